What follows belongs to an exercise in optimizing a design on an open flow for a short achievable clock period and few clock cycles per item; a production flow would make more cautious choices. At most, simulation tests tie the RTL to the original design; equivalence was not proved. Runs are listed by start time; runs that overlapped did not see each other's results, and the first one shown may already differ from the original design. Not every run is shown, and edits may drop behaviour that the tests do not exercise. Only the layout flow was run in run 2; the RTL was not checked for function there. Power and IR drop assume default switching activity.

==> flow/design.v <==
package cache_pkg;
	localparam int WORDS_PER_LINE = 4;
	localparam int WORD_BITS      = 32;
	localparam int PROC_ADDR_BITS = 30;
	localparam int MEM_ADDR_BITS  = 28;
	typedef logic [31:0] word_t;
	typedef logic [WORDS_PER_LINE*WORD_BITS-1:0] line_t;
	typedef logic [29:0] proc_addr_t;    
	typedef logic [27:0] mem_addr_t;     
	typedef struct packed {
		logic       read;
		logic       write;
		proc_addr_t addr;
		word_t      wdata;
	} proc_req_t;
	typedef struct packed {
		logic      read;
		logic      write;
		mem_addr_t addr;
		line_t     wdata;     
	} mem_req_t;
	typedef enum logic [1:0] {
		ST_READY     = 2'd0,
		ST_WRITEBACK = 2'd1,
		ST_FILL      = 2'd2
	} cache_state_e;
endpackage
`timescale 1ns/1ps
module cache_ctrl #(
	parameter int SET_BITS = 2
) (
	input  logic                                           clk,
	input  logic                                           rst_n,
	input  cache_pkg::proc_req_t                           proc_req,
	input  logic                                           hit,
	input  logic                                           victim_valid,
	input  logic [cache_pkg::MEM_ADDR_BITS-SET_BITS-1:0] victim_tag,
	input  cache_pkg::line_t                               victim_line,
	input  logic                                           mem_ready,
	output logic                                           proc_stall,
	output logic                                           wr_en,
	output logic                                           touch_en,
	output logic                                           fill_en,
	output cache_pkg::mem_req_t                            mem_req
);
	localparam int OFFSET_BITS = $clog2(cache_pkg::WORDS_PER_LINE);
	localparam int ADDR_BITS   = cache_pkg::PROC_ADDR_BITS;
	cache_pkg::cache_state_e state_q;
	cache_pkg::cache_state_e state_d;
	logic                req_valid;
	logic [SET_BITS-1:0] set_idx;
	logic                ready_hit;
	assign req_valid = proc_req.read | proc_req.write;
	assign set_idx   = proc_req.addr[OFFSET_BITS +: SET_BITS];
	assign ready_hit = (state_q == cache_pkg::ST_READY) && hit;
	always_ff @(posedge clk or negedge rst_n) begin
		if (!rst_n) begin
			state_q <= cache_pkg::ST_READY;
		end else begin
			state_q <= state_d;
		end
	end
	always_comb begin
		state_d = state_q;
		case (state_q)
			cache_pkg::ST_READY: begin
				if (req_valid && !hit) begin
					state_d = victim_valid ? cache_pkg::ST_WRITEBACK : cache_pkg::ST_FILL;
				end
			end
			cache_pkg::ST_WRITEBACK: begin
				if (mem_ready) begin
					state_d = cache_pkg::ST_FILL;
				end
			end
			cache_pkg::ST_FILL: begin
				if (mem_ready) begin
					state_d = cache_pkg::ST_READY;
				end
			end
			default: state_d = cache_pkg::ST_READY;
		endcase
	end
	assign proc_stall = req_valid && !ready_hit;     
	assign wr_en      = ready_hit && proc_req.write;
	assign touch_en   = ready_hit && req_valid;
	assign fill_en    = (state_q == cache_pkg::ST_FILL) && mem_ready;
	always_comb begin
		mem_req = '0;
		case (state_q)
			cache_pkg::ST_WRITEBACK: begin
				mem_req.write = 1'b1;
				mem_req.addr  = {victim_tag, set_idx};   
				mem_req.wdata = victim_line;
			end
			cache_pkg::ST_FILL: begin
				mem_req.read = 1'b1;
				mem_req.addr = proc_req.addr[ADDR_BITS-1:OFFSET_BITS];
			end
			default: begin
				mem_req = '0;
			end
		endcase
	end
endmodule
`timescale 1ns/1ps
module tag_store #(
	parameter int SET_BITS = 2
) (
	input  logic                                           clk,
	input  logic                                           rst_n,
	input  cache_pkg::proc_addr_t                          addr,
	input  logic                                           touch_en,
	input  logic                                           fill_en,
	output logic                                           hit,
	output logic                                           access_way,
	output logic                                           victim_valid,
	output logic [cache_pkg::MEM_ADDR_BITS-SET_BITS-1:0] victim_tag
);
	localparam int OFFSET_BITS = $clog2(cache_pkg::WORDS_PER_LINE);
	localparam int TAG_BITS    = cache_pkg::MEM_ADDR_BITS - SET_BITS;
	localparam int NUM_SETS    = 1 << SET_BITS;
	logic [TAG_BITS-1:0]      tag_q [NUM_SETS][2];
	logic [NUM_SETS-1:0][1:0] valid_q;
	logic [NUM_SETS-1:0]      lru_q;     
	logic [SET_BITS-1:0] set_idx;
	logic [TAG_BITS-1:0] req_tag;
	logic [1:0]          way_hit;
	logic                victim_way;
	assign set_idx = addr[OFFSET_BITS +: SET_BITS];
	assign req_tag = addr[OFFSET_BITS+SET_BITS +: TAG_BITS];
	always_comb begin
		for (int w = 0; w < 2; w++) begin
			way_hit[w] = valid_q[set_idx][w] && (tag_q[set_idx][w] == req_tag);
		end
	end
	assign hit = |way_hit;
	always_comb begin
		if (!valid_q[set_idx][0]) begin
			victim_way = 1'b0;
		end else if (!valid_q[set_idx][1]) begin
			victim_way = 1'b1;
		end else begin
			victim_way = lru_q[set_idx];
		end
	end
	assign access_way   = hit ? way_hit[1] : victim_way;
	assign victim_valid = valid_q[set_idx][victim_way];
	assign victim_tag   = tag_q[set_idx][victim_way];
	always_ff @(posedge clk or negedge rst_n) begin
		if (!rst_n) begin
			valid_q <= '0;
			lru_q   <= '0;
		end else begin
			if (touch_en || fill_en) begin
				lru_q[set_idx] <= ~access_way;   
			end
			if (fill_en) begin
				valid_q[set_idx][access_way] <= 1'b1;
			end
		end
	end
	always_ff @(posedge clk) begin
		if (fill_en) begin
			tag_q[set_idx][access_way] <= req_tag;
		end
	end
endmodule
`timescale 1ns/1ps
module line_store #(
	parameter int SET_BITS = 2
) (
	input  logic                  clk,
	input  cache_pkg::proc_addr_t addr,
	input  logic                  access_way,
	input  logic                  wr_en,
	input  logic                  fill_en,
	input  cache_pkg::word_t      wdata,
	input  cache_pkg::line_t      fill_line,
	output cache_pkg::word_t      rd_word,
	output cache_pkg::line_t      victim_line
);
	localparam int OFFSET_BITS = $clog2(cache_pkg::WORDS_PER_LINE);
	localparam int WORD_BITS   = cache_pkg::WORD_BITS;
	localparam int NUM_SETS    = 1 << SET_BITS;
	cache_pkg::line_t data_q [NUM_SETS][2];
	logic [SET_BITS-1:0]    set_idx;
	logic [OFFSET_BITS-1:0] word_sel;
	cache_pkg::line_t       cur_line;
	cache_pkg::line_t       next_line;
	assign word_sel = addr[OFFSET_BITS-1:0];
	assign set_idx  = addr[OFFSET_BITS +: SET_BITS];
	assign cur_line = data_q[set_idx][access_way];
	always_comb begin
		next_line = cur_line;
		if (fill_en) begin
			next_line = fill_line;
		end else begin
			for (int w = 0; w < cache_pkg::WORDS_PER_LINE; w++) begin
				if (w == int'(word_sel)) begin
					next_line[w*WORD_BITS +: WORD_BITS] = wdata;
				end
			end
		end
	end
	always_ff @(posedge clk) begin
		if (fill_en || wr_en) begin
			data_q[set_idx][access_way] <= next_line;
		end
	end
	assign victim_line = cur_line;      
	always_comb begin
		rd_word = cur_line[WORD_BITS-1:0];
		for (int w = 1; w < cache_pkg::WORDS_PER_LINE; w++) begin
			if (w == int'(word_sel)) begin
				rd_word = cur_line[w*WORD_BITS +: WORD_BITS];
			end
		end
	end
endmodule
`timescale 1ns/1ps
module cache_top #(
	parameter int SET_BITS = 2
) (
	input  logic                 clk,
	input  logic                 rst_n,
	input  cache_pkg::proc_req_t proc_req,
	output cache_pkg::word_t     proc_rdata,
	output logic                 proc_stall,
	output cache_pkg::mem_req_t  mem_req,
	input  cache_pkg::line_t     mem_rdata,
	input  logic                 mem_ready
);
	localparam int TAG_BITS = cache_pkg::MEM_ADDR_BITS - SET_BITS;
	logic                hit;
	logic                access_way;      
	logic                victim_valid;
	logic [TAG_BITS-1:0] victim_tag;
	logic                wr_en;
	logic                touch_en;
	logic                fill_en;
	cache_pkg::line_t    victim_line;
	cache_ctrl #(.SET_BITS(SET_BITS)) u_ctrl (
		.clk          (clk),
		.rst_n        (rst_n),
		.proc_req     (proc_req),
		.hit          (hit),
		.victim_valid (victim_valid),
		.victim_tag   (victim_tag),
		.victim_line  (victim_line),
		.mem_ready    (mem_ready),
		.proc_stall   (proc_stall),
		.wr_en        (wr_en),
		.touch_en     (touch_en),
		.fill_en      (fill_en),
		.mem_req      (mem_req)
	);
	tag_store #(.SET_BITS(SET_BITS)) u_tags (
		.clk          (clk),
		.rst_n        (rst_n),
		.addr         (proc_req.addr),
		.touch_en     (touch_en),
		.fill_en      (fill_en),
		.hit          (hit),
		.access_way   (access_way),
		.victim_valid (victim_valid),
		.victim_tag   (victim_tag)
	);
	line_store #(.SET_BITS(SET_BITS)) u_lines (
		.clk          (clk),
		.addr         (proc_req.addr),
		.access_way   (access_way),
		.wr_en        (wr_en),
		.fill_en      (fill_en),
		.wdata        (proc_req.wdata),
		.fill_line    (mem_rdata),      
		.rd_word      (proc_rdata),
		.victim_line  (victim_line)
	);
endmodule
`timescale 1ns/1ps
module wb_cache (
	input  logic         clk,
	input  logic         rst_n,
	input  logic         proc_read,
	input  logic         proc_write,
	input  logic [29:0]  proc_addr,
	input  logic [31:0]  proc_wdata,
	output logic [31:0]  proc_rdata,
	output logic         proc_stall,
	output logic         mem_read,
	output logic         mem_write,
	output logic [27:0]  mem_addr,
	output logic [127:0] mem_wdata,
	input  logic [127:0] mem_rdata,
	input  logic         mem_ready
);
	cache_pkg::proc_req_t proc_req;
	cache_pkg::mem_req_t  mem_req;
	assign proc_req.read  = proc_read;
	assign proc_req.write = proc_write;
	assign proc_req.addr  = proc_addr;
	assign proc_req.wdata = proc_wdata;
	assign mem_read  = mem_req.read;
	assign mem_write = mem_req.write;
	assign mem_addr  = mem_req.addr;
	assign mem_wdata = mem_req.wdata;
	cache_top #(.SET_BITS(2)) u_cache (
		.clk        (clk),
		.rst_n      (rst_n),
		.proc_req   (proc_req),
		.proc_rdata (proc_rdata),
		.proc_stall (proc_stall),
		.mem_req    (mem_req),
		.mem_rdata  (mem_rdata),
		.mem_ready  (mem_ready)
	);
endmodule
==> flow/run.sh <==
#!/bin/bash
# synth_recipe.tcl (not shown) runs the flow's synth.tcl, then flattens the netlist and writes it again
# the make line also repeats each setting of config.mk as NAME=value (left out here)
make -C /OpenROAD-flow-scripts/flow DESIGN_CONFIG=/design/flow/config.mk WORK_HOME=/design/flow/orfs CLKGATE_MAP_FILE= SYNTH_SCRIPT=/design/flow/synth_recipe.tcl finish
==> flow/config.mk <==
export PLATFORM = sky130hd
export DESIGN_NAME = wb_cache
export DESIGN_NICKNAME = wb_cache
export VERILOG_FILES = /design/flow/design.v
export SDC_FILE = /design/flow/constraint.sdc
export NUM_CORES = 4
export LEC_CHECK = 0
export CAP_MARGIN = 20
export CORE_MARGIN = 2
export CORE_UTILIZATION = 40
export SLEW_MARGIN = 20
==> flow/constraint.sdc <==
create_clock -name core_clock -period 8.0 [get_ports {clk}]
set_input_delay 1.6000 -clock core_clock [delete_from_list [all_inputs] [get_ports {clk}]]
set_output_delay 1.6000 -clock core_clock [all_outputs]
set_load 0.01 [all_outputs]
==> flow_results.org, run 1 <==
** Run status
- The flow ran to the end and the layout has no timing, DRC or antenna violations.

** Worst setup path
- Required time of the worst setup path :: 6.40 ns
- CP endpoint :: proc_rdata[3]
- The worst register-to-register path begins at u_cache.u_tags.tag_q[6][16]$_DFFE_PP_.
- The worst register-to-register path has a depth of 10.
- The critical path crosses 18 cells after its start point.
- The endpoint identified for the worst register-to-register timing path is u_cache.u_lines.data_q[1][36]$_DFFE_PP_.
- Critical Path Sink Type :: primary output
- Critical path type :: in2out
- Critical Path Fanout Max :: 22
- Register-to-register setup slack :: 3.14 ns
- Largest incremental delay on the critical path :: 0.63 ns
- STA puts the critical path data arrival time at 6.21 ns.
- Walking the worst path, the cells encountered are buf_8 > buf_4 > mux4_2 > xnor2_1 > nand4_1 > or4_1 > nor4_4 > o22ai_4 > buf_12 > buf_12 > buf_4 > mux2i_1 > o22ai_1 > buf_4 > nor2_1 > o21ai_1 > buf_4 > clkdlybuf4s50_1.
- The critical path starts at proc_addr[2].
- Among all stages on the critical path, the largest delay is contributed by or4_1.
- By instance count, the cell type seen most on the critical path is buf_4.
- Count of buffering cells on the critical path with inverters included :: 8
- STA classifies the critical path startpoint as a primary input.
- In this design, the largest share of critical-path delay is due to buffers and inverters.

** Drt
- After detailed routing, the number of remaining DRC violations is 0.
- Routed wirelength normalized by instance count :: 29.5 um
- The detailed router finished its first iteration with 3,270 violations.
- Via count of the routed design :: 30,900
- Antenna Violating Nets Remaining :: 0
- Wires add up to 160,000 um.
- Using the TritonRoute via totals, the vias-per-cell ratio works out to 5.72.
- First drt pass iteration count :: 5

** Clock tree
- The cell sitting at the root of the clock tree is a clkbuf_16.
- Clock transition time at the flip-flop clock pins of the worst setup and hold paths :: 0.05 ns
- At the later pin of the worst-skew pair, clock insertion delay measures 0.77 ns.
- Buffers inserted during clock tree synthesis total 135.
- Hold-fix buffer count after cts :: 0
- In this run the number of H-tree levels came out at 4.
- Deepest clock path buffer count :: 3
- CTS tree :: built
- For this design, the sink count on the clock tree is 1,246.

** Min path
- The path class of the tightest hold or removal check is reg2reg.

** Die
- Placement Rows :: 133
- Die Width :: 368 um
- The die covers 0.135 mm^2.
- Pin placement for this block handled 386 I/O pins.
- The die is 368 um tall.
- Total core area :: 0.131 mm^2
- For this configuration, the core starts out at a cell density of 40.3%.

** Place
- The count of buffers added on input and output ports is 385.
- The congestion estimate from routability-driven global placement came to 0.803.
- DPL Wire Length :: 101,000 um

** Yosys
- Area fraction of the dominant cell type after synthesis :: 69.9%
- In this run the cell area of the synthesized design comes to 0.0529 mm^2.
- The synthesized netlist contains 53 unique library cells.
- Post-synthesis cell type with the largest combined area :: edfxtp_1
- Counting flops with an async set or reset pin after synthesis yields a share of 1.12%.
- Synthesis produced 2,919 cells.
- Net count after synthesis :: 3,126
- Average cell area after synthesis :: 18.1 um^2
- The Yosys step of the flow raised 3 warnings.
- Post-synthesis sequential area ratio :: 70.6%
- Yosys attributes the largest share of cell area to edfxtp_1 (70%), mux4_2 (14%), mux2i_1 (3.6%).
- Most common cell in the netlist :: edfxtp_1
- The synthesized design contains 1,232 enable-type register cells.
- Counting instances in the post-synthesis netlist gives the leading cell types as edfxtp_1 (1,232), mux4_2 (340), nor2_1 (237).
- Flop and latch count out of synthesis :: 1,246
- Leading register cell type out of synthesis :: edfxtp_1

** STA
- Slew Viols, Final :: 0
- Measured slew at the worst slew-check pin :: 1.03 ns
- Endpoints failing hold :: 0
- After routing, the total negative slack on setup checks comes to 0 ns.
- Measured against its own limit, the worst slew margin works out to 31.2%.
- Final worst hold slack :: 0.489 ns
- Setup violations remaining at the end of the flow were counted as 0.
- The clock period could shrink to 7.81 ns.
- Clock skew :: 0.0534 ns
- Peak Freq :: 128 MHz
- Share of the cycle needed by the critical path after routing :: 97.6%

** Final layout
- Net count, final :: 3,748
- The sequential cells in the finished layout cover a total of 0.0373 mm^2.
- Cells with a size suffix above 1 make up 23.6% of the layout.
- Area grow syn2layout :: 23.3%
- Filler Cells Inserted :: 10,800
- In the final layout, the multi-input gates occupy 0.0148 mm^2.

** Global routing
- Antenna violations before repair :: 25
- Entering global routing, the biggest net connects 147 pins.
- Total overflow reported by the global router :: 0
- The number of global-route vias before repair is 31,200.
- Global routing used 23.5% of the available tracks across all layers.
- Wire length of the first global-routing pass :: 227,000 um

** Power
- Summed over all cells, the static leakage comes to 21.6 nW.
- For this design the ratio of total power to cell area is 314 mW/mm^2.
- The worst-case IR drop observed on VDD is 0.000238 V.

** Flow run
- Max-cap violation count :: 0
-- report_power, final --
part | internal (W) | switching (W)
clock network | 0.00346 | 0.00263
logic | 0.00241 | 0.00348
registers | 0.00837 | 0.000103
-- stage by stage --
stage	instance area [um^2]	utilization, %	power (W)	std cells	setup slack (ns)
after CTS	65200	49.6	0.0206	5400	0.0424
after detailed placement	60800	46.3	0.0145	5157	-0.420
final	65200	49.7	0.0204	5408	0.192
after floorplan	52900	-	0.0116	2919	0.215
after global routing	65200	49.7	0.0213	5403	-0.000817
after global placement	60800	46.3	0.0144	5157	-0.460
-- cell usage in the layout (no fill, tap or decap), types with 69 or more instances in the layout --
master	instances
a21oi_1	132
buf_4	256
clkbuf_16	136
clkdlybuf4s50_1	381
edfxtp_1	1232
mux2i_1	190
mux4_2	340
nand2_1	106
nor2_1	235
o21ai_0	69
o22ai_1	97
-- sequential cells by signal (all words and copies together) (netlist names) --
name and cells:
u_cache.u_ctrl.state_q 2, u_cache.u_lines.data_q 1024, u_cache.u_tags.lru_q 4, u_cache.u_tags.tag_q 208
u_cache.u_tags.valid_q 8
-- layer usage --
layer	global-route usage (%)	wire length, um
met1	31.7	64900
met2	37.0	75500
met3	6.94	15000
met4	6.48	3920
met5	0	203
-- what timing repair did --
action	CTS	global route
cloned	0	0
pin swaps	1	2
resized for setup	2	3
setup buffers	1	0
setup endpoints to repair	103	5
-- how the worst min path moves through the flow --
stage                                           from                                     to  depth (start not counted)
4_1_cts        u_cache.u_tags.valid_q[7]$_DFFE_PN0P_  u_cache.u_tags.valid_q[7]$_DFFE_PN0P_                          1
3_3_place_gp   u_cache.u_tags.valid_q[7]$_DFFE_PN0P_  u_cache.u_tags.valid_q[7]$_DFFE_PN0P_                          1
2_1_floorplan  u_cache.u_tags.valid_q[4]$_DFFE_PN0P_  u_cache.u_tags.valid_q[4]$_DFFE_PN0P_                          1
5_1_grt        u_cache.u_tags.valid_q[7]$_DFFE_PN0P_  u_cache.u_tags.valid_q[7]$_DFFE_PN0P_                          1
6_report       u_cache.u_tags.valid_q[7]$_DFFE_PN0P_  u_cache.u_tags.valid_q[7]$_DFFE_PN0P_                          1
3_5_place_dp   u_cache.u_tags.valid_q[7]$_DFFE_PN0P_  u_cache.u_tags.valid_q[7]$_DFFE_PN0P_                          1
-- cell families (layout without fill, tap and decap cells) --
kind of cell	Yosys count	count (layout)	share of synthesized area, %
fa+ha+maj	12	12	0.284
simple gates	430	430	3.45
mux	540	540	18.3
buf+inv	204	931	1.69
flops	1246	1246	70.6
xor+xnor	43	43	0.712
compound gates	444	444	4.98
other cells	0	7	0
-- area by class of cell --
cell class	count	area share [%]
Sequential cell	1246	57.3
Multi-Input combinational cell	1469	22.7
Timing Repair Buffer	675	9.96
Clock buffer	165	5.39
Tap cell	1755	3.37
Clock inverter	77	1.25
Inverter	14	0.0921
Antenna cell	7	0.0269
Testbench counts, summed over its fixed seeds: cycles 152,149, items 24,000.
==> run 2: changes to the inputs <==
==> flow/design.v (replaced) <==
package cache_pkg;
	localparam int WORDS_PER_LINE = 4;
	localparam int WORD_BITS      = 32;
	localparam int PROC_ADDR_BITS = 30;
	localparam int MEM_ADDR_BITS  = 28;
	typedef logic [31:0] word_t;
	typedef logic [WORDS_PER_LINE*WORD_BITS-1:0] line_t;
	typedef logic [29:0] proc_addr_t;    
	typedef logic [27:0] mem_addr_t;     
	typedef struct packed {
		logic       read;
		logic       write;
		proc_addr_t addr;
		word_t      wdata;
	} proc_req_t;
	typedef struct packed {
		logic      read;
		logic      write;
		mem_addr_t addr;
		line_t     wdata;     
	} mem_req_t;
	typedef enum logic [1:0] {
		ST_READY     = 2'd0,
		ST_WRITEBACK = 2'd1,
		ST_FILL      = 2'd2
	} cache_state_e;
endpackage
`timescale 1ns/1ps
module wb_cache (
	input  logic         clk,
	input  logic         rst_n,
	input  logic         proc_read,
	input  logic         proc_write,
	input  logic [29:0]  proc_addr,
	input  logic [31:0]  proc_wdata,
	output logic [31:0]  proc_rdata,
	output logic         proc_stall,
	output logic         mem_read,
	output logic         mem_write,
	output logic [27:0]  mem_addr,
	output logic [127:0] mem_wdata,
	input  logic [127:0] mem_rdata,
	input  logic         mem_ready
);
	logic [25:0]  tag_q  [8];
	logic [127:0] data_q [8];
	logic [7:0]   valid_q;
	logic [7:0]   dirty_q;
	logic [3:0]   lru_q;       
	logic        done_q;       
	logic        wb_q;         
	logic        fill_q;       
	logic        idle;
	logic [2:0]  line_q;       
	logic [1:0]  word_q;
	logic [31:0]  rdata_q;
	logic         mem_read_q;
	logic         mem_write_q;
	logic [27:0]  mem_addr_q;
	logic [127:0] mem_wdata_q;
	assign idle = !(done_q | wb_q | fill_q);
	logic        req;
	logic [1:0]  set;
	logic [25:0] tag;
	logic [7:0]  match;
	logic [1:0]  way_hit;
	logic        hit;
	assign req = proc_read | proc_write;
	assign set = proc_addr[3:2];
	assign tag = proc_addr[29:4];
	always_comb begin
		for (int i = 0; i < 8; i++) begin
			match[i] = valid_q[i] && (tag_q[i] == tag);
		end
		way_hit[0] = match[{set, 1'b0}];
		way_hit[1] = match[{set, 1'b1}];
	end
	assign hit = |way_hit;
	logic [3:0]   vway_s;
	logic [3:0]   vdirty_s;
	logic [25:0]  vtag_s  [4];
	logic [127:0] vline_s [4];
	always_comb begin
		for (int s = 0; s < 4; s++) begin
			if (!valid_q[2*s])          vway_s[s] = 1'b0;
			else if (!valid_q[2*s + 1]) vway_s[s] = 1'b1;
			else                        vway_s[s] = lru_q[s];
			vdirty_s[s] = dirty_q[2*s + vway_s[s]];
			vtag_s[s]   = tag_q[2*s + vway_s[s]];
			vline_s[s]  = data_q[2*s + vway_s[s]];
		end
	end
	logic         vway;
	logic         vdirty;
	assign vway   = vway_s[set];
	assign vdirty = vdirty_s[set];
	logic [31:0] word0, word1;
	assign word0 = data_q[{set, 1'b0}][proc_addr[1:0]*32 +: 32];
	assign word1 = data_q[{set, 1'b1}][proc_addr[1:0]*32 +: 32];
	always_ff @(posedge clk or negedge rst_n) begin
		if (!rst_n) begin
			done_q      <= 1'b0;
			wb_q        <= 1'b0;
			fill_q      <= 1'b0;
			mem_read_q  <= 1'b0;
			mem_write_q <= 1'b0;
		end else begin
			if (idle) begin
				done_q      <= req & hit;
				wb_q        <= req & !hit & vdirty;
				fill_q      <= req & !hit & !vdirty;
				mem_write_q <= req & !hit & vdirty;
				mem_read_q  <= req & !hit & !vdirty;
			end else if (wb_q) begin
				if (mem_ready) begin
					wb_q        <= 1'b0;
					fill_q      <= 1'b1;
					mem_write_q <= 1'b0;
					mem_read_q  <= 1'b1;
				end
			end else if (fill_q) begin
				if (mem_ready) begin
					fill_q     <= 1'b0;
					done_q     <= 1'b1;
					mem_read_q <= 1'b0;
				end
			end else begin
				done_q <= 1'b0;
			end
		end
	end
	always_ff @(posedge clk) begin
		if (idle) begin
			line_q      <= {set, hit ? way_hit[1] : vway};
			word_q      <= proc_addr[1:0];
			rdata_q     <= way_hit[1] ? word1 : word0;
			mem_addr_q  <= vdirty ? {vtag_s[set], set} : proc_addr[29:2];
			mem_wdata_q <= vline_s[set];
		end
		if (wb_q && mem_ready) begin
			mem_addr_q <= proc_addr[29:2];
		end
		if (fill_q) begin
			rdata_q <= mem_rdata[word_q*32 +: 32];
		end
	end
	always_ff @(posedge clk or negedge rst_n) begin
		if (!rst_n) begin
			valid_q <= '0;
			dirty_q <= '0;
			lru_q   <= '0;
		end else begin
			if (fill_q && mem_ready) begin
				valid_q[line_q] <= 1'b1;
				dirty_q[line_q] <= 1'b0;
			end
			if (done_q) begin
				lru_q[line_q[2:1]] <= ~line_q[0];
				if (proc_write) begin
					dirty_q[line_q] <= 1'b1;
				end
			end
		end
	end
	always_ff @(posedge clk) begin
		if (fill_q && mem_ready) begin
			tag_q[line_q] <= proc_addr[29:4];
		end
		for (int i = 0; i < 8; i++) begin
			for (int k = 0; k < 4; k++) begin
				if (fill_q && mem_ready && line_q == 3'(i)) begin
					data_q[i][k*32 +: 32] <= mem_rdata[k*32 +: 32];
				end else if (done_q && proc_write && line_q == 3'(i) && word_q == 2'(k)) begin
					data_q[i][k*32 +: 32] <= proc_wdata;
				end
			end
		end
	end
	assign proc_rdata = rdata_q;
	assign proc_stall = !done_q;
	assign mem_read   = mem_read_q;
	assign mem_write  = mem_write_q;
	assign mem_addr   = mem_addr_q;
	assign mem_wdata  = mem_wdata_q;
endmodule
--- a/flow/config.mk
+++ b/flow/config.mk
@@ -7,5 +7,10 @@
 export LEC_CHECK = 0
+export ABC_AREA = 0
+export ABC_CLOCK_PERIOD_IN_PS = 2500
 export CAP_MARGIN = 20
 export CORE_MARGIN = 2
-export CORE_UTILIZATION = 40
+export CORE_UTILIZATION = 50
+export GPL_TIMING_DRIVEN = 1
+export SETUP_SLACK_MARGIN = 5
 export SLEW_MARGIN = 20
+export TNS_END_PERCENT = 100
==> flow_results.org, run 2 <==
** Run status
- The flow ran to the end and the layout has no timing, DRC or antenna violations.

** Clock tree
- Deepest level of the CTS H-tree :: 4 (unchanged)
- CTS tree :: built
- Clock transition time at the flip-flop clock pins of the worst setup and hold paths :: 0.06 ns (about the same)
- Clock network latency to the later pin of the worst-skew pair :: 0.83 ns (+0.06 ns)
- Clock buffers created by TritonCTS :: 159 (+18%)
- Clock sinks :: 1,450 (+16%)
- The largest buffer count on any clock path is 3 (unchanged).
- Root Buffer :: clkbuf_16

** Yosys
- The average size of a mapped cell was 12.1 um^2 (-33%).
- The fraction of the yosys area taken by sequential cells is 56.9% (-14 points).
- Yosys attributes the largest share of cell area to edfxtp_1 (56%), nand2_1 (12%), mux4_2 (11%).
- Cell variety after synth :: 50 (-5.7%)
- The number of synthesis warnings is 4 (+1).
- Mapped Area :: 0.0763 mm^2 (+44%)
- Cell count after synthesis :: 6,330 (+120%)
- Flop and latch count out of synthesis :: 1,450 (+16%)
- Post-synthesis cell type with the largest combined area :: edfxtp_1
- Among all flip-flop cells after synthesis, the most frequent one is edfxtp_1.
- Cell types with the highest counts after synthesis :: nand2_1 (2,517), edfxtp_1 (1,425), mux2i_1 (521)
- The most common cell in the synthesized netlist is nand2_1.
- Net count after synthesis :: 6,539 (+110%)
- Area fraction of the dominant cell type after synthesis :: 56.1% (-14 points)
- The async set or reset register ratio after synthesis was 1.72% (+0.60 points).
- EDFF count, synth :: 1,425 (+16%)

** Global routing
- The met1 track demand over resource in global routing is 55.0% (+23 points).
- The global-route usage over all layers is 41.7% (+18 points).
- The number of global-route vias before repair is 56,600 (+81%).
- The number of antenna violations at the first check in global routing was 28 (+12%).
- The global routing stage identified its most utilized layer as met2.
- Total overflow reported by the global router :: 0 (unchanged)
- The met3 track demand over resource came to 13.1% (+6.2 points).
- Wire length of the first global-routing pass :: 451,000 um (+99%)
- Maximum number of pins on one net before global-route repair :: 113 (-23%)
- The routing usage on met2 was 60.3% (+23 points).

** Die
- DIE AREA :: 0.156 mm^2 (+15%)
- Total core area :: 0.152 mm^2 (+16%)
- Initial Util :: 50.3% (+10 points)
- Die height :: 395 um (+7.3%)
- Placement Rows :: 143 (+7.5%)
- The chip width came to 395 um (+7.3%).
- The total I/O pin count was 386 (unchanged).

** STA
- Worst slew slack as a fraction of its limit :: 32.8% (+1.6 points)
- The final period utilization came to 41.8% (-56 points).
- Setup repair after global routing could not meet its margin everywhere.
- Clock skew :: 0.0230 ns (-0.0305 ns)
- The max-slew violation count came to 0 (unchanged).
- Peak Freq :: 299 MHz (+130%)
- The worst hold margin is 0.503 ns (+0.0146 ns).
- The post-route minimum period is 3.34 ns (-4.46 ns).
- Setup tns final :: 0 ns (unchanged)
- Measured slew at the worst slew-check pin :: 1.01 ns (-0.0233 ns)
- The final setup violation count is 0 (unchanged).
- The final number of hold-violating endpoints is 0 (unchanged).

** Place
- The total placed cells including tap cells was 8,276 (+60%).
- The number of buffer cells added on primary ports was 385 (unchanged).
- The routability congestion estimate from global placement came to 0.921 (+15%).
- DPL Wire Length :: 184,000 um (+83%)

** Drt
- First drt pass iteration count :: 7 (+2)
- DRC violation total after the first TritonRoute iteration :: 10,400 (+220%)
- The residual DRC count is 0 (unchanged).
- The vias after detailed routing came to 59,600 (+93%).
- Routed wirelength normalized by instance count :: 37.5 um (+27%)
- Antenna Violating Nets Remaining :: 0 (unchanged)
- Sum of routed wire length over all layers :: 331,000 um (+110%)
- Routed vias/inst :: 6.76 (+18%)

** Power
- Leakage power figure :: 35.5 nW (+65%)
- Final Total Pwr :: 0.0259 W (+27%)
- Cell area power density :: 285 mW/mm^2 (-9.1%)
- Largest voltage drop on the vdd net :: 0.000266 V (+12%)

** Worst setup path
- Critical Path Sink Type :: register
- The critical path required time was 8.57 ns (+2.17 ns).
- Kind of launch point of the worst setup path :: primary input
- Critical Path Fanout Max :: 7 (-68%)
- Endpoint arrival time on the critical path :: 3.91 ns (-2.30 ns)
- Critical path type :: in2reg

** Final layout
- The final non-filler cell total was 8,820 (+63%).
- Number of flip-flops in the largest register :: 1,024 (unchanged)
- Commonest cells after routing, fill and taps aside :: nand2_1 (2,510), edfxtp_1 (1,425), mux2i_1 (508)
- More flip-flops sit in one register than any other, and that register is data_q.
- Area grow syn2layout :: 19.1%
- The share of layout cells above drive strength 1 was 21.3% (-2.2 points).
- The number of nets at the end of the flow is 6,853 (+83%).
- Fraction of the core area covered by cells at the end of the flow :: 59.9% (+10 points)
- In the final layout, the registers with the most flip-flops are data_q (1024), tag_q (208), mem_wdata_q (128).
- Leaving out fill and tap cells, the most frequent cell in the layout is nand2_1.

** Min path
- Worst min path class :: reg2reg

** Flow run
- The number of max-capacitance violations reported came to 0 (unchanged).
==> run 2: changes by cell type in the layout (fill, tap and decap cells not counted), sizes merged, moves of 39 or more <==
cell           before   now
clkdlybuf4s50     381   163
o22ai              98     2
xor2               16   166
nor2              237     9
nand2             109  2518
mux2                9   131
o211ai              2   128
a21oi             132     2
mux4              340   379
clkbuf            165   204
o221ai              3   128
edfxtp           1232  1425
mux2i             191   522
buf               294   498
==> run 2: power by group <==
group	switching [W]	internal, W	leakage [nW]
Clock	0.00327	0.00415	2.46
Sequential	0.000520	0.00977	13.3
Combinational	0.00532	0.00289	19.7
Total	0.00910	0.0168	35.5
==> run 2: critical path: stages <==
cell and delay (ns):
buf_6 0.10, buf_12 0.14, xor2_4 0.19, nor4_4 0.40, nand4_1 0.24, o22ai_2 0.19, mux2i_4 0.13, buf_12 0.18
buf_16 0.16, buf_12 0.15, buf_12 0.14, mux2i_2 0.18, o21ai_1 0.07
==> run 2: repair_timing <==
item                                    in CTS  in global routing
gates resized for setup                   1204                 77
endpoints found under the setup margin    2537                996
gates cloned                                53                  9
hold buffers                                 0                  0
hold endpoints to repair                     0                  0
pin swaps                                   30                 11
setup buffers                              143                 32
==> run 2: layout make-up <==
class	count	area, um^2
fillers	12000	60800
clock buffers	190	4140
diodes	19	47.5
inverters	12	50.0
clock inverters	98	918
repair buffers	706	8000
flip-flops and latches	1450	43400
multi-input cells	4315	31800
well taps	2030	2540
==> run 2: path summary, 6_finish.rpt <==
| path | startpoint | cells past startpoint | slack (ns) | endpoint |
|---|---|---|---|---|
| setup / recovery | proc_addr[7] | 13 | 4.66 | rdata_q[1]$_DFFE_PP_ |
| hold / removal | dirty_q[1]$_DFF_PN0_ | 1 | 0.50 | dirty_q[1]$_DFF_PN0_ |
| setup reg to reg | line_q[0]$_DFFE_PP_ | 6 | 4.95 | data_q[2][81]$_DFFE_PP_ |
| hold reg to reg | dirty_q[1]$_DFF_PN0_ | 1 | 0.50 | dirty_q[1]$_DFF_PN0_ |
| max in group asynchronous | rst_n | 2 | 6.53 | fill_q$_DFFE_PN0P_ |
| min in group asynchronous | rst_n | 2 | 1.18 | valid_q[3]$_DFFE_PN0P_ |
==> run 2: kinds of logic after synthesis <==
kind of cell	share of synthesized area [%]
simple gates	13.5
flops	56.9
mux	20.0
buf+inv	3.37
compound gates	3.63
xor+xnor	2.39
fa+ha+maj	0.230
==> run 2: per-stage QoR <==
stage               area (um^2)  setup slack, ns
finish                    90900             4.66
global route              90900             4.65
CTS                       90000             4.74
detailed placement        81700             2.25
global placement          81700             2.35
floorplan                 76700             3.17
==> run 2: per-layer routing <==
| layer | up-vias | share of wire [%] |
|---|---|---|
| met5 | - | 0.086 |
| met4 | 24 | 6.9 |
| met3 | 1180 | 15 |
| met2 | 5317 | 43 |
| met1 | 29500 | 35 |
| li1 | 23600 | - |
==> run 3: changes to the inputs <==
--- a/flow/design.v
+++ b/flow/design.v
@@ -50,2 +50,3 @@
 	logic        done_q;       
+	logic        stall_q;      
 	logic        wb_q;         
@@ -102,2 +103,3 @@
 			done_q      <= 1'b0;
+			stall_q     <= 1'b1;
 			wb_q        <= 1'b0;
@@ -109,2 +111,3 @@
 				done_q      <= req & hit;
+				stall_q     <= !(req & hit);
 				wb_q        <= req & !hit & vdirty;
@@ -124,2 +127,3 @@
 					done_q     <= 1'b1;
+					stall_q    <= 1'b0;
 					mem_read_q <= 1'b0;
@@ -127,3 +131,4 @@
 			end else begin
-				done_q <= 1'b0;
+				done_q  <= 1'b0;
+				stall_q <= 1'b1;
 			end
@@ -131,16 +136,12 @@
 	end
+	logic wb_addr;
+	assign wb_addr = idle ? vdirty : (wb_q & !mem_ready);
 	always_ff @(posedge clk) begin
 		if (idle) begin
-			line_q      <= {set, hit ? way_hit[1] : vway};
-			word_q      <= proc_addr[1:0];
-			rdata_q     <= way_hit[1] ? word1 : word0;
-			mem_addr_q  <= vdirty ? {vtag_s[set], set} : proc_addr[29:2];
-			mem_wdata_q <= vline_s[set];
+			line_q <= {set, hit ? way_hit[1] : vway};
+			word_q <= proc_addr[1:0];
 		end
-		if (wb_q && mem_ready) begin
-			mem_addr_q <= proc_addr[29:2];
-		end
-		if (fill_q) begin
-			rdata_q <= mem_rdata[word_q*32 +: 32];
-		end
+		rdata_q     <= fill_q ? mem_rdata[word_q*32 +: 32] : (way_hit[1] ? word1 : word0);
+		mem_addr_q  <= wb_addr ? {vtag_s[set], set} : proc_addr[29:2];
+		mem_wdata_q <= vline_s[set];
 	end
@@ -179,3 +180,3 @@
 	assign proc_rdata = rdata_q;
-	assign proc_stall = !done_q;
+	assign proc_stall = stall_q;
 	assign mem_read   = mem_read_q;
==> flow/flow/run.sh (new file) <==
#!/bin/bash
set -euo pipefail
bash standard.sh SETUP_SLACK_MARGIN=5.3 finish > flow_make.log 2>&1
==> flow/standard.sh (new file) <==
#!/bin/bash
# synth_recipe.tcl (not shown) runs the flow's synth.tcl, then flattens the netlist and writes it again
# the make line also repeats each setting of config.mk as NAME=value (left out here)
make -C /OpenROAD-flow-scripts/flow DESIGN_CONFIG=/design/flow/config.mk WORK_HOME=/design/flow/orfs CLKGATE_MAP_FILE= SYNTH_SCRIPT=/design/flow/synth_recipe.tcl "${@:-finish}"
removed: flow/run.sh
==> flow_results.org, run 3 <==
** Yosys
- The total nets after synthesis was 6,761 (+3.4%).
- The average size of a mapped cell came to 11.4 um^2 (-5.0%).
- Flop and latch count out of synthesis :: 1,451 (+0.069%)
- By count the netlist is led by nand2_1 (2,495), edfxtp_1 (1,237), mux2i_1 (545).
- The synthesized-area fraction occupied by ao, oa, aoi and oai cells came to 6.04% (+2.4 points).
- After synthesis, the largest family of logic cells by area is multiplexers.
- Cell count after synthesis :: 6,552 (+3.5%)
- edfxtp_1 takes more of the synthesized area than any other cell.
- Basic-gate share of the synthesized area counting and, or, nand and nor cells :: 14.2% (+0.70 points)
- Adder-Cell Fraction of Synth Area :: 0.234% (+0.0040 points)
- The number of synthesized flops with an enable pin is 1,237 (-13%).
- XOR/XNOR share of the synthesized area :: 2.43% (+0.042 points)
- Leading register cell type out of synthesis :: edfxtp_1
- Synth Warn # :: 4 (unchanged)
- Mapped Area :: 0.0750 mm^2 (-1.7%)
- The async set or reset register ratio after synthesis came to 1.79% (+0.068 points).
- The fraction of the yosys area taken by sequential cells came to 55.4% (-1.5 points).
- The share of cell area taken by muxes after synthesis was 17.9% (-2.0 points).
- In the post-synthesis netlist, the biggest area contributors are edfxtp_1 (50%), nand2_1 (12%), mux4_2 (8.7%).
- The number of different library cells in the post-synthesis netlist came to 59 (+18%).
- Area fraction of the dominant cell type after synthesis :: 49.5% (-6.6 points)
- Most common cell in the netlist :: nand2_1

** Worst setup path
- The critical path required time is 6.40 ns (-2.17 ns).
- STA classifies the critical path endpoint as a primary output.
- Critical Path Fanout Max :: 2 (-5)
- Tracing the worst setup path back leads to its startpoint at stall_q$_DFFE_PN1P_.
- Critical path type :: reg2out
- The slack of the worst reg-to-reg path is 5.23 ns (+0.28 ns).
- The worst endpoint data arrival time came to 1.48 ns (-2.43 ns).
- Kind of launch point of the worst setup path :: register
- Count of buffering cells on the critical path with inverters included :: 1 (-5)
- Walking the worst path, the cells encountered are buf_6.
- Worst flop-to-flop path startpoint :: line_q[0]$_DFFE_PP_
- The biggest cell delay along the critical path came to 0.56 ns (+0.16 ns).
- Slowest CP cell :: dfstp_2
- Among cell families on the critical path, the largest total delay comes from flip-flops.

** Global routing
- The pin count of the biggest net entering global routing was 105 (-7.1%).
- The number of global-route vias before repair is 58,100 (+2.6%).
- All-layer global routing usage :: 44.3% (+2.6 points)
- Antenna violations before repair :: 25 (-11%)
- Total overflow reported by the global router :: 0 (unchanged)
- The wire length of the first global-routing pass came to 467,000 um (+3.4%).

** Final layout
- Biggest register :: data_q
- The final cell area excluding filler cells was 0.0937 mm^2 (+3.1%).
- The fill cell instance count of the final layout is 11,400 (-4.3%).
- The number of flip-flops under the largest register name came to 1,024 (unchanged).
- Relative to the synthesized area, the layout overhead comes to 25.0%.
- The final design utilization came to 62.7% (+2.8 points).
- Combined area of the multi-input logic cells :: 0.0338 mm^2 (+6.3%)
- The register area was 0.0418 mm^2 (-3.8%).
- Share of post-route cells with drive strength above 1 :: 25.6% (+4.3 points)
- The largest registers in the layout are data_q (1024), tag_q (208), mem_wdata_q (128).
- The top cell types in the final layout, fill and taps aside, are nand2_1 (2,453), edfxtp_1 (1,237), mux2i_1 (543).
- Leading cell type in the layout, fill and taps excluded :: nand2_1
- The number of nets at the end of the flow was 7,145 (+4.3%).

** Drt
- First drt pass iteration count :: 10 (+3)
- Routed wirelength normalized by instance count :: 38.3 um (+2.1%)
- Sum of routed wire length over all layers :: 349,000 um (+5.3%)
- The residual DRC count is 0 (unchanged).
- Routed vias/inst :: 6.83 (+1.0%)
- Antenna Violating Nets Remaining :: 0 (unchanged)
- DRC violation total after the first TritonRoute iteration :: 11,200 (+8.4%)
- The vias after detailed routing is 62,100 (+4.2%).

** STA
- Clock skew :: 0.0413 ns (+0.0183 ns)
- RSZ-0062 raised after global routing :: yes
- Measured slew at the worst slew-check pin :: 1.22 ns (+0.211 ns)
- The headroom to the max-slew limit is 18.7% (-14 points).
- Final number of setup-violating endpoints :: 0 (unchanged)
- The final sum of negative setup slack was 0 ns (unchanged).
- Share of the cycle needed by the critical path after routing :: 38.5% (-3.3 points)
- Endpoints failing hold :: 0 (unchanged)
- Peak Freq :: 325 MHz (+8.6%)
- The post-route minimum period came to 3.08 ns (-0.265 ns).
- Slew Viols, Final :: 0 (unchanged)

** Place
- Routability cong. :: 0.909 (-1.3%)
- DPL Wire Length :: 186,000 um (+0.91%)
- The number of buffer cells added on primary ports is 385 (unchanged).
- The standard cell area after detailed placement was 0.0808 mm^2 (-1.1%).

** Flow run
- The number of max-capacitance violations reported is 0 (unchanged).

** Die
- Initial Util :: 50.2% (-0.099 points)
- The chip width was 391 um (-0.85%).
- Total core area :: 0.149 mm^2 (-1.5%)
- The floorplan die area was 0.153 mm^2 (-1.7%).
- The vertical die dimension came to 391 um (-0.85%).
- Ports :: 386 (unchanged)
- Placement Rows :: 142 (-0.70%)

** Clock tree
- The clock latency on the worst-skew pair came to 0.83 ns (about the same).
- The number of buffers created by CTS came to 160 (+0.63%).
- Clock sinks :: 1,451 (+0.069%)
- The largest buffer count on any clock path is 3 (unchanged).
- Hold-fix buffer count after cts :: 0 (unchanged)
- The clock transition at the register clock pins on the worst setup and hold paths after CTS came to 0.06 ns (about the same).
- The tree is rooted in a clkbuf_16.
- The number of H-tree branching levels was 4 (unchanged).
- CTS tree :: built

** Min path
- Worst min path class :: reg2reg
- Startpoint of the most critical hold path :: dirty_q[3]$_DFF_PN0_

** Power
- Leakage power figure :: 36.9 nW (+3.9%)
- Final Total Pwr :: 0.0261 W (+0.88%)
- Largest voltage drop on the vdd net :: 0.000239 V (-10%)
- The power density over the cells was 279 mW/mm^2 (-2.2%).

** Run status
- Run status :: complete, no violations
[run 3: changes by cell type after synthesis, sizes merged, moves of 52 or more]
cell / before / now
a221oi: 0 / 64
a22o: 2 / 67
buf: 183 / 235
dfxtp: 0 / 188
edfxtp: 1425 / 1237
mux4: 379 / 290
o21ai: 101 / 45
o22ai: 2 / 60
xnor2: 42 / 105
xor2: 166 / 103
[run 3: report_power, final]
part	switching, W	leakage [nW]	total, W	internal [W]
combinational	0.00527	21.2	0.00860	0.00333
clock	0.00319	2.59	0.00760	0.00442
sequential	0.000584	13.1	0.00994	0.00935
total	0.00905	36.9	0.0261	0.0171
[run 3: metrics by stage]
step                      instances  worst slack (ns)  hold slack (ns)
after floorplan                6552              4.84            0.451
after global placement         8464              2.46            0.476
after detailed placement       8466              2.35            0.485
after CTS                      9020              4.89            0.498
after global routing           9086              4.91            0.512
final                          9099              4.92            0.496
[run 3: per-layer routing]
| layer | routed length (um) | up-vias | track usage (%) | part of all wire, % |
|---|---|---|---|---|
| li1 | - | 24500 | - | - |
| met1 | 121000 | 30300 | 57.2 | 35 |
| met2 | 147000 | 5872 | 64.0 | 42 |
| met3 | 54300 | 1432 | 15.4 | 16 |
| met4 | 26500 | 32 | 27.5 | 7.6 |
| met5 | 364 | - | 0.0638 | 0.10 |
[run 3: path summary, 6_finish.rpt]
| path | endpoint | cells after the start |
|---|---|---|
| min reg2reg | dirty_q[3]$_DFF_PN0_ | 1 |
| max in group asynchronous | stall_q$_DFFE_PN1P_ | 2 |
| max reg2reg | data_q[4][16]$_DFFE_PP_ | 7 |
| min in group asynchronous | mem_read_q$_DFFE_PN0P_ | 2 |
| max | proc_stall | 1 |
| min | dirty_q[3]$_DFF_PN0_ | 1 |
[run 3: final cells by class]
cell class / count / share of cell area (%)
clock buffers: 234 / 4.97
flip-flops and latches: 1451 / 44.6
well taps: 2016 / 2.69
multi-input cells: 4485 / 36.0
clock inverters: 61 / 0.649
diodes: 14 / 0.0374
repair buffers: 802 / 10.9
inverters: 36 / 0.160
[run 3: timing repair]
item	4_1_cts	5_1_grt
pin swaps	102	41
setup endpoints to repair	2645	957
gates resized for setup	1602	209
cloned	71	14
setup buffers	188	51
[run 3: kinds of logic after synthesis]
group,count (synthesis)
flops,1451
fa+ha+maj,14
buf+inv,639
mux,965
compound gates,566
xor+xnor,208
simple gates,2709
Testbench counts for the RTL of run 3, summed over its fixed seeds: cycles 135,775, items 24,000.
==> run 4: changes to the inputs <==
--- a/flow/design.v
+++ b/flow/design.v
@@ -50,3 +50,2 @@
 	logic        done_q;       
-	logic        stall_q;      
 	logic        wb_q;         
@@ -103,3 +102,2 @@
 			done_q      <= 1'b0;
-			stall_q     <= 1'b1;
 			wb_q        <= 1'b0;
@@ -111,3 +109,2 @@
 				done_q      <= req & hit;
-				stall_q     <= !(req & hit);
 				wb_q        <= req & !hit & vdirty;
@@ -127,3 +124,2 @@
 					done_q     <= 1'b1;
-					stall_q    <= 1'b0;
 					mem_read_q <= 1'b0;
@@ -131,4 +127,3 @@
 			end else begin
-				done_q  <= 1'b0;
-				stall_q <= 1'b1;
+				done_q <= 1'b0;
 			end
@@ -180,3 +175,3 @@
 	assign proc_rdata = rdata_q;
-	assign proc_stall = stall_q;
+	assign proc_stall = !done_q;
 	assign mem_read   = mem_read_q;
==> flow/run.sh (new file) <==
#!/bin/bash
# synth_recipe.tcl (not shown) runs the flow's synth.tcl, then flattens the netlist and writes it again
# the make line also repeats each setting of config.mk as NAME=value (left out here)
make -C /OpenROAD-flow-scripts/flow DESIGN_CONFIG=/design/flow/config.mk WORK_HOME=/design/flow/orfs CLKGATE_MAP_FILE= SYNTH_SCRIPT=/design/flow/synth_recipe.tcl finish
removed: flow/flow/run.sh
removed: flow/standard.sh
==> flow_results.org, run 4 <==
** Run status
- Run status :: complete, no violations

** Clock tree
- Clock sinks :: 1,450 (-0.069%)
- Clock network latency to the later pin of the worst-skew pair :: 0.83 ns (about the same)
- The number of buffers created by CTS is 161 (+0.63%).
- The largest buffer count on any clock path is 3 (unchanged).
- Clock transition time at the flip-flop clock pins of the worst setup and hold paths :: 0.06 ns (about the same)
- The number of H-tree branching levels was 4 (unchanged).
- The number of buffers added to fix hold violations after cts came to 0 (unchanged).
- TritonCTS built the clock tree.
- Root Buffer :: clkbuf_16

** Global routing
- The number of antenna violations at the first check in global routing is 32 (+28%).
- The sum of overflow across all layers after global routing was 0 (unchanged).
- The global-route usage over all layers came to 42.9% (-1.4 points).
- Maximum number of pins on one net before global-route repair :: 105 (unchanged)
- The number of global-route vias before repair is 57,200 (-1.5%).
- The wire length of the first global-routing pass came to 453,000 um (-2.9%).

** Yosys
- Cell variety after synth :: 50 (-15%)
- Sorting the synthesized cells by how often they occur yields nand2_1 (2,523), edfxtp_1 (1,237), mux2i_1 (546).
- Leading register cell type out of synthesis :: edfxtp_1
- The flop and latch count out of synthesis was 1,450 (-0.069%).
- Area fraction of the dominant cell type after synthesis :: 49.5% (about the same)
- The fraction of the yosys area taken by sequential cells was 55.4% (about the same).
- Sorting the synthesized cells by area gives the leading types as edfxtp_1 (50%), nand2_1 (13%), mux4_2 (9.6%).
- The number of synthesized flops with an enable pin was 1,237 (unchanged).
- The largest total area in the synthesized netlist belongs to edfxtp_1.
- The total nets after synthesis was 6,754 (-0.10%).
- Cell count after synthesis :: 6,545 (-0.11%)
- The average size of a mapped cell was 11.5 um^2 (+0.11%).
- Synth Warn # :: 4 (unchanged)
- The most common cell in the synthesized netlist is nand2_1.
- The area of the mapped netlist was 0.0750 mm^2 (about the same).
- Post-synth ARST share :: 1.72% (-0.068 points)

** Die
- The starting density of the core is 50.2% (about the same).
- The chip width came to 391 um (about the same).
- The vertical die dimension came to 391 um (about the same).
- The total I/O pin count came to 386 (unchanged).
- Placement Rows :: 142 (unchanged)
- Total core area :: 0.149 mm^2 (unchanged)
- The floorplan die area was 0.153 mm^2 (about the same).

** Worst setup path
- Slowest CP cell :: o221ai_1
- Critical Path Sink Type :: register
- Critical Path Fanout Max :: 93 (+91)
- Critical Path Most Common Cell :: buf_16
- Kind of launch point of the worst setup path :: primary input
- The biggest cell delay along the critical path was 0.62 ns (+0.06 ns).
- Critical path type :: in2reg
- Register-to-register setup slack :: 4.93 ns (-0.30 ns)
- Required time of the worst setup path :: 8.49 ns (+2.09 ns)
- Cell breakdown of the critical path :: buf_16 > or2_4 > buf_16 > o221ai_1
- Endpoint arrival time on the critical path :: 3.69 ns (+2.21 ns)

** Final layout
- Leaving out fill and tap cells, the most frequent cell in the layout is nand2_1.
- Registers with the highest flip-flop counts :: data_q (1024), tag_q (208), mem_wdata_q (128)
- The register area was 0.0416 mm^2 (-0.44%).
- Combined area of the multi-input logic cells :: 0.0320 mm^2 (-5.1%)
- Share of post-route cells with drive strength above 1 :: 18.7% (-6.9 points)
- Commonest cells after routing, fill and taps aside :: nand2_1 (2,511), edfxtp_1 (1,237), mux2i_1 (544)
- Biggest register :: data_q
- The number of nets at the end of the flow came to 6,977 (-2.4%).
- Filler Cells Inserted :: 11,900 (+4.3%)
- Non-filler instance count after layout :: 8,948 (-1.7%)
- Number of flip-flops in the largest register :: 1,024 (unchanged)
- The final design utilization came to 59.8% (-2.9 points).
- Area grow syn2layout :: 19.2%

** STA
- Final number of setup-violating endpoints :: 0 (unchanged)
- Slew Viols, Final :: 0 (unchanged)
- The worst hold margin is 0.492 ns (-0.00381 ns).
- The final period utilization came to 40.0% (+1.5 points).
- The final sum of negative setup slack came to 0 ns (unchanged).
- Peak Freq :: 312 MHz (-3.8%)
- RSZ-0062 raised after global routing :: yes
- Endpoints failing hold :: 0 (unchanged)
- The worst-case clock skew is 0.0317 ns (-0.00955 ns).
- The transition at the pin with the smallest max-transition slack came to 1.21 ns (-0.0139 ns).
- The headroom to the max-slew limit came to 19.6% (+0.93 points).
- Minimum period implied by the final worst setup slack :: 3.20 ns (+0.122 ns)

** Drt
- The remaining number of nets flagged by the antenna check after routing is 0 (unchanged).
- The residual DRC count was 0 (unchanged).
- First drt pass iteration count :: 8 (-2)
- Routed wirelength normalized by instance count :: 37.5 um (-2.2%)
- The vias after detailed routing is 60,500 (-2.6%).
- DRC violation total after the first TritonRoute iteration :: 10,300 (-8.0%)
- Routed vias/inst :: 6.76 (-0.97%)
- The total wire length after detailed routing was 335,000 um (-3.8%).

** Place
- Routability cong. :: 0.907 (-0.15%)
- Input/output buffers :: 385 (unchanged)
- The HPWL reported at the end of detailed placement is 178,000 um (-4.1%).
- The total placed cells including tap cells came to 8,445 (-0.25%).

** Flow run
- Max-cap violation count :: 0 (unchanged)

** Power
- Largest voltage drop on the vdd net :: 0.000220 V (-8.2%)
- The total power consumption of the routed design was 0.0256 W (-1.9%).
- Cell area power density :: 287 mW/mm^2 (+2.9%)
- Leakage power figure :: 35.1 nW (-4.8%)

** Min path
- The worst hold path belongs to the class reg2reg.
[run 4: worst paths after layout]
path,startpoint,endpoint,cells after the start
setup / recovery,proc_addr[3],mem_wdata_q[111]$_DFF_P_,4
max in group asynchronous,rst_n,fill_q$_DFFE_PN0P_,2
hold / removal,dirty_q[3]$_DFF_PN0_,dirty_q[3]$_DFF_PN0_,2
hold reg to reg,dirty_q[3]$_DFF_PN0_,dirty_q[3]$_DFF_PN0_,2
min in group asynchronous,rst_n,mem_write_q$_DFFE_PN0P_,2
setup reg to reg,lru_q[2]$_DFFE_PN0P_,mem_wdata_q[111]$_DFF_P_,5
[run 4: metrics by stage]
stage          instance area, um^2  setup slack [ns]
2_1_floorplan                75800              4.73
3_3_place_gp                 80400              2.41
3_5_place_dp                 80400              2.35
4_1_cts                      88700              4.80
5_1_grt                      89300              4.96
6_report                     89400              4.80
[run 4: layout make-up]
cell class              instances  area share (%)
clock inverters                81           0.910
flip-flops and latches       1450            46.5
inverters                      68           0.291
multi-input cells            4448            35.9
diodes                         27          0.0756
well taps                    2016            2.82
repair buffers                639            8.31
clock buffers                 219            5.18
[run 4: power breakdown]
part           internal, W  switching [W]
combinational      0.00286        0.00513
clock              0.00456        0.00323
sequential         0.00932       0.000541
[run 4: logic make-up (layout without fill, tap and decap cells)]
family | count (synthesis) | in the layout | synth area share [%]
AND/OR/NAND/NOR | 2710 | 2730 | 14.1
XOR/XNOR | 208 | 208 | 2.43
other | 0 | 27 | 0
buffers and inverters | 667 | 1007 | 3.70
flip-flops | 1450 | 1450 | 55.4
adder cells (fa/ha/maj) | 14 | 14 | 0.234
multiplexers | 996 | 996 | 18.9
AO/OA/AOI/OAI | 500 | 500 | 5.30
[run 4: timing repair]
item,CTS,global route
setup buffers,100,24
resized for setup,862,106
pin swaps,49,8
gates cloned,44,8
setup endpoints to repair,2639,924
[run 4: worst max-delay path: cells and delay by family]
family,cells,cell delay [ns]
AO/OA/AOI/OAI,1,0.62
AND/OR/NAND/NOR,1,0.52
buffers and inverters,2,0.72
[run 4: routing by layer]
layer | wire length [um] | share of wire, % | vias up | track usage [%]
met4 | 26200 | 7.8 | 26 | 27.9
met5 | 280 | 0.083 | - | 0
met2 | 142000 | 42 | 5619 | 61.7
met3 | 51300 | 15 | 1323 | 14.6
met1 | 116000 | 35 | 29500 | 55.4
li1 | - | - | 24000 | -
Testbench counts for the RTL of run 4, summed over its fixed seeds: cycles 135,775, items 24,000.
==> run 5: changes to the inputs <==
--- a/flow/design.v
+++ b/flow/design.v
@@ -50,2 +50,3 @@
 	logic        done_q;       
+	logic        stall_q;      
 	logic        wb_q;         
@@ -99,33 +100,38 @@
 	assign word1 = data_q[{set, 1'b1}][proc_addr[1:0]*32 +: 32];
+	logic done_d, wb_d, fill_d;
+	always_comb begin
+		done_d = 1'b0;
+		wb_d   = wb_q;
+		fill_d = fill_q;
+		if (idle) begin
+			done_d = req & hit;
+			wb_d   = req & !hit & vdirty;
+			fill_d = req & !hit & !vdirty;
+		end else if (wb_q) begin
+			if (mem_ready) begin
+				wb_d   = 1'b0;
+				fill_d = 1'b1;
+			end
+		end else if (fill_q) begin
+			if (mem_ready) begin
+				fill_d = 1'b0;
+				done_d = 1'b1;
+			end
+		end
+	end
 	always_ff @(posedge clk or negedge rst_n) begin
 		if (!rst_n) begin
-			done_q      <= 1'b0;
-			wb_q        <= 1'b0;
-			fill_q      <= 1'b0;
-			mem_read_q  <= 1'b0;
-			mem_write_q <= 1'b0;
+			done_q <= 1'b0;
+			wb_q   <= 1'b0;
+			fill_q <= 1'b0;
 		end else begin
-			if (idle) begin
-				done_q      <= req & hit;
-				wb_q        <= req & !hit & vdirty;
-				fill_q      <= req & !hit & !vdirty;
-				mem_write_q <= req & !hit & vdirty;
-				mem_read_q  <= req & !hit & !vdirty;
-			end else if (wb_q) begin
-				if (mem_ready) begin
-					wb_q        <= 1'b0;
-					fill_q      <= 1'b1;
-					mem_write_q <= 1'b0;
-					mem_read_q  <= 1'b1;
-				end
-			end else if (fill_q) begin
-				if (mem_ready) begin
-					fill_q     <= 1'b0;
-					done_q     <= 1'b1;
-					mem_read_q <= 1'b0;
-				end
-			end else begin
-				done_q <= 1'b0;
-			end
+			done_q <= done_d;
+			wb_q   <= wb_d;
+			fill_q <= fill_d;
 		end
+	end
+	always_ff @(posedge clk) begin
+		stall_q     <= !done_d;
+		mem_write_q <= wb_d;
+		mem_read_q  <= fill_d;
 	end
@@ -175,3 +181,3 @@
 	assign proc_rdata = rdata_q;
-	assign proc_stall = !done_q;
+	assign proc_stall = stall_q;
 	assign mem_read   = mem_read_q;
==> flow/flow/run.sh (new file) <==
#!/bin/bash
set -euo pipefail
bash standard.sh SETUP_SLACK_MARGIN=5.5 finish > flow_make.log 2>&1
==> flow/standard.sh (new file) <==
#!/bin/bash
# synth_recipe.tcl (not shown) runs the flow's synth.tcl, then flattens the netlist and writes it again
# the make line also repeats each setting of config.mk as NAME=value (left out here)
make -C /OpenROAD-flow-scripts/flow DESIGN_CONFIG=/design/flow/config.mk WORK_HOME=/design/flow/orfs CLKGATE_MAP_FILE= SYNTH_SCRIPT=/design/flow/synth_recipe.tcl "${@:-finish}"
removed: flow/run.sh
==> flow_results.org, run 5 <==
** STA
- The highest attainable clock frequency was 304 MHz (-2.7%).
- Worst slew slack as a fraction of its limit :: 38.6% (+19 points)
- The max-slew violation count was 0 (unchanged).
- Setup repair after global routing could not meet its margin everywhere.
- Share of the cycle needed by the critical path after routing :: 41.1% (+1.1 points)
- Setup tns final :: 0 ns (unchanged)
- Endpoints failing hold :: 0 (unchanged)
- Minimum period implied by the final worst setup slack :: 3.29 ns (+0.0896 ns)
- Clock skew :: 0.0350 ns (+0.00326 ns)
- Measured slew at the worst slew-check pin :: 0.921 ns (-0.285 ns)
- The worst hold margin was 0.496 ns (+0.00325 ns).
- Final number of setup-violating endpoints :: 0 (unchanged)

** Min path
- The worst hold path terminates at dirty_q[3]$_DFF_PN0_.
- The number of cells on the worst hold path is 1 (-1).
- Worst min path class :: reg2reg
- Startpoint of the most critical hold path :: dirty_q[3]$_DFF_PN0_

** Place
- Routability cong. :: 0.915 (+0.80%)
- The HPWL reported at the end of detailed placement is 191,000 um (+7.3%).
- The number of buffer cells added on primary ports is 385 (unchanged).
- The standard cell area after detailed placement is 0.0810 mm^2 (+0.74%).

** Yosys
- The proportion of netlist area held by the largest area contributor is 49.8% (+0.30 points).
- The flop and latch count out of synthesis was 1,451 (+0.069%).
- After synthesis, the most frequently instantiated cells are nand2_1 (2,518), edfxtp_1 (1,237), mux2i_1 (469).
- Among all flip-flop cells after synthesis, the most frequent one is edfxtp_1.
- Post-synthesis cell type with the largest combined area :: edfxtp_1
- The synthesized-area fraction occupied by ao, oa, aoi and oai cells came to 5.24% (-0.053 points).
- The number of different library cells in the post-synthesis netlist came to 62 (+24%).
- Combinational family with the most area after synthesis :: multiplexers
- The area share of fa/ha/maj cells after synthesis came to 0.235% (+0.0014 points).
- Post-synthesis sequential area ratio :: 55.7% (+0.35 points)
- Post-synth ARST share :: 1.59% (-0.14 points)
- Share of cell area taken by muxes after synthesis :: 18.3% (-0.52 points)
- The number of instances in the synthesized netlist came to 6,497 (-0.73%).
- By instance count, the leading cell after synthesis is nand2_1.
- XOR/XNOR share of the synthesized area :: 2.55% (+0.12 points)
- The number of synthesized flops with an enable pin is 1,237 (unchanged).
- Synth Warn # :: 4 (unchanged)
- Net count after synthesis :: 6,706 (-0.71%)
- The area of the mapped netlist came to 0.0745 mm^2 (-0.61%).
- Average cell area after synthesis :: 11.5 um^2 (+0.13%)
- After synthesis, the cell types taking the most area are edfxtp_1 (50%), nand2_1 (13%), mux4_2 (9.7%).
- Basic-gate share of the synthesized area counting and, or, nand and nor cells :: 14.5% (+0.45 points)

** Drt
- Routed wirelength normalized by instance count :: 39.1 um (+4.3%)
- The total wire length after detailed routing was 349,000 um (+4.0%).
- The number of DRC violations after detailed-routing iteration 0 came to 11,300 (+9.1%).
- Routed vias/inst :: 6.81 (+0.74%)
- First drt pass iteration count :: 8 (unchanged)
- The vias after detailed routing came to 60,800 (+0.46%).
- Post-detailed-route DRC marker count :: 0 (unchanged)
- Antenna Violating Nets Remaining :: 0 (unchanged)

** Final layout
- In the layout the commonest cells are nand2_1 (2,375), edfxtp_1 (1,237), mux2i_1 (469).
- Number of flip-flops in the largest register :: 1,024 (unchanged)
- Filler Cells Inserted :: 11,500 (-3.6%)
- data_q holds more flip-flops than any other register.
- Area grow syn2layout :: 24.1%
- Leading cell type in the layout, fill and taps excluded :: nand2_1
- The number of nets at the end of the flow is 7,060 (+1.2%).
- The share of layout cells above drive strength 1 was 26.3% (+7.7 points).
- The largest registers in the layout are data_q (1024), tag_q (208), mem_wdata_q (128).
- The final cell area excluding filler cells came to 0.0925 mm^2 (+3.5%).

** Power
- The maximum vdd drop was 0.000234 V (+6.7%).
- The power density over the cells is 281 mW/mm^2 (-2.2%).
- The switching share of power was 34.7% (about the same).
- Internal power consumption :: 0.0169 W (+1.2%)
- The share of power burned in combinational logic was 32.8% (+1.6 points).
- Switching power total :: 0.00902 W (+1.3%)
- The proportion of power drawn by flip-flops and latches was 38.4% (about the same).
- Leakage power figure :: 35.9 nW (+2.3%)
- The total power consumption of the routed design came to 0.0260 W (+1.2%).
- Clock group share of total power :: 28.9% (-1.5 points)

** Worst setup path
- The critical path required time came to 8.68 ns (+0.19 ns).
- The peak fanout along the critical path is 17 (-82%).
- By startpoint and endpoint, the worst setup path is classified as in2reg.
- Kind of launch point of the worst setup path :: primary input
- Register-to-register setup slack :: 5.19 ns (+0.26 ns)
- The worst endpoint data arrival time is 3.97 ns (+0.28 ns).
- The worst reg2reg path depth came to 8 (+3).
- STA classifies the critical path endpoint as a register.
- Worst flop-to-flop path startpoint :: tag_q[1][0]$_DFFE_PP_
- Worst R2R End :: rdata_q[3]$_DFF_P_

** Global routing
- The sum of overflow across all layers after global routing was 0 (unchanged).
- Antenna violations before repair :: 22 (-31%)
- All-layer global routing usage :: 44.8% (+1.9 points)
- Maximum number of pins on one net before global-route repair :: 79 (-25%)
- Wire length of the first global-routing pass :: 468,000 um (+3.2%)
- The number of global-route vias before repair came to 58,500 (+2.2%).

** Clock tree
- The clock transition at the register clock pins on the worst setup and hold paths after CTS came to 0.06 ns (about the same).
- Deepest level of the CTS H-tree :: 4 (unchanged)
- The clock sink count was 1,451 (+0.069%).
- The number of buffers created by CTS was 159 (-1.2%).
- CTS tree :: built
- The largest buffer count on any clock path was 3 (unchanged).
- Clock network latency to the later pin of the worst-skew pair :: 0.82 ns (about the same)
- The number of buffers added to fix hold violations after cts came to 0 (unchanged).
- The root buffer cell chosen for the clock tree is clkbuf_16.

** Die
- The vertical die dimension is 390 um (-0.30%).
- The area of the placeable core is 0.148 mm^2 (-1.1%).
- The floorplan die area was 0.152 mm^2 (-0.60%).
- The total I/O pin count was 386 (unchanged).
- The total number of placement rows was 141 (-0.70%).
- The chip width came to 390 um (-0.30%).
- Initial Util :: 50.4% (+0.23 points)

** Flow run
- The number of max-capacitance violations reported is 0 (unchanged).

** Run status
- Run status :: complete, no violations
==> run 5: cell types whose count changed after synthesis, moves of 23 or more <==
cell      change
mux2i_1      -77
a22oi_1      +65
inv_1        -56
a22o_1       -34
a221oi_2     -32
clkbuf_1     +32
o221ai_1     -31
buf_2        -30
o221a_1      +30
xor2_1       -29
mux2_2       +25
o21ai_0      +23
==> run 5: critical path, stage by stage <==
cell     delay (ns)
buf_6          0.22
xnor2_1        0.21
nand4_1        0.15
or4_4          0.59
o22ai_4        0.15
mux2i_4        0.12
or2_4          0.41
buf_16         0.23
o221a_1        0.25
==> run 5: stage by stage <==
step / cells / utilization, % / setup slack, ns
global placement: 8326 / 54.8 / 2.42
global route: 8916 / 62.6 / 4.69
CTS: 8857 / 61.5 / 4.72
floorplan: 6497 / - / 4.43
detailed placement: 8326 / 54.8 / 2.46
finish: 8923 / 62.6 / 4.71
==> run 5: power by group through the flow <==
stage | combinational (W) | sequential [W] | clock, W
global placement | 0.00691 | 0.0100 | 0
floorplan | 0.00421 | 0.00987 | 0
detailed placement | 0.00697 | 0.0100 | 0
finish | 0.00851 | 0.00996 | 0.00750
CTS | 0.00781 | 0.00991 | 0.00749
global route | 0.00863 | 0.00999 | 0.00776
==> run 5: kinds of logic (layout without fill, tap and decap cells) <==
logic type / count (synthesis) / after routing
AO/OA/AOI/OAI: 522 / 522
XOR/XNOR: 208 / 208
adder cells (fa/ha/maj): 14 / 14
buffers and inverters: 601 / 1072
flip-flops: 1451 / 1451
multiplexers: 945 / 945
other: 0 / 9
AND/OR/NAND/NOR: 2756 / 2772
==> run 5: worst max-delay path by stage <==
stage / from / endpoint / slack (ns) / cells after the start
2_1_floorplan: proc_addr[22] / rdata_q[29]$_DFF_P_ / 4.43 / 10
6_report: proc_addr[5] / rdata_q[3]$_DFF_P_ / 4.71 / 9
4_1_cts: proc_addr[15] / rdata_q[6]$_DFF_P_ / 4.72 / 10
5_1_grt: proc_addr[27] / rdata_q[3]$_DFF_P_ / 4.69 / 10
3_5_place_dp: mem_ready / data_q[3][58]$_DFFE_PP_ / 2.46 / 5
3_3_place_gp: proc_addr[5] / rdata_q[8]$_DFF_P_ / 2.42 / 8
==> run 5: repair_timing <==
action,in CTS,in global routing
setup endpoints to repair,2649,1055
gates cloned,48,12
setup buffers,189,45
pin swaps,72,52
resized for setup,1474,198
==> run 5: cell type report <==
cell class                      instances  area [um^2]  area share, %
Clock buffer                          235         4730           5.11
Tap cell                             1930         2410           2.61
Inverter                                9         41.3         0.0446
Clock inverter                         59          502          0.542
Antenna cell                            9         22.5         0.0243
Multi-Input combinational cell       4461        33800           36.5
Sequential cell                      1451        41700           45.1
Timing Repair Buffer                  769         9270           10.0
==> run 5: routing by layer <==
| layer | part of all wire (%) | GRT usage [%] | vias to the layer above | wire length [um] |
|---|---|---|---|---|
| li1 | - | - | 24100 | - |
| met1 | 34 | 56.8 | 29700 | 120000 |
| met2 | 43 | 65.1 | 5464 | 149000 |
| met3 | 15 | 15.1 | 1387 | 51400 |
| met4 | 8.1 | 29.6 | 20 | 28100 |
| met5 | 0.092 | 1.02 | - | 322 |
Testbench counts for the RTL of run 5, summed over its fixed seeds: cycles 135,775, items 24,000.
==> run 6: changes to the inputs <==
--- a/flow/design.v
+++ b/flow/design.v
@@ -97,5 +97,12 @@
 	assign vdirty = vdirty_s[set];
-	logic [31:0] word0, word1;
-	assign word0 = data_q[{set, 1'b0}][proc_addr[1:0]*32 +: 32];
-	assign word1 = data_q[{set, 1'b1}][proc_addr[1:0]*32 +: 32];
+	logic [31:0] set_word [4];
+	logic [31:0] hit_word;
+	always_comb begin
+		hit_word = '0;
+		for (int s = 0; s < 4; s++) begin
+			set_word[s] = match[2*s] ? data_q[2*s][proc_addr[1:0]*32 +: 32]
+			                         : data_q[2*s + 1][proc_addr[1:0]*32 +: 32];
+			if (set == 2'(s)) hit_word = set_word[s];
+		end
+	end
 	logic done_d, wb_d, fill_d;
@@ -144,3 +151,3 @@
 		end
-		rdata_q     <= fill_q ? mem_rdata[word_q*32 +: 32] : (way_hit[1] ? word1 : word0);
+		rdata_q     <= fill_q ? mem_rdata[word_q*32 +: 32] : hit_word;
 		mem_addr_q  <= wb_addr ? {vtag_s[set], set} : proc_addr[29:2];
--- a/flow/config.mk
+++ b/flow/config.mk
@@ -11,3 +11,3 @@
 export CORE_MARGIN = 2
-export CORE_UTILIZATION = 50
+export CORE_UTILIZATION = 40
 export GPL_TIMING_DRIVEN = 1
==> flow_results.org, run 6 <==
** Yosys
- The XOR/XNOR share of the synthesized area is 2.45% (-0.10 points).
- Combinational family with the most area after synthesis :: simple AND/OR/NAND/NOR gates
- Synth Warn # :: 5 (+1)
- Share of cell area taken by muxes after synthesis :: 7.16% (-11 points)
- Leading register cell type out of synthesis :: edfxtp_1
- The async set or reset register ratio after synthesis came to 1.59% (unchanged).
- The number of different library cells in the post-synthesis netlist is 55 (-11%).
- The area share of fa/ha/maj cells after synthesis is 0.236% (+0.00053 points).
- Basic-gate share of the synthesized area counting and, or, nand and nor cells :: 23.0% (+8.5 points)
- Area fraction of the dominant cell type after synthesis :: 49.9% (+0.11 points)
- The fraction of the yosys area taken by sequential cells is 55.9% (+0.12 points).
- The synthesized design spends more area on one cell type than any other, namely edfxtp_1.
- The number of instances in the synthesized netlist came to 8,000 (+23%).
- Mapped Area :: 0.0744 mm^2 (-0.22%)
- The commonest cells after synthesis are nand2_1 (3,863), edfxtp_1 (1,237), clkbuf_1 (537).
- Yosys instantiated no cell more often than nand2_1.
- EDFF count, synth :: 1,237 (unchanged)
- The total nets after synthesis came to 8,209 (+22%).
- The synthesized-area fraction occupied by ao, oa, aoi and oai cells came to 7.29% (+2.0 points).
- Ranked by total cell area, the synthesized netlist is headed by edfxtp_1 (50%), nand2_1 (19%), dfxtp_1 (5.1%).
- Flop and latch count out of synthesis :: 1,451 (unchanged)
- Average cell area after synthesis :: 9.30 um^2 (-19%)

** STA
- Share of the cycle needed by the critical path after routing :: 44.1% (+3.0 points)
- The transition at the pin with the smallest max-transition slack was 1.36 ns (+0.441 ns).
- Final worst hold slack :: 0.489 ns (-0.00688 ns)
- Final number of setup-violating endpoints :: 0 (unchanged)
- The final number of hold-violating endpoints was 0 (unchanged).
- The highest attainable clock frequency is 283 MHz (-6.8%).
- Clock skew :: 0.0587 ns (+0.0237 ns)
- RSZ-0062 raised after global routing :: yes
- Minimum period implied by the final worst setup slack :: 3.53 ns (+0.241 ns)
- Slew Viols, Final :: 0 (unchanged)
- The final sum of negative setup slack was 0 ns (unchanged).
- Worst slew slack as a fraction of its limit :: 9.24% (-29 points)

** Worst setup path
- Slowest CP cell :: mux4_2
- Endpoint arrival time on the critical path :: 4.28 ns (+0.31 ns)
- Worst R2R End :: rdata_q[20]$_DFF_P_
- Depth of the worst register-to-register path :: 9 (+1)
- Critical Path Fanout Max :: 17 (unchanged)
- Critical Path Most Common Cell :: buf_12
- Crit. path cell count :: 10 (+1)
- Worst flop-to-flop path startpoint :: tag_q[0][5]$_DFFE_PP_
- In this run the worst setup path begins at proc_addr[9].
- The critical path ends at rdata_q[20]$_DFF_P_.
- STA classifies the critical path startpoint as a primary input.
- Cell breakdown of the critical path :: buf_12 > xnor2_4 > nand4_1 > nor4_4 > and3_4 > buf_12 > mux4_2 > mux2i_4 > o22ai_1 > o22a_1
- Required time of the worst setup path :: 8.75 ns (+0.07 ns)
- The critical path in this run is classified as in2reg.
- Largest incremental delay on the critical path :: 0.58 ns (about the same)
- Critical Path Sink Type :: register
- Register-to-register setup slack :: 4.81 ns (-0.38 ns)
- Delay-heaviest family, CP :: simple AND/OR/NAND/NOR gates
- The number of buffers and inverters on the critical path is 2 (unchanged).

** Clock tree
- TritonCTS built the clock tree.
- Root Buffer :: clkbuf_16
- Clock network latency to the later pin of the worst-skew pair :: 0.89 ns (+0.07 ns)
- Clock transition time at the flip-flop clock pins of the worst setup and hold paths :: 0.06 ns (about the same)
- The largest buffer count on any clock path was 3 (unchanged).
- The number of H-tree branching levels is 4 (unchanged).
- Clock buffers created by TritonCTS :: 166 (+4.4%)
- The clock sink count is 1,451 (unchanged).

** Power
- The maximum vdd drop came to 0.000327 V (+40%).
- The net switching power came to 0.0106 W (+17%).
- The switching share of power is 38.4% (+3.6 points).
- Part of the total power dissipated in sequential elements :: 36.4% (-2.0 points)
- Clock group share of total power :: 28.1% (-0.8 points)
- Part of the total power dissipated in combinational logic :: 35.4% (+2.6 points)
- The cell internal power dissipation is 0.0170 W (+0.29%).
- The power density over the cells was 282 mW/mm^2 (+0.49%).
- The leakage power total is 37.4 nW (+4.0%).

** Final layout
- The number of nets at the end of the flow came to 8,644 (+22%).
- Area grow syn2layout :: 31.5%
- The largest registers in the layout are data_q (1024), tag_q (208), mem_wdata_q (128).
- Biggest register :: data_q
- Number of flip-flops in the largest register :: 1,024 (unchanged)
- Non-filler instance count after layout :: 11,100 (+24%)
- Share of post-route cells with drive strength above 1 :: 23.1% (-3.2 points)
- The library cell used most frequently in the layout, excluding fill and tap cells, is nand2_1.
- In the layout the commonest cells are nand2_1 (3,712), edfxtp_1 (1,237), a21oi_1 (318).

** Global routing
- The number of antenna violations at the first check in global routing was 35 (+59%).
- The wire length of the first global-routing pass was 511,000 um (+9.3%).
- Maximum number of pins on one net before global-route repair :: 147 (+86%)
- The number of global-route vias before repair was 65,500 (+12%).
- All-layer global routing usage :: 38.4% (-6.4 points)
- Total overflow reported by the global router :: 0 (unchanged)

** Drt
- The via density per instance was 6.51 (-4.4%).
- Sum of routed wire length over all layers :: 393,000 um (+13%)
- DRC violation total after the first TritonRoute iteration :: 13,600 (+20%)
- The vias after detailed routing was 72,100 (+19%).
- Routed wirelength normalized by instance count :: 35.4 um (-9.4%)
- Post-detailed-route DRC marker count :: 0 (unchanged)
- The number of detailed-routing iterations run before antenna repair is 13 (+5).
- Antenna Violating Nets Remaining :: 0 (unchanged)

** Place
- Placed Cells incl. Taps :: 10,300 (+23%)
- Input/output buffers :: 385 (unchanged)
- DPL Wire Length :: 190,000 um (-0.78%)
- The routability congestion estimate from global placement was 0.930 (+1.7%).

** Die
- Total core area :: 0.185 mm^2 (+25%)
- The floorplan die area was 0.189 mm^2 (+24%).
- The chip width came to 435 um (+12%).
- Ports :: 386 (unchanged)
- The starting density of the core was 40.2% (-10 points).
- Placement Rows :: 158 (+12%)
- Die height :: 435 um (+12%)

** Min path
- Worst min path class :: reg2reg

** Flow run
- The number of max-capacitance violations reported is 0 (unchanged).

** Run status
- The flow ran to the end and the layout has no timing, DRC or antenna violations.
-- run 6: cell count changes after synthesis, sizes merged, moves of 40 or more --
cell	before	now
a21oi	58	497
o221ai	128	0
xor2	132	60
xnor2	76	148
mux4	321	143
clkbuf	465	567
mux2i	470	208
o211ai	128	4
nor4	43	132
nand2	2518	3863
a31oi	0	226
mux2	154	1
a32oi	0	40
nand3	27	160
-- run 6: worst min-delay path by stage --
stage	from	end	slack [ns]	cells after the start
2_1_floorplan	valid_q[3]$_DFFE_PN0P_	valid_q[3]$_DFFE_PN0P_	0.45	2
3_3_place_gp	dirty_q[2]$_DFF_PN0_	dirty_q[2]$_DFF_PN0_	0.47	1
3_5_place_dp	dirty_q[2]$_DFF_PN0_	dirty_q[2]$_DFF_PN0_	0.48	1
4_1_cts	dirty_q[2]$_DFF_PN0_	dirty_q[2]$_DFF_PN0_	0.49	1
5_1_grt	dirty_q[2]$_DFF_PN0_	dirty_q[2]$_DFF_PN0_	0.51	1
6_report	dirty_q[2]$_DFF_PN0_	dirty_q[2]$_DFF_PN0_	0.49	1
-- run 6: per-stage QoR --
| step | cell area [um^2] | setup WS (ns) | total power [W] | utilization, % |
|---|---|---|---|---|
| after floorplan | 78500 | 4.28 | 0.0140 | - |
| after global placement | 81700 | 1.93 | 0.0171 | 44.2 |
| after detailed placement | 81800 | 1.90 | 0.0171 | 44.2 |
| after CTS | 94200 | 4.54 | 0.0262 | 50.9 |
| after global routing | 97700 | 4.41 | 0.0279 | 52.8 |
| final | 97800 | 4.47 | 0.0276 | 52.8 |
-- run 6: logic make-up after synthesis --
group                    Yosys count
AND/OR/NAND/NOR                 4334
buffers and inverters            711
flip-flops                      1451
adder cells (fa/ha/maj)           14
multiplexers                     352
XOR/XNOR                         208
AO/OA/AOI/OAI                    930
-- run 6: layer usage --
metal / track usage, % / part of all wire [%] / vias up
met3: 17.1 / 18 / 2170
met2: 53.4 / 39 / 7267
met5: 1.29 / 0.18 / -
li1: - / - / 28400
met1: 46.4 / 33 / 34200
met4: 29.1 / 10 / 34
-- run 6: cell type report --
| type | instances | area, um^2 |
|---|---|---|
| clock inverter | 78 | 774 |
| tap | 2480 | 3100 |
| antenna | 24 | 60.1 |
| clock buffer | 230 | 4620 |
| inverter | 12 | 62.6 |
| multi-input combinational | 5884 | 35200 |
| sequential | 1451 | 41800 |
| fill | 15900 | 87300 |
| timing repair buffer | 920 | 12200 |
-- run 6: power by group through the flow --
stage | combinational [W] | clock, W | sequential [W]
global placement | 0.00701 | 0 | 0.0101
finish | 0.00977 | 0.00776 | 0.0100
global route | 0.00983 | 0.00801 | 0.0101
detailed placement | 0.00709 | 0 | 0.0101
floorplan | 0.00408 | 0 | 0.00997
CTS | 0.00853 | 0.00771 | 0.00996
-- run 6: what timing repair did --
action                                  4_1_cts  5_1_grt
endpoints found under the setup margin     2648     2036
hold buffers                                  0        0
resized for setup                          1707      396
pin swaps                                   118      103
setup buffers                               242       95
gates cloned                                 94       37
hold endpoints to repair                      0        0
Testbench counts for the RTL of run 6, summed over its fixed seeds: cycles 135,775, items 24,000.
==> run 7: changes to the inputs <==
--- a/flow/design.v
+++ b/flow/design.v
@@ -175,3 +175,3 @@
 		if (fill_q && mem_ready) begin
-			tag_q[line_q] <= proc_addr[29:4];
+			tag_q[line_q] <= mem_addr_q[27:2];
 		end
==> flow/flow/run.sh (replaced) <==
#!/bin/bash
set -euo pipefail
bash standard.sh SETUP_SLACK_MARGIN=5.3 finish > flow_make.log 2>&1
--- a/flow/config.mk
+++ b/flow/config.mk
@@ -11,3 +11,3 @@
 export CORE_MARGIN = 2
-export CORE_UTILIZATION = 40
+export CORE_UTILIZATION = 50
 export GPL_TIMING_DRIVEN = 1
==> flow_results.org, run 7 <==
** Yosys
- The total nets after synthesis was 8,209 (unchanged).
- The commonest cells after synthesis are nand2_1 (3,863), edfxtp_1 (1,237), clkbuf_1 (537).
- Post-synthesis cell type with the largest combined area :: edfxtp_1
- Mapped Area :: 0.0744 mm^2 (unchanged)
- Cell variety after synth :: 55 (unchanged)
- The proportion of netlist area held by the largest area contributor was 49.9% (unchanged).
- The number of synthesis warnings is 5 (unchanged).
- Post-synth ARST share :: 1.59% (unchanged)
- In the synthesized netlist the dominant register cell turns out to be edfxtp_1.
- The flop and latch count out of synthesis came to 1,451 (unchanged).
- Average cell area after synthesis :: 9.30 um^2 (unchanged)
- Post-synthesis sequential area ratio :: 55.9% (unchanged)
- By instance count, the leading cell after synthesis is nand2_1.
- Sorting the synthesized cells by area gives the leading types as edfxtp_1 (50%), nand2_1 (19%), dfxtp_1 (5.1%).
- The number of instances in the synthesized netlist was 8,000 (unchanged).
- The number of synthesized flops with an enable pin was 1,237 (unchanged).

** STA
- Measured slew at the worst slew-check pin :: 1.39 ns (+0.0240 ns)
- Setup repair after global routing could not meet its margin everywhere.
- Minimum period implied by the final worst setup slack :: 3.56 ns (+0.0243 ns)
- Share of the cycle needed by the critical path after routing :: 44.4% (+0.30 points)
- The final setup violation count was 0 (unchanged).
- Worst slew slack as a fraction of its limit :: 7.64% (-1.6 points)
- Clock skew :: 0.0231 ns (-0.0356 ns)
- Endpoints failing hold :: 0 (unchanged)
- The final sum of negative setup slack is 0 ns (unchanged).
- Final WS setup :: 4.44 ns (-0.0243 ns)
- The highest attainable clock frequency came to 281 MHz (-0.68%).
- The max-slew violation count is 0 (unchanged).

** Final layout
- Share of post-route cells with drive strength above 1 :: 19.3% (-3.8 points)
- Leaving out fill and tap cells, the most frequent cell in the layout is nand2_1.
- Ranked by flip-flop count, first place goes to data_q.
- Number of flip-flops in the largest register :: 1,024 (unchanged)
- The number of nets at the end of the flow is 8,540 (-1.2%).
- In the layout the commonest cells are nand2_1 (3,771), edfxtp_1 (1,237), a21oi_1 (470).
- Area grow syn2layout :: 25.4%
- Registers with the highest flip-flop counts :: data_q (1024), tag_q (208), mem_wdata_q (128)

** Power
- The leakage power total was 36.2 nW (-3.1%).
- Clock group share of total power :: 27.8% (-0.3 points)
- Cell area power density :: 295 mW/mm^2 (+4.6%)
- Fraction of power spent switching nets :: 37.9% (-0.42 points)
- Part of the total power dissipated in sequential elements :: 38.1% (+1.7 points)
- Final Total Pwr :: 0.0275 W (-0.23%)
- The share of power burned in combinational logic was 34.2% (-1.2 points).
- Switching power total :: 0.0104 W (-1.3%)
- The cell internal power dissipation came to 0.0171 W (+0.45%).
- Largest voltage drop on the vdd net :: 0.000248 V (-24%)

** Drt
- The total wire length after detailed routing was 388,000 um (-1.1%).
- The number of DRC violations after detailed-routing iteration 0 came to 14,100 (+3.9%).
- The via density per instance is 6.78 (+4.2%).
- The residual DRC count is 0 (unchanged).
- Routed wirelength normalized by instance count :: 37.2 um (+5.1%)
- The remaining number of nets flagged by the antenna check after routing is 0 (unchanged).
- Via count of the routed design :: 70,700 (-2.0%)
- The number of detailed-routing iterations run before antenna repair was 10 (-3).

** Worst setup path
- Worst R2R End :: rdata_q[24]$_DFF_P_
- STA classifies the critical path startpoint as a primary input.
- Required time of the worst setup path :: 8.72 ns (-0.03 ns)
- In this run the worst setup path terminates at rdata_q[24]$_DFF_P_.
- Worst flop-to-flop path startpoint :: tag_q[2][11]$_DFFE_PP_
- Critical Path Fanout Max :: 9 (-8)
- Endpoint arrival time on the critical path :: 4.28 ns (about the same)
- Critical Path Sink Type :: register
- The slack of the worst reg-to-reg path came to 4.82 ns (about the same).
- Critical path type :: in2reg
- The most critical setup path has its startpoint at proc_addr[8].
- Depth of the worst register-to-register path :: 11 (+2)

** Die
- Die height :: 390 um (-10%)
- Ports :: 386 (unchanged)
- Total core area :: 0.148 mm^2 (-20%)
- The chip width is 390 um (-10%).
- The total number of placement rows was 141 (-11%).
- Initial Util :: 50.4% (+10 points)
- The floorplan die area was 0.152 mm^2 (-20%).

** Place
- DPL Wire Length :: 211,000 um (+11%)
- The number of buffer cells added on primary ports was 385 (unchanged).
- The routability congestion estimate from global placement is 0.983 (+5.7%).
- The post-place setup slack was 1.94 ns (+0.0395 ns).

** Clock tree
- The clock latency on the worst-skew pair is 0.82 ns (-0.07 ns).
- The number of buffers created by CTS was 163 (-1.8%).
- The number of buffers added to fix hold violations after cts is 0 (unchanged).
- The number of H-tree branching levels was 4 (unchanged).
- Clock tree synthesis selected as its root buffer the cell clkbuf_16.
- The clock sink count is 1,451 (unchanged).
- Clock transition time at the flip-flop clock pins of the worst setup and hold paths :: 0.06 ns (about the same)
- The largest buffer count on any clock path is 3 (unchanged).
- TritonCTS built the clock tree.

** Run status
- The run finished with no timing, DRC or antenna violations.

** Global routing
- All-layer global routing usage :: 49.5% (+11 points)
- Maximum number of pins on one net before global-route repair :: 129 (-12%)
- Antenna violations before repair :: 43 (+23%)
- The wire length of the first global-routing pass was 516,000 um (+0.91%).
- The number of global-route vias before repair is 64,100 (-2.1%).
- The sum of overflow across all layers after global routing was 0 (unchanged).

** Min path
- Worst min path class :: reg2reg

** Flow run
- The number of max-capacitance violations reported came to 0 (unchanged).
run 7: cell count changes in the layout (fill, tap and decap cells not counted), moves of 37 or more:
cell	change
nor4_1	+54
buf_2	-38
nand2_1	+59
a21oi_2	-129
buf_12	-39
nand2_2	+37
a21oi_1	+152
nand2_4	-93
run 7: worst min-delay path by stage:
stage                           startpoint                     end  cells after the start
finish              mem_addr_q[14]$_DFF_P_  tag_q[7][12]$_DFFE_PP_                      0
CTS                 mem_addr_q[14]$_DFF_P_  tag_q[7][12]$_DFFE_PP_                      0
global placement      dirty_q[2]$_DFF_PN0_    dirty_q[2]$_DFF_PN0_                      1
detailed placement    dirty_q[1]$_DFF_PN0_    dirty_q[1]$_DFF_PN0_                      1
floorplan           valid_q[3]$_DFFE_PN0P_  valid_q[3]$_DFFE_PN0P_                      2
global route        mem_addr_q[14]$_DFF_P_  tag_q[7][12]$_DFFE_PP_                      0
run 7: critical path, stage by stage:
cell     delay [ns]
buf_12         0.13
xnor2_2        0.15
nand4_1        0.39
nor2_4         0.28
buf_8          0.12
and3_4         0.28
buf_12         0.16
buf_16         0.16
mux4_2         0.50
mux2i_1        0.16
o22ai_1        0.13
o22a_1         0.18
run 7: layout make-up:
cell class	instances	area [um^2]
clock buffer	247	4820
antenna	29	72.6
tap	1930	2410
fill	11900	54400
timing repair buffer	825	10300
sequential	1451	41900
clock inverter	53	480
multi-input combinational	5878	33200
inverter	12	58.8
run 7: routing by layer:
layer | GRT usage, % | part of all wire (%) | up-vias
li1 | - | - | 28300
met1 | 61.8 | 33 | 33400
met2 | 66.3 | 39 | 7189
met3 | 24.7 | 19 | 1753
met4 | 33.8 | 8.5 | 38
met5 | 2.01 | 0.20 | -
run 7: metrics by stage:
step	util, %	std cells	hold WS (ns)	area [um^2]
6_report	63.1	10400	0.464	93200
5_1_grt	63.1	10400	0.471	93200
4_1_cts	61.5	10300	0.466	90800
3_5_place_dp	54.2	9741	0.490	80100
3_3_place_gp	54.2	9738	0.477	80000
2_1_floorplan	-	8000	0.448	76800
run 7: cell families after synthesis:
group / count (synthesis) / share of synthesized area (%)
flip-flops: 1451 / 55.9
buffers and inverters: 711 / 3.96
adder cells (fa/ha/maj): 14 / 0.236
AO/OA/AOI/OAI: 930 / 7.29
AND/OR/NAND/NOR: 4334 / 23.0
multiplexers: 352 / 7.16
XOR/XNOR: 208 / 2.45
run 7: repair_timing:
action / CTS / global route
pin swaps: 110 / 86
setup buffers: 198 / 77
cloned: 67 / 13
setup endpoints to repair: 2636 / 1296
resized for setup: 1848 / 287
run 7: power groups by stage:
| stage | clock network (W) | logic (W) | registers, W |
|---|---|---|---|
| floorplan | 0 | 0.00381 | 0.0102 |
| global placement | 0 | 0.00706 | 0.0104 |
| detailed placement | 0 | 0.00714 | 0.0105 |
| CTS | 0.00759 | 0.00830 | 0.0104 |
| global route | 0.00787 | 0.00945 | 0.0105 |
| finish | 0.00764 | 0.00940 | 0.0105 |
Testbench counts for the RTL of run 7, summed over its fixed seeds: cycles 135,775, items 24,000.

-- afterwards: timing with drivers on the ports --
No port has a modelled driver above. Below, the same layouts with a new extraction and two added sets of constraints.
Step 1 (the two cells are an assumption about what drives the block):
set clk [get_ports {clk}]
set_driving_cell -lib_cell sky130_fd_sc_hd__clkbuf_16 $clk
set_driving_cell -lib_cell sky130_fd_sc_hd__buf_2 [delete_from_list [all_inputs] $clk]
Step 2 also shifts input and output timing later by t, the mid clock arrival at the registers, as if the neighbouring blocks saw the same clock.
Slacks: no drivers / after step 1 / after step 2; pairs: no drivers / after step 1.
run	t (ns)	setup WS [ns]	worst setup path at the end	clock arrival spread, ns	worst slew at a driven data input, ns
run 1	0.821	0.192 / 0.134 / 0.134	input to output	0.072 / 0.072	0.19
run 2	0.913	4.656 / 4.628 / 3.716	input to register	0.025 / 0.025	0.34
run 3	0.908	4.921 / 4.828 / 4.026	input to register	0.044 / 0.044	0.30
run 4	0.897	4.799 / 4.584 / 3.686	input to register	0.038 / 0.037	0.42
run 5	0.901	4.709 / 4.631 / 3.731	input to register	0.039 / 0.039	0.35
run 6	0.948	4.469 / 4.472 / 3.524	input to register	0.062 / 0.061	0.38
run 7	0.909	4.444 / 4.429 / 3.521	input to register	0.028 / 0.029	0.37
After both steps setup and hold are still met in every run listed. The setup slack of run 4, which loses most, moves by -0.215 ns with the drivers and by -1.113 ns with both steps.
